Context: an optimization exercise on an open-source flow, tuned for a short achievable clock period and few clock cycles per item. The choices shown serve that exercise and are no tape-out recipe. Function was checked by simulation only, so behaviour that the tests miss may differ from the original. Runs are listed by start time; runs that overlapped did not see each other's results, and the first one shown may already differ from the original design. Some runs may be left out. An edit can pass the tests and still lose a function that they never use. Power figures rest on the tool's default switching activity, not on a simulated workload.

`design/flow/config.mk`:
```
export PLATFORM = sky130hd
export DESIGN_NAME = etcpu_top
export DESIGN_NICKNAME = etcpu_top
export VERILOG_FILES = /design/flow/design.v
export SDC_FILE = /design/flow/constraint.sdc
export NUM_CORES = 4
export LEC_CHECK = 0
export CAP_MARGIN = 20
export CORE_MARGIN = 2
export CORE_UTILIZATION = 40
export SLEW_MARGIN = 20
```
`design/flow/constraint.sdc`:
```
create_clock -name core_clock -period 5.0 [get_ports {clk}]
set_input_delay 1.0000 -clock core_clock [delete_from_list [all_inputs] [get_ports {clk}]]
set_output_delay 1.0000 -clock core_clock [all_outputs]
set_load 0.01 [all_outputs]
```
`design/flow/design.v`:
```
`timescale 1ns/1ps
`default_nettype none
package etcpu_pkg;
   localparam int XLEN   = 32;  
   localparam int REG_AW = 5;   
   typedef enum logic [6:0] {
      OPC_OP     = 7'b0110011,  
      OPC_OP_IMM = 7'b0010011,  
      OPC_LUI    = 7'b0110111,  
      OPC_LOAD   = 7'b0000011,  
      OPC_STORE  = 7'b0100011   
   } opcode_e;
   localparam logic [2:0] F3_ADD  = 3'b000;  
   localparam logic [2:0] F3_SLL  = 3'b001;
   localparam logic [2:0] F3_SLT  = 3'b010;
   localparam logic [2:0] F3_SLTU = 3'b011;
   localparam logic [2:0] F3_XOR  = 3'b100;
   localparam logic [2:0] F3_SR   = 3'b101;  
   localparam logic [2:0] F3_OR   = 3'b110;
   localparam logic [2:0] F3_AND  = 3'b111;
   localparam logic [6:0] F7_ALT  = 7'b0100000;  
   typedef enum logic [3:0] {
      ALU_ADD, ALU_SUB, ALU_AND, ALU_OR, ALU_XOR,
      ALU_SLT, ALU_SLTU, ALU_SLL, ALU_SRL, ALU_SRA,
      ALU_PASS_B  
   } alu_op_e;
   typedef struct packed {
      logic [6:0]        funct7;
      logic [REG_AW-1:0] rs2;
      logic [REG_AW-1:0] rs1;
      logic [2:0]        funct3;
      logic [REG_AW-1:0] rd;
      opcode_e           opcode;
   } r_fmt_s;
   typedef struct packed {
      logic [11:0]       imm;     
      logic [REG_AW-1:0] rs1;
      logic [2:0]        funct3;
      logic [REG_AW-1:0] rd;
      opcode_e           opcode;
   } i_fmt_s;
   typedef struct packed {
      logic [6:0]        imm_hi;  
      logic [REG_AW-1:0] rs2;
      logic [REG_AW-1:0] rs1;
      logic [2:0]        funct3;
      logic [4:0]        imm_lo;  
      opcode_e           opcode;
   } s_fmt_s;
   typedef struct packed {
      logic [19:0]       imm;     
      logic [REG_AW-1:0] rd;
      opcode_e           opcode;
   } u_fmt_s;
   typedef union packed {
      r_fmt_s r;
      i_fmt_s i;
      s_fmt_s s;
      u_fmt_s u;
   } inst_u;
   localparam logic [XLEN-1:0] NOP_INST = 32'h0000_0013;  
   typedef struct packed {
      alu_op_e           alu_op;
      logic              is_load;
      logic              is_store;
      logic              writes_rd;
      logic [REG_AW-1:0] rd;
      logic [XLEN-1:0]   opa;     
      logic [XLEN-1:0]   opb;     
      logic [XLEN-1:0]   st_dat;  
   } id_ex_s;
   typedef struct packed {
      logic              is_load;
      logic              is_store;
      logic              writes_rd;
      logic [REG_AW-1:0] rd;
      logic [XLEN-1:0]   res;     
      logic [XLEN-1:0]   st_dat;
   } ex_ma_s;
   typedef struct packed {
      logic              writes_rd;
      logic [REG_AW-1:0] rd;
      logic [XLEN-1:0]   dat;
   } ma_wb_s;
   typedef struct packed {
      logic              we;
      logic [REG_AW-1:0] dst;
      logic [XLEN-1:0]   dat;
   } fwd_s;
   typedef struct packed {
      logic            cs;
      logic            wen;
      logic [XLEN-1:0] addr;
      logic [XLEN-1:0] wdata;
   } mem_req_s;
endpackage
`default_nettype wire
`timescale 1ns/1ps
`default_nettype none
module regfile (
   input  logic              clk,
   input  logic              rst_n,
   input  logic [etcpu_pkg::REG_AW-1:0] rs1,    
   input  logic [etcpu_pkg::REG_AW-1:0] rs2,    
   output logic [etcpu_pkg::XLEN-1:0]   rd1,    
   output logic [etcpu_pkg::XLEN-1:0]   rd2,    
   input  etcpu_pkg::ma_wb_s            wr      
);
   logic [etcpu_pkg::XLEN-1:0] regs [1:2**etcpu_pkg::REG_AW-1];  
   logic            wr_en;
   assign wr_en = rst_n && wr.writes_rd && (wr.rd != '0);
   always_ff @(posedge clk) begin
      if (wr_en) begin
         regs[wr.rd] <= wr.dat;
      end
   end
   assign rd1 = (rs1 == '0)                  ? '0     :
                (wr_en && (wr.rd == rs1))    ? wr.dat : regs[rs1];
   assign rd2 = (rs2 == '0)                  ? '0     :
                (wr_en && (wr.rd == rs2))    ? wr.dat : regs[rs2];
endmodule
`default_nettype wire
`timescale 1ns/1ps
`default_nettype none
module decode_stage #(
   parameter int INST_ADDR_W = 10           
)(
   input  logic            clk,
   input  logic            rst_n,
   output logic [etcpu_pkg::XLEN-1:0] inst_mem_addr,   
   input  logic [etcpu_pkg::XLEN-1:0] inst_mem_dat,    
   input  etcpu_pkg::fwd_s            ex_fwd,          
   input  logic            ex_is_load,      
   input  etcpu_pkg::fwd_s            ma_fwd,          
   input  etcpu_pkg::ma_wb_s          ma_wb,           
   output etcpu_pkg::id_ex_s          id_ex
);
   logic [INST_ADDR_W-1:0] pc;
   etcpu_pkg::inst_u                  ir;
   etcpu_pkg::opcode_e                opc;
   logic [etcpu_pkg::REG_AW-1:0]      rs1;
   logic [etcpu_pkg::REG_AW-1:0]      rs2;
   logic [etcpu_pkg::XLEN-1:0]        rf_rd1;
   logic [etcpu_pkg::XLEN-1:0]        rf_rd2;
   logic [etcpu_pkg::XLEN-1:0]        op1_val;         
   logic [etcpu_pkg::XLEN-1:0]        op2_val;         
   logic [etcpu_pkg::XLEN-1:0]        imm_i;
   logic [etcpu_pkg::XLEN-1:0]        imm_s;
   logic [etcpu_pkg::XLEN-1:0]        imm_u;
   logic                   alt;             
   logic                   uses_rs1;
   logic                   uses_rs2;
   logic                   hit_rs1;
   logic                   hit_rs2;
   logic                   stall;           
   etcpu_pkg::id_ex_s                 id_ex_nxt;
   function automatic logic [etcpu_pkg::XLEN-1:0] fwd_pick(
      input logic [etcpu_pkg::REG_AW-1:0] rs,
      input logic [etcpu_pkg::XLEN-1:0]   rf_val,
      input etcpu_pkg::fwd_s              src_ex,
      input etcpu_pkg::fwd_s              src_ma
   );
      if (rs == '0) fwd_pick = '0;                             
      else if (src_ex.we && (src_ex.dst == rs)) fwd_pick = src_ex.dat;
      else if (src_ma.we && (src_ma.dst == rs)) fwd_pick = src_ma.dat;
      else fwd_pick = rf_val;
   endfunction
   function automatic etcpu_pkg::alu_op_e alu_sel(
      input logic [2:0] f3,
      input logic       alt_op,
      input logic       reg_op        
   );
      case (f3)
         etcpu_pkg::F3_ADD:  alu_sel = (alt_op && reg_op) ? etcpu_pkg::ALU_SUB : etcpu_pkg::ALU_ADD;
         etcpu_pkg::F3_SLL:  alu_sel = etcpu_pkg::ALU_SLL;
         etcpu_pkg::F3_SLT:  alu_sel = etcpu_pkg::ALU_SLT;
         etcpu_pkg::F3_SLTU: alu_sel = etcpu_pkg::ALU_SLTU;
         etcpu_pkg::F3_XOR:  alu_sel = etcpu_pkg::ALU_XOR;
         etcpu_pkg::F3_SR:   alu_sel = alt_op ? etcpu_pkg::ALU_SRA : etcpu_pkg::ALU_SRL;
         etcpu_pkg::F3_OR:   alu_sel = etcpu_pkg::ALU_OR;
         etcpu_pkg::F3_AND:  alu_sel = etcpu_pkg::ALU_AND;
         default: alu_sel = etcpu_pkg::ALU_ADD;
      endcase
   endfunction
   assign inst_mem_addr = {{(etcpu_pkg::XLEN-INST_ADDR_W){1'b0}}, pc};
   always_ff @(posedge clk) begin
      if (!rst_n) begin
         pc <= '0;
         ir <= etcpu_pkg::NOP_INST;
      end else if (!stall) begin
         pc <= pc + {{(INST_ADDR_W-3){1'b0}}, 3'd4};  
         ir <= inst_mem_dat;
      end
   end
   assign opc = ir.r.opcode;
   assign rs1 = ir.r.rs1;
   assign rs2 = ir.r.rs2;
   assign alt = (ir.r.funct7 == etcpu_pkg::F7_ALT);
   assign imm_i = {{(etcpu_pkg::XLEN-12){ir.i.imm[11]}}, ir.i.imm};
   assign imm_s = {{(etcpu_pkg::XLEN-12){ir.s.imm_hi[6]}}, ir.s.imm_hi, ir.s.imm_lo};
   assign imm_u = {ir.u.imm, 12'h000};
   regfile regfile_i (
      .clk   (clk),
      .rst_n (rst_n),
      .rs1   (rs1),
      .rs2   (rs2),
      .rd1   (rf_rd1),
      .rd2   (rf_rd2),
      .wr    (ma_wb)
   );
   assign op1_val = fwd_pick(rs1, rf_rd1, ex_fwd, ma_fwd);
   assign op2_val = fwd_pick(rs2, rf_rd2, ex_fwd, ma_fwd);
   assign uses_rs1 = (opc != etcpu_pkg::OPC_LUI);
   assign uses_rs2 = (opc == etcpu_pkg::OPC_OP) || (opc == etcpu_pkg::OPC_STORE);
   assign hit_rs1  = (rs1 != '0) && (rs1 == id_ex.rd);
   assign hit_rs2  = (rs2 != '0) && (rs2 == id_ex.rd);
   assign stall    = ex_is_load && id_ex.writes_rd &&
                     ((uses_rs1 && hit_rs1) || (uses_rs2 && hit_rs2));
   always_comb begin
      id_ex_nxt        = '0;          
      id_ex_nxt.alu_op = etcpu_pkg::ALU_ADD;
      id_ex_nxt.rd     = ir.r.rd;
      id_ex_nxt.opa    = op1_val;
      id_ex_nxt.st_dat = op2_val;
      case (opc)
         etcpu_pkg::OPC_OP: begin
            id_ex_nxt.alu_op    = alu_sel(ir.r.funct3, alt, 1'b1);
            id_ex_nxt.opb       = op2_val;
            id_ex_nxt.writes_rd = 1'b1;
         end
         etcpu_pkg::OPC_OP_IMM: begin
            id_ex_nxt.alu_op    = alu_sel(ir.i.funct3, alt, 1'b0);  
            id_ex_nxt.opb       = imm_i;
            id_ex_nxt.writes_rd = 1'b1;
         end
         etcpu_pkg::OPC_LUI: begin
            id_ex_nxt.alu_op    = etcpu_pkg::ALU_PASS_B;
            id_ex_nxt.opb       = imm_u;
            id_ex_nxt.writes_rd = 1'b1;
         end
         etcpu_pkg::OPC_LOAD: begin
            id_ex_nxt.opb       = imm_i;   
            id_ex_nxt.is_load   = 1'b1;
            id_ex_nxt.writes_rd = 1'b1;
         end
         etcpu_pkg::OPC_STORE: begin
            id_ex_nxt.opb       = imm_s;
            id_ex_nxt.is_store  = 1'b1;
         end
         default: ;
      endcase
      if (stall) begin                  
         id_ex_nxt.is_load   = 1'b0;
         id_ex_nxt.is_store  = 1'b0;
         id_ex_nxt.writes_rd = 1'b0;
      end
   end
   always_ff @(posedge clk) begin
      if (!rst_n) begin
         id_ex <= '0;   
      end else begin
         id_ex <= id_ex_nxt;
      end
   end
endmodule
`default_nettype wire
`timescale 1ns/1ps
`default_nettype none
module execute_stage (
   input  logic   clk,
   input  logic   rst_n,
   input  etcpu_pkg::id_ex_s id_ex,        
   output etcpu_pkg::fwd_s   ex_fwd,       
   output logic   ex_is_load,   
   output etcpu_pkg::ex_ma_s ex_ma
);
   localparam int SHW = $clog2(etcpu_pkg::XLEN);  
   logic [etcpu_pkg::XLEN-1:0] a;
   logic [etcpu_pkg::XLEN-1:0] b;
   logic [SHW-1:0]  shamt;
   logic [etcpu_pkg::XLEN-1:0] alu_res;
   assign a     = id_ex.opa;
   assign b     = id_ex.opb;
   assign shamt = b[SHW-1:0];   
   always_comb begin
      case (id_ex.alu_op)
         etcpu_pkg::ALU_ADD:    alu_res = a + b;
         etcpu_pkg::ALU_SUB:    alu_res = a - b;
         etcpu_pkg::ALU_AND:    alu_res = a & b;
         etcpu_pkg::ALU_OR:     alu_res = a | b;
         etcpu_pkg::ALU_XOR:    alu_res = a ^ b;
         etcpu_pkg::ALU_SLT:    alu_res = {{(etcpu_pkg::XLEN-1){1'b0}}, $signed(a) < $signed(b)};
         etcpu_pkg::ALU_SLTU:   alu_res = {{(etcpu_pkg::XLEN-1){1'b0}}, a < b};
         etcpu_pkg::ALU_SLL:    alu_res = a << shamt;
         etcpu_pkg::ALU_SRL:    alu_res = a >> shamt;
         etcpu_pkg::ALU_SRA:    alu_res = $unsigned($signed(a) >>> shamt);  
         etcpu_pkg::ALU_PASS_B: alu_res = b;   
         default:    alu_res = a + b;
      endcase
   end
   assign ex_fwd.we   = id_ex.writes_rd && !id_ex.is_load;
   assign ex_fwd.dst  = id_ex.rd;
   assign ex_fwd.dat  = alu_res;
   assign ex_is_load  = id_ex.is_load;
   always_ff @(posedge clk) begin
      if (!rst_n) begin
         ex_ma <= '0;   
      end else begin
         ex_ma.is_load   <= id_ex.is_load;
         ex_ma.is_store  <= id_ex.is_store;
         ex_ma.writes_rd <= id_ex.writes_rd;
         ex_ma.rd        <= id_ex.rd;
         ex_ma.res       <= alu_res;
         ex_ma.st_dat    <= id_ex.st_dat;
      end
   end
endmodule
`default_nettype wire
`timescale 1ns/1ps
`default_nettype none
module result_stage (
   input  logic            clk,
   input  logic            rst_n,
   input  etcpu_pkg::ex_ma_s          ex_ma,            
   output etcpu_pkg::mem_req_s        main_mem_req,     
   input  logic [etcpu_pkg::XLEN-1:0] main_mem_rdata,   
   output etcpu_pkg::fwd_s            ma_fwd,           
   output etcpu_pkg::ma_wb_s          ma_wb             
);
   logic [etcpu_pkg::XLEN-1:0] res;
   assign main_mem_req.cs    = ex_ma.is_load || ex_ma.is_store;
   assign main_mem_req.wen   = ex_ma.is_store;
   assign main_mem_req.addr  = {ex_ma.res[etcpu_pkg::XLEN-1:2], 2'b00};
   assign main_mem_req.wdata = ex_ma.st_dat;
   assign res = ex_ma.is_load ? main_mem_rdata : ex_ma.res;
   assign ma_fwd.we  = ex_ma.writes_rd;
   assign ma_fwd.dst = ex_ma.rd;
   assign ma_fwd.dat = res;
   always_ff @(posedge clk) begin
      if (!rst_n) begin
         ma_wb <= '0;
      end else begin
         ma_wb.writes_rd <= ex_ma.writes_rd;
         ma_wb.rd        <= ex_ma.rd;
         ma_wb.dat       <= res;      
      end
   end
endmodule
`default_nettype wire
`timescale 1ns/1ps
`default_nettype none
module etcpu_core #(
   parameter int INST_ADDR_W = 10           
)(
   input  logic            clk,
   input  logic            rst_n,
   output logic [etcpu_pkg::XLEN-1:0] inst_mem_addr,   
   input  logic [etcpu_pkg::XLEN-1:0] inst_mem_dat,    
   output etcpu_pkg::mem_req_s        main_mem_req,    
   input  logic [etcpu_pkg::XLEN-1:0] main_mem_rdata   
);
   etcpu_pkg::id_ex_s id_ex;        
   etcpu_pkg::ex_ma_s ex_ma;        
   etcpu_pkg::fwd_s   ex_fwd;       
   etcpu_pkg::fwd_s   ma_fwd;       
   etcpu_pkg::ma_wb_s ma_wb;        
   logic   ex_is_load;
   decode_stage #(
      .INST_ADDR_W (INST_ADDR_W)
   ) decode_i (
      .clk           (clk),
      .rst_n         (rst_n),
      .inst_mem_addr (inst_mem_addr),
      .inst_mem_dat  (inst_mem_dat),
      .ex_fwd        (ex_fwd),
      .ex_is_load    (ex_is_load),
      .ma_fwd        (ma_fwd),
      .ma_wb         (ma_wb),
      .id_ex         (id_ex)
   );
   execute_stage execute_i (
      .clk        (clk),
      .rst_n      (rst_n),
      .id_ex      (id_ex),
      .ex_fwd     (ex_fwd),
      .ex_is_load (ex_is_load),
      .ex_ma      (ex_ma)
   );
   result_stage result_i (
      .clk            (clk),
      .rst_n          (rst_n),
      .ex_ma          (ex_ma),
      .main_mem_req   (main_mem_req),
      .main_mem_rdata (main_mem_rdata),
      .ma_fwd         (ma_fwd),
      .ma_wb          (ma_wb)
   );
endmodule
`default_nettype wire
`timescale 1ns/1ps
`default_nettype none
module etcpu_top (
   input  wire         clk,
   input  wire         rst_n,            
   output wire [31:0]  inst_mem_addr,    
   input  wire [31:0]  inst_mem_dat,     
   output wire         main_mem_cs,      
   output wire         main_mem_wen,     
   output wire [31:0]  main_mem_addr,    
   output wire [31:0]  main_mem_wdata,   
   input  wire [31:0]  main_mem_rdata    
);
   etcpu_pkg::mem_req_s main_mem_req;
   etcpu_core #(
      .INST_ADDR_W (10)
   ) core_i (
      .clk            (clk),
      .rst_n          (rst_n),
      .inst_mem_addr  (inst_mem_addr),
      .inst_mem_dat   (inst_mem_dat),
      .main_mem_req   (main_mem_req),
      .main_mem_rdata (main_mem_rdata)
   );
   assign main_mem_cs    = main_mem_req.cs;
   assign main_mem_wen   = main_mem_req.wen;
   assign main_mem_addr  = main_mem_req.addr;
   assign main_mem_wdata = main_mem_req.wdata;
endmodule
`default_nettype wire
```
`design/flow/run.sh`:
```
#!/bin/bash
# synth_recipe.tcl (not shown) runs the flow's synth.tcl, then flattens the netlist and writes it again
# the make line also repeats each setting of config.mk as NAME=value (left out here)
make -C /OpenROAD-flow-scripts/flow DESIGN_CONFIG=/design/flow/config.mk WORK_HOME=/design/flow/orfs CLKGATE_MAP_FILE= SYNTH_SCRIPT=/design/flow/synth_recipe.tcl finish
```
==> impl_results.md, run 1 <==
- Status: complete, no violations
- RePlAce Congestion: 1.02
- Net load switching power: 6.53 mW
- Ys async rst share: 0%
- Routed via count: 45000
- Synth warnings: 4
- Final hold viol count: 0
- Relative slew slack: 19.4%
- Layout cell share with drive strength beyond 1: 24.9%
- Root buf cell: clkbuf_16
- Pwr/cell area: ~330 nW/um^2
- Mapped Area: 66600 sq um
- First-pass DRT Iterations: 6
- Register cell area after layout: ~35000 sq um
- Total Neg Setup Slack: 0 ps
- Die area: between 150000 and 200000 sq um
- Vias in the first global route: 43700
- CTS Buf Count: 136
- Final-report setup violation count: 0
- Non-Filler Instances: 6958
- Congestion Overflow GR: 0
- Routed met3 length: between 20000 and 25000 um
- Net count, final: 4823
- RSZ-0062 raised after global routing: no
- Final instance area: ~75000 sq um
- Core area: ~170000 sq um
- Most common cell after layout, fill and taps aside: edfxtp_1
- Utilization after layout: 45.5%
- Hold-fix buffers, CTS: 0
- Initial Utilization: 40.3%
- Die width: 412 um
- MaxCap Viol Count: 0
- H-tree Lvls: 4
- Tcrit/Tclk final: 87.0%
- EDFF count, synth: 992
- CTS tree: done
- Top-level I/O count: 164
- CTS sink cnt: 1260
- DR vias/cell: 6.47
- Worst-path clk slew: 60 ps
- CTS resizes: 0
- Row count: 149
- Crit Path Category: flip-flop to flip-flop
- Port Buf Inserts: 137
- WL met1: 94100 um
- WL/cell: 33.8 um
- Top Metal Used: met5
- R2R cell count: 13
- Die height: between 400 and 500 um
- Max Buffers Root-to-Sink: 3
- Gate power share: 12.4%
- Fillcell total: 14500
- Internal Pwr Total: 18.5 mW
- Dpl hpwl: about 160000 um
- Critical Path Sink Type: flip-flop
- Total GRT Usage: roughly 27%
- Routed Antenna Nets: 0
- Tightest hold margin: about 440 ps
- Slew Limit Fails: 0
- Worst VDD drop: between 200 and 300 uV
- Tmin final: 4350 ps
- Peak Freq: around 230 MHz
- Distinct cells, synth: 113
- Top_reg_cell synth: edfxtp_1
- Hold path depth: 1
- Clock Latency Late Sink: 800 ps
- Post-Synthesis Cells: 4638
- Mean area per synthesized cell: 14.4 sq um
- Startpoint Class: flip-flop
- Leakage dissipation: 24.6 nW
- Final wirelength: 235000 um
- FF+latch count, synth: 1260
- Required @ worst endpoint: 5690 ps
- Layout area overhead: 12.9%
- Post-CTS Setup Inserts: 0
- Antenna violations before repair: 4
- Area used by multi-input combinational logic: ~29000 sq um
- Placed cell area: slightly above 70000 sq um
- Sequential fraction of the synthesis area: 52.8%
- Inst Count DP: 6708
- Largest fanout on the critical path: 16
- DRC Markers: 0
- Sw Share: 26.0%
- Clock share of power: between 40% and 50%
- Most frequent cells in the layout: edfxtp_1, mux4_2, nor2_1, a21oi_1, mux2i_1
- Initial DRC count: about 6300
- Worst clock skew: 45.9 ps
- Flop pwr share: a little under half
- Largest net degree at the start of global routing: 82
- Least-Margin Pin Slew: 1210 ps
- Metal2 WL: around 110000 um
- Crit path DAT: between 5000 and 6000 ps
- Hold Path Class: flip-flop to flip-flop
- First-pass GRT wire length: 331000 um
-- synthesized netlist by cell type (83+ instances only) --
| cell | n | area [sq um] |
|---|---|---|
| mux4_2 | 635 | 14300 |
| dfxtp_1 | 268 | 5370 |
| a21oi_1 | 252 | 1260 |
| mux2i_1 | 237 | 2370 |
| o21ai_0 | 127 | 636 |
| clkbuf_1 | 200 | 751 |
| ha_1 | 98 | 1230 |
| nand2_1 | 178 | 668 |
| edfxtp_1 | 992 | 29800 |
| nor2_1 | 404 | 1520 |
| inv_1 | 99 | 372 |
| buf_4 | 98 | 736 |
| buf_2 | 108 | 541 |
| and2_1 | 83 | 519 |
-- power groups by stage --
stage	registers [mW]	clock network (mW)	logic, mW
floorplan	11.8	0	2.05
CTS	11.8	10.3	3.04
global placement	12.0	0	3.04
detailed placement	12.0	0	3.03
finish	11.8	10.1	3.10
global route	11.8	10.7	3.26
-- path summary, 6_finish.rpt --
check | start | endpoint | slack, ps
worst max-delay path | core_i.decode_i.id_ex[32] | core_i.decode_i.id_ex[94] | 650
worst min-delay path | core_i.decode_i.id_ex[23] | core_i.execute_i.ex_ma[23] | 440
worst max register to register | core_i.decode_i.id_ex[32] | core_i.decode_i.id_ex[94] | 650
worst min register to register | core_i.decode_i.id_ex[23] | core_i.execute_i.ex_ma[23] | 440
-- metal layers --
metal,up-vias,track usage (%)
met3,490,5.49
met4,6,11.2
met5,-,0
met2,2578,42.6
li1,18500,-
met1,23500,37.7
-- registers in the layout, indices dropped and copies added, names as in the netlist, named ones only --
register / flops
core_i.decode_i.id_ex: 108
core_i.decode_i.ir: 32
core_i.decode_i.pc: 8
core_i.decode_i.regfile_i.regs: 992
core_i.execute_i.ex_ma: 72
core_i.result_i.ma_wb: 38
-- critical path, stage by stage, from the launching register on --
cell and delay [ps]:
dfxtp_4 530, ha_1 240, inv_1 70, fa_1 420, nor2b_1 170, o21ai_0 720
o211ai_2 240, o2111ai_1 390, and3_4 290, nor3_2 50, a211oi_1 250, mux2_1 350
a311o_1 340, a211oi_2 190
-- through the flow --
stage	worst slack, ps	power (mW)
final	651	25.1
after global routing	524	25.8
after CTS	800	25.1
after detailed placement	847	15.1
after global placement	353	15.1
after floorplan	1190	13.8
-- logic make-up after synthesis --
| group | after synthesis | synth area share (%) |
|---|---|---|
| compound gates | 824 | 8.30 |
| xor+xnor | 49 | 0.644 |
| fa+ha+maj | 100 | 1.90 |
| buf+inv | 577 | 4.19 |
| flops | 1260 | 52.8 |
| mux | 903 | 25.6 |
| other cells | 1 | 0.00563 |
| simple gates | 924 | 6.52 |
-- final cells by class --
cell class	instances	share of cell area, %
inverters	104	0.523
clock inverters	71	1.04
diodes	6	0.0200
repair buffers	329	4.36
flip-flops and latches	1260	46.9
well taps	2189	3.64
clock buffers	173	4.88
multi-input cells	2826	38.7
Testbench counts, summed over its fixed seeds: cycles 16,046, instrs 15,616.
==> inputs of run 2 (changes only) <==
==> design/flow/design.v (replaced) <==
`timescale 1ns/1ps
`default_nettype none
package etcpu_pkg;
   localparam int XLEN   = 32;  
   localparam int REG_AW = 5;   
   localparam logic [6:0] OPC_OP     = 7'b0110011;  
   localparam logic [6:0] OPC_OP_IMM = 7'b0010011;  
   localparam logic [6:0] OPC_LUI    = 7'b0110111;  
   localparam logic [6:0] OPC_LOAD   = 7'b0000011;  
   localparam logic [6:0] OPC_STORE  = 7'b0100011;  
   localparam logic [6:0] F7_ALT     = 7'b0100000;  
endpackage
`default_nettype wire
`timescale 1ns/1ps
`default_nettype none
module regfile (
   input  logic        clk,
   input  logic [4:0]  rs1,    
   input  logic [4:0]  rs2,    
   output logic [31:0] rd1,    
   output logic [31:0] rd2,    
   input  logic        we,     
   input  logic [4:0]  wa,     
   input  logic [31:0] wd      
);
   logic [31:0] regs [1:31];  
   always_ff @(posedge clk) begin
      if (we) begin
         regs[wa] <= wd;
      end
   end
   assign rd1 = (rs1 == 5'd0) ? 32'd0 : regs[rs1];
   assign rd2 = (rs2 == 5'd0) ? 32'd0 : regs[rs2];
endmodule
`default_nettype wire
`timescale 1ns/1ps
`default_nettype none
module etcpu_core (
   input  logic        clk,
   input  logic        rst_n,
   output logic [31:0] inst_mem_addr,
   input  logic [31:0] inst_mem_dat,
   output logic        main_mem_cs,
   output logic        main_mem_wen,
   output logic [31:0] main_mem_addr,
   output logic [31:0] main_mem_wdata,
   input  logic [31:0] main_mem_rdata
);
   logic [7:0]  pc;         
   logic [31:0] ir;
   logic        ir_v;
   logic        stall;
   assign inst_mem_addr = {22'd0, pc, 2'b00};
   always_ff @(posedge clk) begin
      if (!rst_n) begin
         pc   <= 8'd0;
         ir_v <= 1'b0;
      end else if (!stall) begin
         pc   <= pc + 8'd1;
         ir_v <= 1'b1;
      end
   end
   always_ff @(posedge clk) begin
      if (!stall) ir <= inst_mem_dat;
   end
   logic        e_wr, e_ld, e_st;
   logic [4:0]  e_rd;
   logic        e_add, e_sub, e_sll, e_slt, e_sltu, e_xor, e_srl, e_sra, e_or, e_and;
   logic [31:0] e_opa, e_opb, e_sd;
   logic        e_byp_a, e_byp_b, e_byp_sd, e_ld_sd;
   logic        m_wr, m_ld, m_st;
   logic [4:0]  m_rd;
   logic [31:0] m_res, m_sd;
   logic        w_wr;
   logic [4:0]  w_rd;
   logic [31:0] w_res;
   logic [6:0]  opc;
   logic [4:0]  rd, rs1, rs2;
   logic [2:0]  f3;
   logic        alt;
   logic        is_op, is_opi, is_lui, is_ld, is_st, is_alu;
   logic        d_wr;
   logic [31:0] imm_i, imm_s, imm_u;
   logic [31:0] rf1, rf2, v1, v2;
   logic        e_hit1, e_hit2;
   assign opc = ir[6:0];
   assign rd  = ir[11:7];
   assign f3  = ir[14:12];
   assign rs1 = ir[19:15];
   assign rs2 = ir[24:20];
   assign alt = (ir[31:25] == etcpu_pkg::F7_ALT);
   assign is_op  = ir_v && (opc == etcpu_pkg::OPC_OP);
   assign is_opi = ir_v && (opc == etcpu_pkg::OPC_OP_IMM);
   assign is_lui = ir_v && (opc == etcpu_pkg::OPC_LUI);
   assign is_ld  = ir_v && (opc == etcpu_pkg::OPC_LOAD);
   assign is_st  = ir_v && (opc == etcpu_pkg::OPC_STORE);
   assign is_alu = is_op || is_opi;
   assign d_wr   = (is_alu || is_lui || is_ld) && (rd != 5'd0);
   assign imm_i = {{20{ir[31]}}, ir[31:20]};
   assign imm_s = {{20{ir[31]}}, ir[31:25], ir[11:7]};
   assign imm_u = {ir[31:12], 12'd0};
   regfile regfile_i (
      .clk (clk),
      .rs1 (rs1),
      .rs2 (rs2),
      .rd1 (rf1),
      .rd2 (rf2),
      .we  (w_wr),
      .wa  (w_rd),
      .wd  (w_res)
   );
   function automatic logic [31:0] fwd(input logic [4:0] r, input logic [31:0] rf_val);
      if (m_wr && (m_rd == r))      fwd = m_ld ? main_mem_rdata : m_res;
      else if (w_wr && (w_rd == r)) fwd = w_res;
      else                          fwd = rf_val;
   endfunction
   assign v1 = fwd(rs1, rf1);
   assign v2 = fwd(rs2, rf2);
   assign e_hit1 = e_wr && (e_rd == rs1);
   assign e_hit2 = e_wr && (e_rd == rs2);
   assign stall = e_ld && ((e_hit1 && (is_alu || is_ld || is_st)) ||
                           (e_hit2 && is_op));
   always_ff @(posedge clk) begin
      if (!rst_n || stall) begin
         e_wr <= 1'b0;
         e_ld <= 1'b0;
         e_st <= 1'b0;
      end else begin
         e_wr <= d_wr;
         e_ld <= is_ld;
         e_st <= is_st;
      end
   end
   always_ff @(posedge clk) begin
      e_rd     <= rd;
      e_add    <= !(is_alu && (f3 != 3'd0)) && !(is_op && alt);
      e_sub    <= is_op && (f3 == 3'd0) && alt;
      e_sll    <= is_alu && (f3 == 3'd1);
      e_slt    <= is_alu && (f3 == 3'd2);
      e_sltu   <= is_alu && (f3 == 3'd3);
      e_xor    <= is_alu && (f3 == 3'd4);
      e_srl    <= is_alu && (f3 == 3'd5) && !alt;
      e_sra    <= is_alu && (f3 == 3'd5) && alt;
      e_or     <= is_alu && (f3 == 3'd6);
      e_and    <= is_alu && (f3 == 3'd7);
      e_opa    <= is_lui ? 32'd0 : v1;
      e_opb    <= is_op ? v2 : is_st ? imm_s : is_lui ? imm_u : imm_i;
      e_sd     <= v2;
      e_byp_a  <= !is_lui && e_hit1;
      e_byp_b  <= is_op && e_hit2;
      e_byp_sd <= e_hit2 && !e_ld;
      e_ld_sd  <= e_hit2 && e_ld;
   end
   logic [31:0] a, b, sd, sum, res;
   logic [4:0]  sh;
   logic        lt_s, lt_u;
   assign a  = e_byp_a ? m_res : e_opa;
   assign b  = e_byp_b ? m_res : e_opb;
   assign sd = e_ld_sd ? main_mem_rdata : e_byp_sd ? m_res : e_sd;
   assign sh = b[4:0];
   assign sum  = e_sub ? (a - b) : (a + b);
   assign lt_s = $signed(a) < $signed(b);
   assign lt_u = a < b;
   assign res = ({32{e_add | e_sub}} & sum)
              | ({32{e_sll}}  & (a << sh))
              | ({32{e_srl}}  & (a >> sh))
              | ({32{e_sra}}  & $unsigned($signed(a) >>> sh))
              | ({32{e_xor}}  & (a ^ b))
              | ({32{e_or}}   & (a | b))
              | ({32{e_and}}  & (a & b))
              | {31'd0, (e_slt & lt_s) | (e_sltu & lt_u)};
   always_ff @(posedge clk) begin
      if (!rst_n) begin
         m_wr <= 1'b0;
         m_ld <= 1'b0;
         m_st <= 1'b0;
      end else begin
         m_wr <= e_wr;
         m_ld <= e_ld;
         m_st <= e_st;
      end
   end
   always_ff @(posedge clk) begin
      m_rd  <= e_rd;
      m_res <= res;
      m_sd  <= sd;
   end
   assign main_mem_cs    = m_ld || m_st;
   assign main_mem_wen   = m_st;
   assign main_mem_addr  = {m_res[31:2], 2'b00};
   assign main_mem_wdata = m_sd;
   always_ff @(posedge clk) begin
      if (!rst_n) w_wr <= 1'b0;
      else        w_wr <= m_wr;
   end
   always_ff @(posedge clk) begin
      w_rd  <= m_rd;
      w_res <= m_ld ? main_mem_rdata : m_res;
   end
endmodule
`default_nettype wire
`timescale 1ns/1ps
`default_nettype none
module etcpu_top (
   input  wire         clk,
   input  wire         rst_n,            
   output wire [31:0]  inst_mem_addr,    
   input  wire [31:0]  inst_mem_dat,     
   output wire         main_mem_cs,      
   output wire         main_mem_wen,     
   output wire [31:0]  main_mem_addr,    
   output wire [31:0]  main_mem_wdata,   
   input  wire [31:0]  main_mem_rdata    
);
   etcpu_core core_i (
      .clk            (clk),
      .rst_n          (rst_n),
      .inst_mem_addr  (inst_mem_addr),
      .inst_mem_dat   (inst_mem_dat),
      .main_mem_cs    (main_mem_cs),
      .main_mem_wen   (main_mem_wen),
      .main_mem_addr  (main_mem_addr),
      .main_mem_wdata (main_mem_wdata),
      .main_mem_rdata (main_mem_rdata)
   );
endmodule
`default_nettype wire
--- a/design/flow/config.mk
+++ b/design/flow/config.mk
@@ -6,6 +6,8 @@
 export NUM_CORES = 4
 export LEC_CHECK = 0
+export ABC_CLOCK_PERIOD_IN_PS = 2000
 export CAP_MARGIN = 20
 export CORE_MARGIN = 2
 export CORE_UTILIZATION = 40
+export SETUP_SLACK_MARGIN = 3
 export SLEW_MARGIN = 20
==> run 2 against run 1 <==
Net effect:
- combinational power is 84% higher
- still clean
- critical endpoint is now core_i.m_res[30]
- utilization is 7.1 points higher
- largest cell class unchanged
- cell count is 5.5% higher
- clock power hardly changed
- critical path type unchanged
==> impl_results.md, run 2 <==
- Status: complete, no violations (unchanged)
- Hold Path Class: flip-flop to flip-flop (unchanged)
- Antenna violations before repair: 7 (was 4)
- Pwr/cell area: 351 nW/um^2 (was 334 nW/um^2)
- Initial Utilization: 40.3% (about the same)
- Tightest hold margin: 399 ps (was 437 ps)
- HP Start: core_i.e_rd[4] (was core_i.decode_i.id_ex[23])
- Metal2 WL: 117000 um (was 108000 um)
- Top Metal Used: met5 (unchanged)
- Most common cell after layout, fill and taps aside: edfxtp_1 (unchanged)
- Vias in the first global route: 45400 (was 43700)
- Post-Synthesis Cells: 4407 (was 4638)
- Final hold viol count: 0 (unchanged)
- WL met1: 92800 um (was 94100 um)
- Slew Limit Fails: 0 (unchanged)
- Dpl hpwl: 153000 um (was 156000 um)
- Worst R2R Setup Slack: 1370 ps (was 650 ps)
- R2R cell count: 17 (was 13)
- Clock Latency Late Sink: 800 ps (about the same)
- Largest family of logic cells by synthesized area: multiplexers (unchanged)
- Mean area per synthesized cell: 14.7 sq um (was 14.4 sq um)
- Total GRT Usage: 30.3% (was 27.4%)
- Net count, final: 5236 (was 4823)
- DRC Markers: 0 (unchanged)
- Critical Path Sink Type: flip-flop (unchanged)
- Worst-path clk slew: 60 ps (about the same)
- First-pass GRT wire length: 350000 um (was 331000 um)
- RSZ-0062 raised after global routing: yes (was no)
- Core area: 161000 sq um (was 165000 sq um)
- Least-Margin Pin Slew: 1190 ps (was 1210 ps)
- Port Buf Inserts: 137 (unchanged)
- Mux cell area share after synthesis: 25.3% (was 25.6%)
- Layout area overhead: 30.5% (was 12.9%)
- Final setup margin: 1370 ps (was 651 ps)
- RePlAce Congestion: 1.00 (was 1.02)
- Distinct cells, synth: 83 (was 113)
- Peak Freq: 276 MHz (was 230 MHz)
- MaxCap Viol Count: 0 (unchanged)
- Tcrit/Tclk final: 72.5% (was 87.0%)
- EDFF count, synth: 1024 (was 992)
- Root buf cell: clkbuf_16 (unchanged)
- Most frequent cells in the layout: edfxtp_1, mux4_2, buf_4, nor2_1, mux2i_1 (was edfxtp_1, mux4_2, nor2_1, a21oi_1, mux2i_1)
- Pwr Total: 29.6 mW (was 25.1 mW)
- Required @ worst endpoint: 5670 ps (was 5690 ps)
- Simple-Gate Fraction of Synth Area: 4.50% (was 6.52%)
- Reg with most FFs: core_i.regfile_i.regs (was core_i.decode_i.regfile_i.regs)
- Xor/xnor cell area share of the yosys netlist: 1.01% (was 0.644%)
- Leading cell types by count after synthesis: edfxtp_1, mux4_2, mux2i_1, nor2_1, dfxtp_1 (was edfxtp_1, mux4_2, nor2_1, dfxtp_1, a21oi_1)
- Startpoint Class: flip-flop (unchanged)
- Congestion Overflow GR: 0 (unchanged)
- Synth warnings: 2 (was 4)
- Top_reg_cell synth: edfxtp_1 (unchanged)
- First-pass DRT Iterations: 5 (was 6)
- Top-level I/O count: 164 (unchanged)
- H-tree Lvls: 4 (unchanged)
- Ys async rst share: 0% (unchanged)
- Reg-to-Reg Start: core_i.e_byp_a (was core_i.decode_i.id_ex[32])
- Largest net degree at the start of global routing: 70 (was 82)
- Layout cell share with drive strength beyond 1: 43.0% (was 24.9%)
- Synth top area share: 47.5% (was 44.7%)
- Routed via count: 46500 (was 45000)
- Max reg flops: 992 (unchanged)
- Max Buffers Root-to-Sink: 3 (unchanged)
- Largest fanout on the critical path: 9 (was 16)
- Worst clock skew: 23.5 ps (was 45.9 ps)
- Leakage dissipation: 29.2 nW (was 24.6 nW)
- Crit Path Category: flip-flop to flip-flop (unchanged)
- Sequential fraction of the synthesis area: 55.1% (was 52.8%)
- Relative slew slack: 21.0% (was 19.4%)
- CTS sink cnt: 1271 (was 1260)
- Worst VDD drop: 250 uV (was 283 uV)
- Routed Antenna Nets: 0 (unchanged)
- Pre-CTS setup slack: 779 ps (was 847 ps)
- Die area: 165000 sq um (was 170000 sq um)
- Total Neg Setup Slack: 0 ps (unchanged)
- WHS Endpoint: core_i.m_rd[4] (was core_i.execute_i.ex_ma[23])
- Fillcell total: 12900 (was 14500)
- CTS Buf Count: 137 (was 136)
- Top-count cell post-synth: edfxtp_1 (unchanged)
- Die width: 406 um (was 412 um)
- FF+latch count, synth: 1271 (was 1260)
- Tmin final: 3630 ps (was 4350 ps)
- Hold path depth: 0 (was 1)
- Die height: 406 um (was 412 um)
- Final-report setup violation count: 0 (unchanged)
- R2R Path End: core_i.m_res[30] (was core_i.decode_i.id_ex[94])
- Compound-Gate Fraction of Synth Area: 8.30% (about the same)
- Initial DRC count: 6066 (was 6255)
- Final wirelength: 253000 um (was 235000 um)
- Row count: 147 (was 149)
- Largest cells by area after synthesis: edfxtp_1, mux4_2, dfxtp_1 (unchanged)
- Post-synthesis adder-cell area fraction: 1.96% (was 1.90%)
- CTS tree: done (unchanged)
- Synth area leader: edfxtp_1 (unchanged)
- Crit path DAT: 4300 ps (was 5040 ps)
- WL/cell: 34.4 um (was 33.8 um)
- Routed met3 length: 23900 um (was 22100 um)
- Mapped Area: 64700 sq um (was 66600 sq um)
- DR vias/cell: 6.34 (was 6.47)
==> run 2: cells by family (layout without fill, tap and decap cells) <==
kind of cell	count (synthesis)	in the layout
fa+ha+maj	100	100
simple gates	664	666
xor+xnor	75	75
compound gates	816	818
mux	935	935
flops	1271	1271
other cells	1	35
buf+inv	545	1280
==> run 2: worst max path at each step <==
stage / start / end / cells after the start
global route: core_i.e_byp_a / core_i.m_res[30] / 17
finish: core_i.e_byp_a / core_i.m_res[30] / 17
global placement: core_i.e_byp_b / core_i.m_res[25] / 11
CTS: core_i.e_byp_a / core_i.m_res[31] / 16
floorplan: core_i.e_byp_b / core_i.m_res[26] / 18
detailed placement: core_i.e_byp_b / core_i.m_res[25] / 11
==> run 2: layout make-up <==
type | count | area (sq um) | share of cell area, %
antenna | 9 | 22.5 | 0.0266
clock inverter | 47 | 519 | 0.614
sequential | 1271 | 36000 | 42.5
clock buffer | 193 | 3870 | 4.58
multi-input combinational | 2620 | 30200 | 35.7
tap | 2160 | 2700 | 3.20
inverter | 143 | 557 | 0.659
timing repair buffer | 897 | 10700 | 12.6
==> run 2: repair_timing <==
action,in CTS,in global routing
setup buffers,379,141
pin swaps,131,139
endpoints found under the setup margin,1186,359
endpoints found under the hold margin,0,0
gates cloned,44,7
hold buffers,0,0
resized for setup,1188,270
==> run 2: power breakdown <==
group / internal (mW) / total, mW / switching (mW)
Clock: 5.86 / 10.1 / 4.28
Sequential: 12.6 / 13.8 / 1.18
Combinational: 2.67 / 5.71 / 3.04
==> run 2: per-stage QoR <==
stage	instance area, sq um	cells	utilization, %
3_5_place_dp	69300	6520	43.2
6_report	84500	7340	52.6
2_1_floorplan	66100	4432	-
4_1_cts	82100	7183	51.1
5_1_grt	84500	7338	52.6
3_3_place_gp	69300	6516	43.1
==> run 2: worst max-delay path, stage by stage (launching register included) <==
cell and delay [ps]:
dfxtp_4 390, buf_12 150, buf_12 120, buf_12 130, buf_12 130, mux2i_4 200, ha_2 460, inv_1 110
a21oi_2 240, or3_4 170, o211ai_1 90, buf_4 160, a2111oi_4 290, buf_4 220, o22ai_4 90, a21oi_2 190
xor2_1 80, a221o_1 290
==> run 2: per-layer routing <==
layer | global-route usage, % | vias to the layer above
met5 | 0 | -
met4 | 18.3 | 2
met3 | 6.43 | 731
met2 | 47.6 | 2795
met1 | 38.6 | 24100
li1 | - | 18900
Testbench counts for the RTL of run 2, summed over its fixed seeds: cycles 16,025, instrs 15,616.
==> inputs of run 3 (changes only) <==
==> design/flow/design.v (replaced) <==
`timescale 1ns/1ps
`default_nettype none
package etcpu_pkg;
   localparam int XLEN   = 32;  
   localparam int REG_AW = 5;   
   localparam logic [6:0] OPC_OP     = 7'b0110011;  
   localparam logic [6:0] OPC_OP_IMM = 7'b0010011;  
   localparam logic [6:0] OPC_LUI    = 7'b0110111;  
   localparam logic [6:0] OPC_LOAD   = 7'b0000011;  
   localparam logic [6:0] OPC_STORE  = 7'b0100011;  
   localparam logic [6:0] F7_ALT     = 7'b0100000;  
endpackage
`default_nettype wire
`timescale 1ns/1ps
`default_nettype none
module regfile (
   input  logic        clk,
   input  logic [4:0]  rs1,    
   input  logic [4:0]  rs2,    
   output logic [31:0] rd1,    
   output logic [31:0] rd2,    
   input  logic [31:1] we,     
   input  logic [31:0] wd      
);
   logic [31:0] regs [1:31];  
   always_ff @(posedge clk) begin
      for (int k = 1; k < 32; k++) begin
         if (we[k]) regs[k] <= wd;
      end
   end
   assign rd1 = (rs1 == 5'd0) ? 32'd0 : regs[rs1];
   assign rd2 = (rs2 == 5'd0) ? 32'd0 : regs[rs2];
endmodule
`default_nettype wire
`timescale 1ns/1ps
`default_nettype none
module csel_blocks (
   input  logic [31:0] a,
   input  logic [31:0] b,
   input  logic        ci,
   output logic [62:0] x
);
   logic [8:0] t0;
   logic [8:0] tz [1:3];
   logic [8:0] to [1:3];
   assign t0 = {1'b0, a[7:0]} + {1'b0, b[7:0]} + {8'd0, ci};
   for (genvar k = 1; k < 4; k++) begin : g_blk
      assign tz[k] = {1'b0, a[8*k +: 8]} + {1'b0, b[8*k +: 8]};
      assign to[k] = {1'b0, a[8*k +: 8]} + {1'b0, b[8*k +: 8]} + 9'd1;
   end
   assign x = {t0[7:0], t0[8],
               tz[3][7:0], tz[2][7:0], tz[1][7:0],
               to[3][7:0], to[2][7:0], to[1][7:0],
               tz[3][8], tz[2][8], tz[1][8],
               to[3][8], to[2][8], to[1][8]};
endmodule
module csel_sum (
   input  logic [62:0] x,
   output logic [31:0] s,
   output logic        co     
);
   logic [7:0]  s0;
   logic        c0;
   logic [23:0] sz, so;
   logic [2:0]  cz, cc;
   logic        c8, c16, c24;
   assign {s0, c0, sz, so, cz, cc} = x;
   assign c8  = c0;
   assign c16 = cz[0] | (cc[0] & c0);
   assign c24 = cz[1] | (cc[1] & cz[0]) | (cc[1] & cc[0] & c0);
   assign co  = cz[2] | (cc[2] & cz[1]) | (cc[2] & cc[1] & cz[0])
              | (cc[2] & cc[1] & cc[0] & c0);
   assign s   = {({8{c24}} & so[23:16]) | ({8{!c24}} & sz[23:16]),
                 ({8{c16}} & so[15:8])  | ({8{!c16}} & sz[15:8]),
                 ({8{c8}}  & so[7:0])   | ({8{!c8}}  & sz[7:0]),
                 s0};
endmodule
`default_nettype wire
`timescale 1ns/1ps
`default_nettype none
module etcpu_core (
   input  logic        clk,
   input  logic        rst_n,
   output logic [31:0] inst_mem_addr,
   input  logic [31:0] inst_mem_dat,
   output logic        main_mem_cs,
   output logic        main_mem_wen,
   output logic [31:0] main_mem_addr,
   output logic [31:0] main_mem_wdata,
   input  logic [31:0] main_mem_rdata
);
   logic [7:0]  pc;                   
   logic [31:0] ir;
   logic [31:0] q1, q2;               
   logic        hE1, hM1, hW1, hX1;   
   logic        hE2, hM2, hW2, hX2;
   logic        d_wr;                 
   logic        d_ld, d_st, d_lui, d_op;
   logic        d_use1;               
   logic        d_add, d_sub, d_slt, d_sltu, d_sll, d_sr, d_sra;
   logic        d_and, d_or, d_xor;   
   logic        e_wr, e_ld, e_st, e_slow;
   logic [4:0]  e_rd;
   logic [31:0] ag_a;                 
   logic [11:0] ag_i;
   logic [31:0] ar_a, ar_b;           
   logic        e_add, e_sub, e_slt, e_sltu;
   logic [31:0] sh_a;                 
   logic [3:0]  sl_s0, sl_s1;         
   logic [1:0]  sl_s2;                
   logic [3:0]  sr_s0, sr_s1;         
   logic [1:0]  sr_s2;
   logic        sr_f;                 
   logic [31:0] lg_a, lg_b;           
   logic        lg_and, lg_or, lg_xor;
   logic [31:0] e_sd;
   logic        e_fw_sd;              
   logic        m_wr, m_ld, m_st, m_cs;
   logic [4:0]  m_rd;
   logic [31:0] m_addr;               
   logic [62:0] m_ad, m_sb;           
   logic        m_add, m_sub, m_slt, m_sltu;
   logic        m_a31, m_b31;         
   logic [31:0] m_sh, m_lg;           
   logic [31:0] m_sd;
   logic        w_wr;
   logic [4:0]  w_rd;
   logic [31:1] w_we;                 
   logic [31:0] w_res;
   logic        x_wr;
   logic [4:0]  x_rd;
   logic [31:0] x_res;
   logic        stall;
   logic [31:0] v1, v2;
   logic [31:0] res;                  
   logic [6:0]  f_opc;
   logic [4:0]  f_rd, f_rs1, f_rs2;
   logic [2:0]  f3;
   logic        f_alt;
   logic        f_op, f_opi, f_lui, f_ld, f_st, f_alu;
   logic [31:0] rf1, rf2;
   logic        f_h1d, f_h1e, f_h1m, f_h1w;   
   logic        f_h2d, f_h2e, f_h2m, f_h2w;
   assign inst_mem_addr = {22'd0, pc, 2'b00};
   assign f_opc = inst_mem_dat[6:0];
   assign f_rd  = inst_mem_dat[11:7];
   assign f3    = inst_mem_dat[14:12];
   assign f_rs1 = inst_mem_dat[19:15];
   assign f_rs2 = inst_mem_dat[24:20];
   assign f_alt = (inst_mem_dat[31:25] == etcpu_pkg::F7_ALT);
   assign f_op  = (f_opc == etcpu_pkg::OPC_OP);
   assign f_opi = (f_opc == etcpu_pkg::OPC_OP_IMM);
   assign f_lui = (f_opc == etcpu_pkg::OPC_LUI);
   assign f_ld  = (f_opc == etcpu_pkg::OPC_LOAD);
   assign f_st  = (f_opc == etcpu_pkg::OPC_STORE);
   assign f_alu = f_op || f_opi;
   regfile regfile_i (
      .clk (clk),
      .rs1 (f_rs1),
      .rs2 (f_rs2),
      .rd1 (rf1),
      .rd2 (rf2),
      .we  (w_we),
      .wd  (w_res)
   );
   assign f_h1d = d_wr && (ir[11:7] == f_rs1);
   assign f_h1e = e_wr && (e_rd == f_rs1);
   assign f_h1m = m_wr && (m_rd == f_rs1);
   assign f_h1w = w_wr && (w_rd == f_rs1);
   assign f_h2d = d_wr && (ir[11:7] == f_rs2);
   assign f_h2e = e_wr && (e_rd == f_rs2);
   assign f_h2m = m_wr && (m_rd == f_rs2);
   assign f_h2w = w_wr && (w_rd == f_rs2);
   always_ff @(posedge clk) begin
      if (!rst_n) begin
         pc <= 8'd0;
      end else if (!stall) begin
         pc <= pc + 8'd1;
      end
   end
   always_ff @(posedge clk) begin
      if (!rst_n) begin
         d_wr   <= 1'b0;
         d_ld   <= 1'b0;
         d_st   <= 1'b0;
         d_lui  <= 1'b0;
         d_op   <= 1'b0;
         d_use1 <= 1'b0;
         d_add  <= 1'b0;
         d_sub  <= 1'b0;
         d_slt  <= 1'b0;
         d_sltu <= 1'b0;
         d_sll  <= 1'b0;
         d_sr   <= 1'b0;
         d_sra  <= 1'b0;
         d_and  <= 1'b0;
         d_or   <= 1'b0;
         d_xor  <= 1'b0;
      end else if (!stall) begin
         d_wr   <= (f_alu || f_lui || f_ld) && (f_rd != 5'd0);
         d_ld   <= f_ld;
         d_st   <= f_st;
         d_lui  <= f_lui;
         d_op   <= f_op;
         d_use1 <= f_alu || f_ld || f_st;
         d_add  <= f_alu && (f3 == 3'd0) && !(f_op && f_alt);
         d_sub  <= f_op && (f3 == 3'd0) && f_alt;
         d_slt  <= f_alu && (f3 == 3'd2);
         d_sltu <= f_alu && (f3 == 3'd3);
         d_sll  <= f_alu && (f3 == 3'd1);
         d_sr   <= f_alu && (f3 == 3'd5);
         d_sra  <= f_alu && (f3 == 3'd5) && f_alt;
         d_and  <= f_alu && (f3 == 3'd7);
         d_or   <= (f_alu && (f3 == 3'd6)) || f_lui;
         d_xor  <= f_alu && (f3 == 3'd4);
      end
   end
   always_ff @(posedge clk) begin
      if (stall) begin
         q1  <= v1;
         q2  <= v2;
         hE1 <= 1'b0;
         hM1 <= hE1;
         hW1 <= 1'b0;
         hX1 <= 1'b0;
         hE2 <= 1'b0;
         hM2 <= hE2;
         hW2 <= 1'b0;
         hX2 <= 1'b0;
      end else begin
         ir  <= inst_mem_dat;
         q1  <= rf1;
         q2  <= rf2;
         hE1 <= f_h1d;
         hM1 <= f_h1e && !f_h1d;
         hW1 <= f_h1m && !f_h1e && !f_h1d;
         hX1 <= f_h1w && !f_h1m && !f_h1e && !f_h1d;
         hE2 <= f_h2d;
         hM2 <= f_h2e && !f_h2d;
         hW2 <= f_h2m && !f_h2e && !f_h2d;
         hX2 <= f_h2w && !f_h2m && !f_h2e && !f_h2d;
      end
   end
   logic [31:0] imm_i, imm_u;
   logic [31:0] m_res, mval;
   assign imm_i = {{20{ir[31]}}, ir[31:20]};
   assign imm_u = {ir[31:12], 12'd0};
   assign mval = m_ld ? main_mem_rdata : m_res;
   assign v1 = hM1 ? mval : hW1 ? w_res : hX1 ? x_res : q1;
   assign v2 = hM2 ? mval : hW2 ? w_res : hX2 ? x_res : q2;
   assign stall = e_slow && ((hE1 && d_use1) || (hE2 && d_op));
   logic        u_ar, u_sh, u_lg, u_ag;
   assign u_ar = d_add || d_sub || d_slt || d_sltu;
   assign u_sh = d_sll || d_sr;
   assign u_lg = d_and || d_or || d_xor;
   assign u_ag = d_ld || d_st;
   always_ff @(posedge clk) begin
      if (!rst_n || stall) begin
         e_wr   <= 1'b0;
         e_ld   <= 1'b0;
         e_st   <= 1'b0;
         e_slow <= 1'b0;
      end else begin
         e_wr   <= d_wr;
         e_ld   <= d_ld;
         e_st   <= d_st;
         e_slow <= d_wr && !u_lg;
      end
   end
   logic        aR, bR;               
   logic [31:0] a_e, b_e;             
   logic [31:0] a_v, b_v;             
   logic [4:0]  n_d;                  
   logic [31:0] ld_dat;
   assign ld_dat = main_mem_rdata;
   assign aR  = hE1 && !d_lui;
   assign a_e = d_lui ? 32'd0 :
                ({32{hM1 &&  m_ld}} & ld_dat)
              | ({32{hM1 && !m_ld}} & m_res)
              | ({32{hW1}} & w_res)
              | ({32{hX1}} & x_res)
              | ({32{!(hE1 || hM1 || hW1 || hX1)}} & q1);
   assign bR  = hE2 && d_op;
   assign b_e = d_op ?
                (({32{hM2 &&  m_ld}} & ld_dat)
               | ({32{hM2 && !m_ld}} & m_res)
               | ({32{hW2}} & w_res)
               | ({32{hX2}} & x_res)
               | ({32{!(hE2 || hM2 || hW2 || hX2)}} & q2)) :
                d_lui ? imm_u : imm_i;
   assign a_v = ({32{aR}} & res) | a_e;
   assign b_v = ({32{bR}} & res) | b_e;
   assign n_d = b_v[4:0];
   function automatic logic [3:0] dec2(input logic [1:0] n);
      dec2 = 4'b0001 << n;
   endfunction
   always_ff @(posedge clk) begin
      e_rd    <= ir[11:7];
      ag_a    <= u_ag ? a_v : 32'd0;
      ag_i    <= d_ld ? ir[31:20] : d_st ? {ir[31:25], ir[11:7]} : 12'd0;
      ar_a    <= u_ar ? a_v : 32'd0;
      ar_b    <= u_ar ? b_v : 32'd0;
      e_add   <= d_add;
      e_sub   <= d_sub;
      e_slt   <= d_slt;
      e_sltu  <= d_sltu;
      sh_a    <= u_sh ? a_v : 32'd0;
      sr_f    <= d_sra && a_v[31];
      sl_s0   <= d_sll ? dec2(n_d[1:0]) : 4'd0;
      sl_s1   <= d_sll ? dec2(n_d[3:2]) : 4'd0;
      sl_s2   <= d_sll ? {n_d[4], !n_d[4]} : 2'd0;
      sr_s0   <= d_sr ? dec2(n_d[1:0]) : 4'd0;
      sr_s1   <= d_sr ? dec2(n_d[3:2]) : 4'd0;
      sr_s2   <= d_sr ? {n_d[4], !n_d[4]} : 2'd0;
      lg_a    <= u_lg ? a_v : 32'd0;
      lg_b    <= u_lg ? b_v : 32'd0;
      lg_and  <= d_and;
      lg_or   <= d_or;
      lg_xor  <= d_xor;
      e_sd    <= hE2 ? res : v2;
      e_fw_sd <= hE2 && e_slow;
   end
   logic [31:0] sl1, sl2, sl3, sr1, sr2, sr3;
   logic [31:0] ag_s;
   logic [62:0] ad_x, sb_x;
   csel_blocks ad_blk_i (.a(ar_a), .b(ar_b),  .ci(1'b0), .x(ad_x));
   csel_blocks sb_blk_i (.a(ar_a), .b(~ar_b), .ci(1'b1), .x(sb_x));
   always_comb begin
      sl1 = ({32{sl_s0[0]}} & sh_a)
          | ({32{sl_s0[1]}} & {sh_a[30:0], 1'b0})
          | ({32{sl_s0[2]}} & {sh_a[29:0], 2'b0})
          | ({32{sl_s0[3]}} & {sh_a[28:0], 3'b0});
      sl2 = ({32{sl_s1[0]}} & sl1)
          | ({32{sl_s1[1]}} & {sl1[27:0], 4'b0})
          | ({32{sl_s1[2]}} & {sl1[23:0], 8'b0})
          | ({32{sl_s1[3]}} & {sl1[19:0], 12'b0});
      sl3 = ({32{sl_s2[0]}} & sl2)
          | ({32{sl_s2[1]}} & {sl2[15:0], 16'b0});
      sr1 = ({32{sr_s0[0]}} & sh_a)
          | ({32{sr_s0[1]}} & {{1{sr_f}}, sh_a[31:1]})
          | ({32{sr_s0[2]}} & {{2{sr_f}}, sh_a[31:2]})
          | ({32{sr_s0[3]}} & {{3{sr_f}}, sh_a[31:3]});
      sr2 = ({32{sr_s1[0]}} & sr1)
          | ({32{sr_s1[1]}} & {{4{sr_f}}, sr1[31:4]})
          | ({32{sr_s1[2]}} & {{8{sr_f}}, sr1[31:8]})
          | ({32{sr_s1[3]}} & {{12{sr_f}}, sr1[31:12]});
      sr3 = ({32{sr_s2[0]}} & sr2)
          | ({32{sr_s2[1]}} & {{16{sr_f}}, sr2[31:16]});
   end
   assign res = ({32{lg_and}} & lg_a & lg_b)
              | ({32{lg_or}}  & (lg_a | lg_b))
              | ({32{lg_xor}} & (lg_a ^ lg_b));
   assign ag_s = ag_a + {{20{ag_i[11]}}, ag_i};
   always_ff @(posedge clk) begin
      if (!rst_n) begin
         m_wr <= 1'b0;
         m_ld <= 1'b0;
         m_st <= 1'b0;
         m_cs <= 1'b0;
      end else begin
         m_wr <= e_wr;
         m_ld <= e_ld;
         m_st <= e_st;
         m_cs <= e_ld || e_st;
      end
   end
   always_ff @(posedge clk) begin
      m_rd   <= e_rd;
      m_addr <= ag_s;
      m_ad   <= ad_x;
      m_sb   <= sb_x;
      m_add  <= e_add;
      m_sub  <= e_sub;
      m_slt  <= e_slt;
      m_sltu <= e_sltu;
      m_a31  <= ar_a[31];
      m_b31  <= ar_b[31];
      m_sh   <= sl3 | sr3;
      m_lg   <= res;
      m_sd   <= e_fw_sd ? mval : e_sd;
   end
   logic [31:0] ad_sum, sb_sum;
   logic        ad_co, sb_co;
   logic        lt;
   csel_sum ad_sum_i (.x(m_ad), .s(ad_sum), .co(ad_co));
   csel_sum sb_sum_i (.x(m_sb), .s(sb_sum), .co(sb_co));
   assign lt = (m_slt && ((m_a31 != m_b31) ? m_a31 : sb_sum[31]))
            || (m_sltu && !sb_co);
   assign m_res = ({32{m_add}} & ad_sum) | ({32{m_sub}} & sb_sum)
                | m_sh | m_lg | {31'd0, lt};
   assign main_mem_cs    = m_cs;
   assign main_mem_wen   = m_st;
   assign main_mem_addr  = {m_addr[31:2], 2'b00};
   assign main_mem_wdata = m_sd;
   always_ff @(posedge clk) begin
      if (!rst_n) begin
         w_wr <= 1'b0;
         x_wr <= 1'b0;
      end else begin
         w_wr <= m_wr;
         x_wr <= w_wr;
      end
   end
   always_ff @(posedge clk) begin
      w_rd  <= m_rd;
      for (int k = 1; k < 32; k++) w_we[k] <= rst_n && m_wr && (m_rd == k[4:0]);
      w_res <= mval;
      x_rd  <= w_rd;
      x_res <= w_res;
   end
endmodule
`default_nettype wire
`timescale 1ns/1ps
`default_nettype none
module etcpu_top (
   input  wire         clk,
   input  wire         rst_n,            
   output wire [31:0]  inst_mem_addr,    
   input  wire [31:0]  inst_mem_dat,     
   output wire         main_mem_cs,      
   output wire         main_mem_wen,     
   output wire [31:0]  main_mem_addr,    
   output wire [31:0]  main_mem_wdata,   
   input  wire [31:0]  main_mem_rdata    
);
   etcpu_core core_i (
      .clk            (clk),
      .rst_n          (rst_n),
      .inst_mem_addr  (inst_mem_addr),
      .inst_mem_dat   (inst_mem_dat),
      .main_mem_cs    (main_mem_cs),
      .main_mem_wen   (main_mem_wen),
      .main_mem_addr  (main_mem_addr),
      .main_mem_wdata (main_mem_wdata),
      .main_mem_rdata (main_mem_rdata)
   );
endmodule
`default_nettype wire
--- a/design/flow/config.mk
+++ b/design/flow/config.mk
@@ -6,8 +6,7 @@
 export NUM_CORES = 4
 export LEC_CHECK = 0
-export ABC_CLOCK_PERIOD_IN_PS = 2000
 export CAP_MARGIN = 20
 export CORE_MARGIN = 2
-export CORE_UTILIZATION = 40
+export CORE_UTILIZATION = 35
 export SETUP_SLACK_MARGIN = 3
 export SLEW_MARGIN = 20
==> run 3 against run 2 <==
Net effect:
- maximum frequency grew 35%
- highest routed layer unchanged
- total power grew 8.2%
- synthesized area grew 15%
- clock power grew 43%
- cell count grew 37%
- combinational power shrank 59%
- hold slack lost 64 ps
- utilization shrank 5.6 points
- clock-buffer cell count grew 33
- non-clock buffer count grew 104
- via count grew 44%
==> impl_results.md, run 3 <==
- Tmin final: 2680 ps (was 3630 ps)
- Worst-path clk slew: 70 ps (was 60 ps)
- Pwr/cell area: 322 nW/um^2 (was 351 nW/um^2)
- Top_reg_cell synth: edfxtp_1 (unchanged)
- Die height: 466 um (was 406 um)
- Leading cell types by count after synthesis: edfxtp_1, dfxtp_1, a22oi_1, nand2_1, nor2_1 (was edfxtp_1, mux4_2, mux2i_1, nor2_1, dfxtp_1)
- Gate power share: 7.3% (was 19.3%)
- Hold-fix buffers, CTS: 0 (unchanged)
- EDFF count, synth: 1049 (was 1024)
- Synth area leader: edfxtp_1 (unchanged)
- Worst clock skew: 71.6 ps (was 23.5 ps)
- Crit Path Category: flip-flop to flip-flop (unchanged)
- DRC Markers: 0 (unchanged)
- Tightest hold margin: 335 ps (was 399 ps)
- Crit path DAT: 3330 ps (was 4300 ps)
- Net count, final: 7259 (was 5236)
- Largest fanout on the critical path: 8 (was 9)
- Top-count cell post-synth: edfxtp_1 (unchanged)
- Most frequent cells in the layout: edfxtp_1, dfxtp_1, a22oi_1, buf_4, nand2_1 (was edfxtp_1, mux4_2, buf_4, nor2_1, mux2i_1)
- Relative slew slack: 20.3% (was 21.0%)
- Slowest CP cell: dfxtp_4 (was ha_2)
- CTS tree: done (unchanged)
- Port Buf Inserts: 137 (unchanged)
- Final setup margin: 2320 ps (was 1370 ps)
- Slew Limit Fails: 0 (unchanged)
- Routed Antenna Nets: 0 (unchanged)
- Die width: 466 um (was 406 um)
- Worst VDD drop: 289 uV (was 250 uV)
- Die area: 217000 sq um (was 165000 sq um)
- Ys async rst share: 0% (unchanged)
- Routed via count: 67200 (was 46500)
- Initial DRC count: 12700 (was 6066)
- WL/cell: 38.2 um (was 34.4 um)
- FF+latch count, synth: 1746 (was 1271)
- Total Neg Setup Slack: 0 ps (unchanged)
- CTS sink cnt: 1746 (was 1271)
- Antenna violations before repair: 22 (was 7)
- MaxCap Viol Count: 0 (unchanged)
- Clock share of power: 45.0% (was 34.2%)
- Layout area overhead: 33.6% (was 30.5%)
- Synth warnings: 38 (was 2)
- Non-Filler Instances: 10100 (was 7340)
- Max stage delay on crit path: 370 ps (was 460 ps)
- First-pass DRT Iterations: 15 (was 5)
- Final hold viol count: 0 (unchanged)
- Max reg flops: 992 (unchanged)
- Status: complete, no violations (unchanged)
- Final-report setup violation count: 0 (unchanged)
- Peak Freq: 373 MHz (was 276 MHz)
- Critical path's top delay family: compound AO/OA/AOI/OAI gates (unchanged)
- Most common cell after layout, fill and taps aside: edfxtp_1 (unchanged)
- Pre-CTS setup slack: 163 ps (was 779 ps)
- Initial Utilization: 35.2% (was 40.3%)
- Inst Count DP: 9086 (was 6520)
- Net load switching power: 7.66 mW (was 8.50 mW)
- Layout cell share with drive strength beyond 1: 32.4% (was 43.0%)
- Cell mode on critical path: a21oi_4 (was buf_12)
- Required @ worst endpoint: 5650 ps (was 5670 ps)
- Clock Latency Late Sink: 910 ps (was 800 ps)
- WP buf/inv: 3 (was 7)
- Sw Share: 23.9% (was 28.7%)
- Tcrit/Tclk final: 53.7% (was 72.5%)
- Hold Path Class: flip-flop to flip-flop (unchanged)
- Final wirelength: 384000 um (was 253000 um)
- Utilization after layout: 47.0% (was 52.6%)
- Least-Margin Pin Slew: 1200 ps (was 1190 ps)
- Reg with most FFs: core_i.regfile_i.regs (unchanged)
- Root buf cell: clkbuf_16 (unchanged)
- Top-level I/O count: 164 (unchanged)
- Critical Path Sink Type: flip-flop (unchanged)
- RSZ-0062 raised after global routing: yes (unchanged)
- Sequential fraction of the synthesis area: 60.9% (was 55.1%)
- Flop pwr share: 47.8% (was 46.5%)
- Mapped Area: 74700 sq um (was 64700 sq um)
- Max Buffers Root-to-Sink: 3 (unchanged)
- Critical-path cell list: a21o_4, a21oi_4, buf_12, buf_6, buf_6, mux2_4, a22o_4, nor4_4, a21oi_4, a21oi_4, o22ai_1 (was buf_12, buf_12, buf_12, buf_12, mux2i_4, ha_2, inv_1, a21oi_2, or3_4, o211ai_1, buf_4, a2111oi_4, buf_4, o22ai_4, a21oi_2, xor2_1, a221o_1)
- DR vias/cell: 6.68 (was 6.34)
- Pwr Total: 32.1 mW (was 29.6 mW)
- Dpl hpwl: 232000 um (was 153000 um)
- Core area: 212000 sq um (was 161000 sq um)
- Largest cells by area after synthesis: edfxtp_1, dfxtp_1, a22oi_1 (was edfxtp_1, mux4_2, dfxtp_1)
- Top flop regs: core_i.regfile_i.regs: 992 flops, core_i.m_ad: 61 flops, core_i.m_sb: 56 flops
- Fillcell total: 18400 (was 12900)
- RePlAce Congestion: 1.03 (was 1.00)
- Post-Synthesis Cells: 6326 (was 4407)
- Congestion Overflow GR: 0 (unchanged)
- Largest net degree at the start of global routing: 51 (was 70)
- Leakage dissipation: 34.4 nW (was 29.2 nW)
- Synth top area share: 42.2% (was 47.5%)
- First-pass GRT wire length: 512000 um (was 350000 um)
- Row count: 169 (was 147)
- Placed cell area: 81400 sq um (was 69300 sq um)
- Total GRT Usage: 33.7% (was 30.3%)
- CTS Buf Count: 181 (was 137)
- Distinct cells, synth: 86 (was 83)
- Internal Pwr Total: 24.4 mW (was 21.1 mW)
- H-tree Lvls: 4 (unchanged)
- Startpoint Class: flip-flop (unchanged)
- Final instance area: 99800 sq um (was 84500 sq um)
- Mean area per synthesized cell: 11.8 sq um (was 14.7 sq um)
- Vias in the first global route: 62000 (was 45400)
run 3: what timing repair did:
action / 4_1_cts / 5_1_grt
setup buffers: 425 / 153
endpoints found under the setup margin: 588 / 524
cloned: 17 / 10
hold endpoints to repair: 0 / 0
gates resized for setup: 1313 / 459
pin swaps: 350 / 303
run 3: final cells by class:
type	instances	area [sq um]	share of cell area, %
timing repair buffer	1001	10800	10.9
clock buffer	226	4840	4.85
antenna	22	55.1	0.0552
clock inverter	111	1480	1.48
sequential	1746	45800	45.9
tap	2821	3530	3.54
inverter	198	787	0.789
multi-input combinational	3925	32500	32.5
run 3: cells by family after synthesis:
kind of cell | synth area share (%)
mux | 2.25
xor+xnor | 1.84
flops | 60.9
buf+inv | 3.76
other cells | 0.00502
compound gates | 19.2
fa+ha+maj | 2.44
simple gates | 9.61
run 3: power groups by stage:
stage                     Sequential [mW]  Combinational [mW]  Clock, mW
after floorplan                      15.6               0.878          0
after global placement               15.6                1.68          0
after detailed placement             15.6                1.68          0
after CTS                            15.3                2.09       14.5
after global routing                 15.3                2.35       15.1
final                                15.3                2.33       14.4
run 3: path summary, 6_finish.rpt:
path	endpoint	depth (start not counted)	start	slack, ps
worst min register to register	core_i.m_sub	0	core_i.e_sub	330
worst max-delay path	core_i.q1[27]	11	core_i.m_sb[54]	2320
worst max register to register	core_i.q1[27]	11	core_i.m_sb[54]	2320
worst min-delay path	core_i.m_sub	0	core_i.e_sub	330
run 3: layer usage:
layer  GRT usage [%]  share of wire, %  vias up
met5           0.659             0.056        -
met4            21.8               9.0       18
met3            13.5                15     2011
met2            48.9                41     6423
met1            41.3                35    32700
li1                -                 -    26000
Testbench counts for the RTL of run 3, summed over its fixed seeds: cycles 16,514, instrs 15,616.
==> inputs of run 4 (changes only) <==
--- a/design/flow/design.v
+++ b/design/flow/design.v
@@ -35,9 +35,10 @@
 `timescale 1ns/1ps
 `default_nettype none
-module csel_blocks (
+module csel_add (
    input  logic [31:0] a,
    input  logic [31:0] b,
    input  logic        ci,
-   output logic [62:0] x
+   output logic [55:0] x,
+   output logic [3:0]  c
 );
    logic [8:0] t0;
@@ -49,30 +50,25 @@
       assign to[k] = {1'b0, a[8*k +: 8]} + {1'b0, b[8*k +: 8]} + 9'd1;
    end
-   assign x = {t0[7:0], t0[8],
+   assign x = {t0[7:0],
                tz[3][7:0], tz[2][7:0], tz[1][7:0],
-               to[3][7:0], to[2][7:0], to[1][7:0],
-               tz[3][8], tz[2][8], tz[1][8],
-               to[3][8], to[2][8], to[1][8]};
+               to[3][7:0], to[2][7:0], to[1][7:0]};
+   assign c[0] = t0[8];
+   assign c[1] = tz[1][8] | (to[1][8] & t0[8]);
+   assign c[2] = tz[2][8] | (to[2][8] & tz[1][8]) | (to[2][8] & to[1][8] & t0[8]);
+   assign c[3] = tz[3][8] | (to[3][8] & tz[2][8]) | (to[3][8] & to[2][8] & tz[1][8])
+               | (to[3][8] & to[2][8] & to[1][8] & t0[8]);
 endmodule
-module csel_sum (
-   input  logic [62:0] x,
-   output logic [31:0] s,
-   output logic        co     
+module csel_pick (
+   input  logic [55:0] x,
+   input  logic [3:0]  c,
+   output logic [31:0] s
 );
    logic [7:0]  s0;
-   logic        c0;
    logic [23:0] sz, so;
-   logic [2:0]  cz, cc;
-   logic        c8, c16, c24;
-   assign {s0, c0, sz, so, cz, cc} = x;
-   assign c8  = c0;
-   assign c16 = cz[0] | (cc[0] & c0);
-   assign c24 = cz[1] | (cc[1] & cz[0]) | (cc[1] & cc[0] & c0);
-   assign co  = cz[2] | (cc[2] & cz[1]) | (cc[2] & cc[1] & cz[0])
-              | (cc[2] & cc[1] & cc[0] & c0);
-   assign s   = {({8{c24}} & so[23:16]) | ({8{!c24}} & sz[23:16]),
-                 ({8{c16}} & so[15:8])  | ({8{!c16}} & sz[15:8]),
-                 ({8{c8}}  & so[7:0])   | ({8{!c8}}  & sz[7:0]),
-                 s0};
+   assign {s0, sz, so} = x;
+   assign s = {({8{c[2]}} & so[23:16]) | ({8{!c[2]}} & sz[23:16]),
+               ({8{c[1]}} & so[15:8])  | ({8{!c[1]}} & sz[15:8]),
+               ({8{c[0]}} & so[7:0])   | ({8{!c[0]}} & sz[7:0]),
+               s0};
 endmodule
 `default_nettype wire
@@ -95,4 +91,5 @@
    logic        hE1, hM1, hW1, hX1;   
    logic        hE2, hM2, hW2, hX2;
+   logic        hQ1, hQ2;             
    logic        d_wr;                 
    logic        d_ld, d_st, d_lui, d_op;
@@ -100,8 +97,10 @@
    logic        d_add, d_sub, d_slt, d_sltu, d_sll, d_sr, d_sra;
    logic        d_and, d_or, d_xor;   
+   logic [11:0] d_off;                
    logic        e_wr, e_ld, e_st, e_slow;
    logic [4:0]  e_rd;
-   logic [31:0] ag_a;                 
-   logic [11:0] ag_i;
+   logic [12:0] ag_lo;                
+   logic [19:0] ag_h0, ag_hp, ag_hm;  
+   logic        ag_s;                 
    logic [31:0] ar_a, ar_b;           
    logic        e_add, e_sub, e_slt, e_sltu;
@@ -116,8 +115,11 @@
    logic [31:0] e_sd;
    logic        e_fw_sd;              
+   logic        sh_aL, lg_aL, lg_bL;  
+   logic        e_sra;
    logic        m_wr, m_ld, m_st, m_cs;
    logic [4:0]  m_rd;
    logic [31:0] m_addr;               
-   logic [62:0] m_ad, m_sb;           
+   logic [55:0] m_ad, m_sb;           
+   logic [3:0]  m_adc, m_sbc;         
    logic        m_add, m_sub, m_slt, m_sltu;
    logic        m_a31, m_b31;         
@@ -214,4 +216,5 @@
          d_or   <= (f_alu && (f3 == 3'd6)) || f_lui;
          d_xor  <= f_alu && (f3 == 3'd4);
+         d_off  <= f_st ? {inst_mem_dat[31:25], inst_mem_dat[11:7]} : inst_mem_dat[31:20];
       end
    end
@@ -224,8 +227,10 @@
          hW1 <= 1'b0;
          hX1 <= 1'b0;
+         hQ1 <= !hE1;
          hE2 <= 1'b0;
          hM2 <= hE2;
          hW2 <= 1'b0;
          hX2 <= 1'b0;
+         hQ2 <= !hE2;
       end else begin
          ir  <= inst_mem_dat;
@@ -236,8 +241,10 @@
          hW1 <= f_h1m && !f_h1e && !f_h1d;
          hX1 <= f_h1w && !f_h1m && !f_h1e && !f_h1d;
+         hQ1 <= !(f_h1w || f_h1m || f_h1e || f_h1d);
          hE2 <= f_h2d;
          hM2 <= f_h2e && !f_h2d;
          hW2 <= f_h2m && !f_h2e && !f_h2d;
          hX2 <= f_h2w && !f_h2m && !f_h2e && !f_h2d;
+         hQ2 <= !(f_h2w || f_h2m || f_h2e || f_h2d);
       end
    end
@@ -249,5 +256,18 @@
    assign v1 = hM1 ? mval : hW1 ? w_res : hX1 ? x_res : q1;
    assign v2 = hM2 ? mval : hW2 ? w_res : hX2 ? x_res : q2;
-   assign stall = e_slow && ((hE1 && d_use1) || (hE2 && d_op));
+   logic        f_use1, f_lgop, f_shop, f_lgu2, stall_n;
+   assign f_use1 = f_alu || f_ld || f_st;
+   assign f_lgop = (f_alu && f3[2] && (f3 != 3'd5)) || f_lui;
+   assign f_shop = f_alu && (f3[1:0] == 2'd1);
+   assign f_lgu2 = f_op && f3[2] && (f3 != 3'd5);
+   assign stall_n = stall ? ((d_ld || d_st) && hE1) : (
+        (d_wr && !u_lg && !d_ld && ((f_h1d && f_use1) || (f_h2d && f_op)))
+     || (d_wr && d_ld && f_h1d && f_use1 && !(f_lgop || f_shop))
+     || (d_wr && d_ld && f_h2d && f_op && !f_lgu2)
+     || ((f_ld || f_st) && (f_h1d || f_h1e || f_h1m || f_h1w)));
+   always_ff @(posedge clk) begin
+      if (!rst_n) stall <= 1'b0;
+      else        stall <= stall_n;
+   end
    logic        u_ar, u_sh, u_lg, u_ag;
    assign u_ar = d_add || d_sub || d_slt || d_sltu;
@@ -280,5 +300,5 @@
               | ({32{hW1}} & w_res)
               | ({32{hX1}} & x_res)
-              | ({32{!(hE1 || hM1 || hW1 || hX1)}} & q1);
+              | ({32{hQ1}} & q1);
    assign bR  = hE2 && d_op;
    assign b_e = d_op ?
@@ -287,9 +307,13 @@
                | ({32{hW2}} & w_res)
                | ({32{hX2}} & x_res)
-               | ({32{!(hE2 || hM2 || hW2 || hX2)}} & q2)) :
+               | ({32{hQ2}} & q2)) :
                 d_lui ? imm_u : imm_i;
    assign a_v = ({32{aR}} & res) | a_e;
    assign b_v = ({32{bR}} & res) | b_e;
    assign n_d = b_v[4:0];
+   logic [31:0] ag_b;
+   logic [11:0] ag_off;
+   assign ag_b   = q1;
+   assign ag_off = d_off;
    function automatic logic [3:0] dec2(input logic [1:0] n);
       dec2 = 4'b0001 << n;
@@ -297,6 +321,13 @@
    always_ff @(posedge clk) begin
       e_rd    <= ir[11:7];
-      ag_a    <= u_ag ? a_v : 32'd0;
-      ag_i    <= d_ld ? ir[31:20] : d_st ? {ir[31:25], ir[11:7]} : 12'd0;
+      ag_lo   <= u_ag ? {1'b0, ag_b[11:0]} + {1'b0, ag_off} : 13'd0;
+      ag_h0   <= u_ag ? ag_b[31:12] : 20'd0;
+      ag_hp   <= u_ag ? ag_b[31:12] + 20'd1 : 20'd0;
+      ag_hm   <= u_ag ? ag_b[31:12] - 20'd1 : 20'd0;
+      ag_s    <= u_ag && ag_off[11];
+      sh_aL   <= u_sh && hE1 && e_ld;
+      lg_aL   <= u_lg && hE1 && e_ld && !d_lui;
+      lg_bL   <= u_lg && hE2 && e_ld && d_op;
+      e_sra   <= d_sra;
       ar_a    <= u_ar ? a_v : 32'd0;
       ar_b    <= u_ar ? b_v : 32'd0;
@@ -322,13 +353,20 @@
    end
    logic [31:0] sl1, sl2, sl3, sr1, sr2, sr3;
-   logic [31:0] ag_s;
-   logic [62:0] ad_x, sb_x;
-   csel_blocks ad_blk_i (.a(ar_a), .b(ar_b),  .ci(1'b0), .x(ad_x));
-   csel_blocks sb_blk_i (.a(ar_a), .b(~ar_b), .ci(1'b1), .x(sb_x));
+   logic [19:0] ag_hi;
+   logic [55:0] ad_x, sb_x;
+   logic [3:0]  ad_c, sb_c;
+   csel_add ad_blk_i (.a(ar_a), .b(ar_b),  .ci(1'b0), .x(ad_x), .c(ad_c));
+   csel_add sb_blk_i (.a(ar_a), .b(~ar_b), .ci(1'b1), .x(sb_x), .c(sb_c));
+   logic [31:0] sh_ax, lg_ax, lg_bx;
+   logic        sr_fx;
+   assign sh_ax = sh_a | ({32{sh_aL}} & main_mem_rdata);
+   assign sr_fx = sr_f | (e_sra && sh_aL && main_mem_rdata[31]);
+   assign lg_ax = lg_a | ({32{lg_aL}} & main_mem_rdata);
+   assign lg_bx = lg_b | ({32{lg_bL}} & main_mem_rdata);
    always_comb begin
-      sl1 = ({32{sl_s0[0]}} & sh_a)
-          | ({32{sl_s0[1]}} & {sh_a[30:0], 1'b0})
-          | ({32{sl_s0[2]}} & {sh_a[29:0], 2'b0})
-          | ({32{sl_s0[3]}} & {sh_a[28:0], 3'b0});
+      sl1 = ({32{sl_s0[0]}} & sh_ax)
+          | ({32{sl_s0[1]}} & {sh_ax[30:0], 1'b0})
+          | ({32{sl_s0[2]}} & {sh_ax[29:0], 2'b0})
+          | ({32{sl_s0[3]}} & {sh_ax[28:0], 3'b0});
       sl2 = ({32{sl_s1[0]}} & sl1)
           | ({32{sl_s1[1]}} & {sl1[27:0], 4'b0})
@@ -337,19 +375,21 @@
       sl3 = ({32{sl_s2[0]}} & sl2)
           | ({32{sl_s2[1]}} & {sl2[15:0], 16'b0});
-      sr1 = ({32{sr_s0[0]}} & sh_a)
-          | ({32{sr_s0[1]}} & {{1{sr_f}}, sh_a[31:1]})
-          | ({32{sr_s0[2]}} & {{2{sr_f}}, sh_a[31:2]})
-          | ({32{sr_s0[3]}} & {{3{sr_f}}, sh_a[31:3]});
+      sr1 = ({32{sr_s0[0]}} & sh_ax)
+          | ({32{sr_s0[1]}} & {{1{sr_fx}}, sh_ax[31:1]})
+          | ({32{sr_s0[2]}} & {{2{sr_fx}}, sh_ax[31:2]})
+          | ({32{sr_s0[3]}} & {{3{sr_fx}}, sh_ax[31:3]});
       sr2 = ({32{sr_s1[0]}} & sr1)
-          | ({32{sr_s1[1]}} & {{4{sr_f}}, sr1[31:4]})
-          | ({32{sr_s1[2]}} & {{8{sr_f}}, sr1[31:8]})
-          | ({32{sr_s1[3]}} & {{12{sr_f}}, sr1[31:12]});
+          | ({32{sr_s1[1]}} & {{4{sr_fx}}, sr1[31:4]})
+          | ({32{sr_s1[2]}} & {{8{sr_fx}}, sr1[31:8]})
+          | ({32{sr_s1[3]}} & {{12{sr_fx}}, sr1[31:12]});
       sr3 = ({32{sr_s2[0]}} & sr2)
-          | ({32{sr_s2[1]}} & {{16{sr_f}}, sr2[31:16]});
+          | ({32{sr_s2[1]}} & {{16{sr_fx}}, sr2[31:16]});
    end
-   assign res = ({32{lg_and}} & lg_a & lg_b)
-              | ({32{lg_or}}  & (lg_a | lg_b))
-              | ({32{lg_xor}} & (lg_a ^ lg_b));
-   assign ag_s = ag_a + {{20{ag_i[11]}}, ag_i};
+   assign res = ({32{lg_and}} & lg_ax & lg_bx)
+              | ({32{lg_or}}  & (lg_ax | lg_bx))
+              | ({32{lg_xor}} & (lg_ax ^ lg_bx));
+   assign ag_hi = ({20{ag_lo[12] == ag_s}} & ag_h0)
+                | ({20{ag_lo[12] && !ag_s}} & ag_hp)
+                | ({20{!ag_lo[12] && ag_s}} & ag_hm);
    always_ff @(posedge clk) begin
       if (!rst_n) begin
@@ -367,7 +407,9 @@
    always_ff @(posedge clk) begin
       m_rd   <= e_rd;
-      m_addr <= ag_s;
+      m_addr <= {ag_hi, ag_lo[11:0]};
       m_ad   <= ad_x;
+      m_adc  <= ad_c;
       m_sb   <= sb_x;
+      m_sbc  <= sb_c;
       m_add  <= e_add;
       m_sub  <= e_sub;
@@ -381,10 +423,9 @@
    end
    logic [31:0] ad_sum, sb_sum;
-   logic        ad_co, sb_co;
+   csel_pick ad_pick_i (.x(m_ad), .c(m_adc), .s(ad_sum));
+   csel_pick sb_pick_m (.x(m_sb), .c(m_sbc), .s(sb_sum));
    logic        lt;
-   csel_sum ad_sum_i (.x(m_ad), .s(ad_sum), .co(ad_co));
-   csel_sum sb_sum_i (.x(m_sb), .s(sb_sum), .co(sb_co));
    assign lt = (m_slt && ((m_a31 != m_b31) ? m_a31 : sb_sum[31]))
-            || (m_sltu && !sb_co);
+            || (m_sltu && !m_sbc[3]);
    assign m_res = ({32{m_add}} & ad_sum) | ({32{m_sub}} & sb_sum)
                 | m_sh | m_lg | {31'd0, lt};
==> run 4 against run 3 <==
Net effect:
- hold slack got worse by 8.1 ps
- still clean
- die area up 2.8%
- critical path type is now primary input to flip-flop
- cell count is 5.2% higher
- utilization up 2.2 points
- synthesized area up 2.8%
- largest power group unchanged
- combinational power grew about 20%
- critical path depth is the same
- setup slack better by 73 ps
- largest cell class unchanged
- sequential share of layout area is 2.3 points lower
- synthesized cell count grew 3.4%
==> impl_results.md, run 4 <==
- Non-Filler Instances: 10600 (was 10100)
- Top flop regs: core_i.regfile_i.regs: 992 flops, core_i.m_ad: 56 flops, core_i.m_sb: 49 flops (was core_i.regfile_i.regs: 992 flops, core_i.m_ad: 61 flops, core_i.m_sb: 56 flops)
- Largest fanout on the critical path: 8 (unchanged)
- Port Buf Inserts: 137 (unchanged)
- Critical Path Sink Type: flip-flop (unchanged)
- Required @ worst endpoint: 5760 ps (was 5650 ps)
- RePlAce Congestion: 1.03 (about the same)
- Initial Utilization: 35.3% (was 35.2%)
- Most used routing layer: met2 (unchanged)
- Final hold viol count: 0 (unchanged)
- HP Start: core_i.e_add (was core_i.e_sub)
- DRC Markers: 0 (unchanged)
- Met2 Use GR: 48.7% (was 48.9%)
- Slew Limit Fails: 0 (unchanged)
- Sequential fraction of the synthesis area: 60.4% (was 60.9%)
- Top_reg_cell synth: edfxtp_1 (unchanged)
- First-pass GRT wire length: 531000 um (was 512000 um)
- Largest family of logic cells by synthesized area: compound AO/OA/AOI/OAI gates (unchanged)
- Ys async rst share: 0% (unchanged)
- H-tree Lvls: 4 (unchanged)
- DR vias/cell: 6.76 (was 6.68)
- Least-Margin Pin Slew: 1270 ps (was 1200 ps)
- EDFF count, synth: 1061 (was 1049)
- Leakage dissipation: 37.7 nW (was 34.4 nW)
- Routed via count: 71500 (was 67200)
- Synth top area share: 41.5% (was 42.2%)
- Most frequent cells in the layout: edfxtp_1, a22oi_1, buf_4, dfxtp_1, nand2_1 (was edfxtp_1, dfxtp_1, a22oi_1, buf_4, nand2_1)
- Worst R2R Setup Slack: 2540 ps (was 2320 ps)
- CTS tree: done (unchanged)
- Die height: 472 um (was 466 um)
- RSZ-0062 raised after global routing: yes (unchanged)
- Relative slew slack: 15.5% (was 20.3%)
- Simple-Gate Fraction of Synth Area: 9.73% (was 9.61%)
- Hold Path Class: flip-flop to flip-flop (unchanged)
- Die width: 472 um (was 466 um)
- Tightest hold margin: 326 ps (was 335 ps)
- FF+latch count, synth: 1786 (was 1746)
- Congestion Overflow GR: 0 (unchanged)
- Final-report setup violation count: 0 (unchanged)
- Grt met1 use: 40.0% (was 41.3%)
- Peak Freq: 383 MHz (was 373 MHz)
- Worst clock skew: 84.4 ps (was 71.6 ps)
- Hold-fix buffers, CTS: 0 (unchanged)
- Tmin final: 2610 ps (was 2680 ps)
- Die area: 223000 sq um (was 217000 sq um)
- Total GRT Usage: 34.0% (was 33.7%)
- Total Neg Setup Slack: 0 ps (unchanged)
- Utilization after layout: 49.3% (was 47.0%)
- Reg-to-Reg Start: core_i.ar_b[8] (was core_i.m_sb[54])
- Compound-Gate Fraction of Synth Area: 19.2% (about the same)
- Initial DRC count: 14000 (was 12700)
- Layout cell share with drive strength beyond 1: 38.3% (was 32.4%)
- Inst Count DP: 9358 (was 9086)
- Pwr/cell area: 311 nW/um^2 (was 322 nW/um^2)
- Antenna violations before repair: 35 (was 22)
- Status: complete, no violations (unchanged)
- Largest net degree at the start of global routing: 67 (was 51)
- Routed Antenna Nets: 0 (unchanged)
- Most common cell after layout, fill and taps aside: edfxtp_1 (unchanged)
- Crit path DAT: 3370 ps (was 3330 ps)
- Worst-path clk slew: 60 ps (was 70 ps)
- Layout area overhead: 39.7% (was 33.6%)
- M3 GR Usage: 15.9% (was 13.5%)
- Setup crit start: inst_mem_dat[23] (was core_i.m_sb[54])
- First-pass DRT Iterations: 12 (was 15)
- Mapped Area: 76800 sq um (was 74700 sq um)
- Leading cell types by count after synthesis: edfxtp_1, a22oi_1, dfxtp_1, nand2_1, nor2_1 (was edfxtp_1, dfxtp_1, a22oi_1, nand2_1, nor2_1)
- WL/cell: 38.0 um (was 38.2 um)
- Max Buffers Root-to-Sink: 3 (unchanged)
- Max reg flops: 992 (unchanged)
- Clock Latency Late Sink: 940 ps (was 910 ps)
- Startpoint Class: primary input (was flip-flop)
- MaxCap Viol Count: 0 (unchanged)
- Synth area leader: edfxtp_1 (unchanged)
- Reg with most FFs: core_i.regfile_i.regs (unchanged)
- Vias in the first global route: 65500 (was 62000)
- CTS sink cnt: 1786 (was 1746)
- Post-Synthesis Cells: 6542 (was 6326)
- Row count: 171 (was 169)
- Crit Path Category: primary input to flip-flop (was flip-flop to flip-flop)
- Synth warnings: 38 (unchanged)
- Largest cells by area after synthesis: edfxtp_1, dfxtp_1, a22oi_1 (unchanged)
- Distinct cells, synth: 92 (was 86)
- Tcrit/Tclk final: 52.2% (was 53.7%)
- Top-level I/O count: 164 (unchanged)
- Worst VDD drop: 262 uV (was 289 uV)
- Root buf cell: clkbuf_16 (unchanged)
- Core area: 218000 sq um (was 212000 sq um)
- Final wirelength: 402000 um (was 384000 um)
- Dpl hpwl: 234000 um (was 232000 um)
- Mean area per synthesized cell: 11.7 sq um (was 11.8 sq um)
- Xor/xnor cell area share of the yosys netlist: 1.83% (was 1.84%)
- Net count, final: 7728 (was 7259)
- Mux cell area share after synthesis: 3.05% (was 2.25%)
- CTS Buf Count: 190 (was 181)
- Top-count cell post-synth: edfxtp_1 (unchanged)
- Post-synthesis adder-cell area fraction: 2.13% (was 2.44%)
run 4: cell count changes after synthesis, sizes merged, moves of 35 or more:
cell and delta:
nand4 -46, a221oi -204, nand3 -74, a22oi +320
o2bb2ai +35, a22o -166, o21ai +68, inv -41
nand2 +71
run 4: final timing paths:
path / end / cells after the start
min reg2reg: core_i.m_add / 0
max reg2reg: core_i.m_sbc[3] / 11
min: core_i.m_add / 0
max: core_i.q2[17] / 11
run 4: critical path, cell delays in order:
cell and delay [ps]:
buf_12 110, buf_4 120, or2_2 230, nor2_4 80, buf_12 160, buf_4 220, a22oi_1 220, and4_1 220
nand4_1 190, nor4_4 640, o2bb2ai_1 120
run 4: per-stage QoR:
step | instance area (sq um) | setup WS [ps] | total power [mW]
floorplan | 78900 | 2260 | 16.9
global placement | 83800 | -681 | 17.8
detailed placement | 83900 | 5.53 | 17.8
CTS | 102000 | 2530 | 32.9
global route | 107000 | 2470 | 34.0
finish | 107000 | 2390 | 33.3
run 4: timing repair:
item                                    CTS  global route
setup buffers                           584           219
resized for setup                      1656           717
setup endpoints to repair               540           456
endpoints found under the hold margin     0             0
gates cloned                             31             7
pin swaps                               552           504
run 4: final cells by class:
cell class,instances,area (sq um)
timing repair buffer,1274,14100
antenna,27,67.6
sequential,1786,46700
clock inverter,118,1430
inverter,156,591
tap,2854,3570
multi-input combinational,4129,35700
clock buffer,232,5060
fill,18300,110000
run 4: cells by family (layout without fill, tap and decap cells):
group,after synthesis,after routing
xor gates and xnor gates,160,160
buffers and inverters,659,1780
muxes,219,219
and+or+nand+nor,1568,1574
other,1,53
AOI/OAI and AO/OA,2023,2024
adders and majority gates,126,126
DFF,1786,1786
run 4: power by group:
group | switching, mW | total, mW | leakage, nW | internal [mW]
combinational | 1.60 | 2.79 | 20.5 | 1.18
clock | 6.27 | 14.9 | 3.14 | 8.59
sequential | 0.132 | 15.7 | 14.1 | 15.6
run 4: layer usage:
layer,part of all wire (%),vias up
met5,0.20,-
met4,9.7,36
met3,16,2348
met2,41,7280
met1,34,34500
li1,-,27300
Testbench counts for the RTL of run 4, summed over its fixed seeds: cycles 16,735, instrs 15,616.

[static timing again, ports no longer ideal]
The results above use ideal ports. As a check the final layouts listed here were re-extracted and re-timed, cells and wires unchanged.
Step 1: set_driving_cell puts a clkbuf_16 on clk and a buf_2 on each other input, an assumption about the parent block.
Step 2 also shifts input and output timing later by t, the mid clock arrival at the registers, as if the neighbouring blocks saw the same clock.
Three values: no drivers, after step 1, after step 2; two values: the first two.
run	t, ns	setup WS [ns]	clock arrival spread, ns	worst slew at a driven data input, ns	cell pins on the clock port's net
run 1	0.869	0.651 / 0.651 / 0.651	0.047 / 0.047	0.08	1
run 2	0.874	1.374 / 1.374 / 1.374	0.023 / 0.024	0.12	1
run 3	0.960	2.317 / 2.105 / 1.145	0.071 / 0.072	0.32	1
run 4	0.974	2.391 / 2.315 / 1.341	0.104 / 0.104	0.39	1
After both steps every run listed still meets setup and hold. The setup slack of run 3, which loses most, moves by -0.212 ns with the drivers and by -1.172 ns with both steps.
